This design comes from an exercise in tuning for small area and a short achievable clock period on the open sky130 flow, not from production work.
In this exercise RTL edits were held to simulation tests only and were not proved equivalent to the original.
Runs are listed by start time; runs that overlapped did not see each other's results, and the first one shown may already differ from the original design.
Some runs may be left out. An edit can pass the tests and still lose a function that they never use.
No activity file was given, so power comes from the tool's default toggle rates.

File: flow/config.mk
export PLATFORM = sky130hd
export DESIGN_NAME = cpu_core
export DESIGN_NICKNAME = cpu_core
export VERILOG_FILES = /design/flow/design.v
export SDC_FILE = /design/flow/constraint.sdc
export NUM_CORES = 4
export LEC_CHECK = 0
export CAP_MARGIN = 20
export CORE_MARGIN = 2
export CORE_UTILIZATION = 30
export SLEW_MARGIN = 20
File: flow/constraint.sdc
create_clock -name core_clock -period 5.0 [get_ports {clk}]
set_input_delay 1.0000 -clock core_clock [delete_from_list [all_inputs] [get_ports {clk}]]
set_output_delay 1.0000 -clock core_clock [all_outputs]
set_load 0.01 [all_outputs]
File: flow/design.v
package cpu_pkg;
    typedef logic [31:0] word_t;      
    typedef logic [4:0]  reg_addr_t;  
    typedef logic [31:0] inst_t;      
    typedef logic [5:0]  opcode_t;    
    typedef logic [5:0]  funct_t;     
    localparam opcode_t OP_SPECIAL = 6'b000000;  
    localparam opcode_t OP_ANDI    = 6'b001100;
    localparam opcode_t OP_ORI     = 6'b001101;
    localparam opcode_t OP_XORI    = 6'b001110;
    localparam opcode_t OP_LUI     = 6'b001111;
    localparam opcode_t OP_PREF    = 6'b110011;  
    localparam funct_t FN_AND  = 6'b100100;
    localparam funct_t FN_OR   = 6'b100101;
    localparam funct_t FN_XOR  = 6'b100110;
    localparam funct_t FN_NOR  = 6'b100111;
    localparam funct_t FN_SLL  = 6'b000000;  
    localparam funct_t FN_SRL  = 6'b000010;
    localparam funct_t FN_SRA  = 6'b000011;
    localparam funct_t FN_SLLV = 6'b000100;
    localparam funct_t FN_SRLV = 6'b000110;
    localparam funct_t FN_SRAV = 6'b000111;
    localparam funct_t FN_SYNC = 6'b001111;
    typedef enum logic [3:0] {
        ALU_NOP = 4'd0,
        ALU_AND = 4'd1,
        ALU_OR  = 4'd2,
        ALU_XOR = 4'd3,
        ALU_NOR = 4'd4,
        ALU_LUI = 4'd5,  
        ALU_SLL = 4'd6,
        ALU_SRL = 4'd7,
        ALU_SRA = 4'd8
    } alu_op_e;
    typedef struct packed {
        alu_op_e   alu_op;
        logic      rd1_en;    
        reg_addr_t rd1_addr;
        logic      rd2_en;    
        reg_addr_t rd2_addr;
        logic      wr_en;
        reg_addr_t wr_addr;
        word_t     imm;
    } dec_t;
    typedef struct packed {
        alu_op_e   alu_op;
        word_t     src1;
        word_t     src2;
        logic      wr_en;
        reg_addr_t wr_addr;
    } id_ex_t;
    typedef struct packed {
        logic      wr_en;
        reg_addr_t wr_addr;
        word_t     data;
    } wb_t;
endpackage
`timescale 1ns/1ps
module inst_decoder
(
    input  cpu_pkg::inst_t i_inst,
    output cpu_pkg::dec_t  o_dec
);
    cpu_pkg::opcode_t     op;
    cpu_pkg::funct_t      funct;
    cpu_pkg::reg_addr_t   rs;
    cpu_pkg::reg_addr_t   rt;
    cpu_pkg::reg_addr_t   rd;
    logic [4:0]  sa;
    logic [15:0] imm16;
    assign op    = i_inst[31:26];
    assign rs    = i_inst[25:21];
    assign rt    = i_inst[20:16];
    assign rd    = i_inst[15:11];
    assign sa    = i_inst[10:6];
    assign funct = i_inst[5:0];
    assign imm16 = i_inst[15:0];
    function automatic cpu_pkg::alu_op_e fn_to_op(input cpu_pkg::funct_t fn);
        case (fn)
            cpu_pkg::FN_AND:          fn_to_op = cpu_pkg::ALU_AND;
            cpu_pkg::FN_OR:           fn_to_op = cpu_pkg::ALU_OR;
            cpu_pkg::FN_XOR:          fn_to_op = cpu_pkg::ALU_XOR;
            cpu_pkg::FN_NOR:          fn_to_op = cpu_pkg::ALU_NOR;
            cpu_pkg::FN_SLL, cpu_pkg::FN_SLLV: fn_to_op = cpu_pkg::ALU_SLL;
            cpu_pkg::FN_SRL, cpu_pkg::FN_SRLV: fn_to_op = cpu_pkg::ALU_SRL;
            cpu_pkg::FN_SRA, cpu_pkg::FN_SRAV: fn_to_op = cpu_pkg::ALU_SRA;
            default:         fn_to_op = cpu_pkg::ALU_NOP;
        endcase
    endfunction
    always_comb
    begin
        o_dec          = '0;
        o_dec.alu_op   = cpu_pkg::ALU_NOP;
        case (op)
            cpu_pkg::OP_SPECIAL:
            begin
                case (funct)
                    cpu_pkg::FN_AND, cpu_pkg::FN_OR, cpu_pkg::FN_XOR, cpu_pkg::FN_NOR:
                    begin
                        o_dec.alu_op   = fn_to_op(funct);
                        o_dec.rd1_en   = 1'b1;  
                        o_dec.rd1_addr = rs;
                        o_dec.rd2_en   = 1'b1;  
                        o_dec.rd2_addr = rt;
                        o_dec.wr_en    = 1'b1;
                        o_dec.wr_addr  = rd;
                    end
                    cpu_pkg::FN_SLL, cpu_pkg::FN_SRL, cpu_pkg::FN_SRA:
                    begin
                        o_dec.alu_op   = fn_to_op(funct);
                        o_dec.rd1_en   = 1'b1;  
                        o_dec.rd1_addr = rt;
                        o_dec.imm      = {27'b0, sa};  
                        o_dec.wr_en    = 1'b1;
                        o_dec.wr_addr  = rd;
                    end
                    cpu_pkg::FN_SLLV, cpu_pkg::FN_SRLV, cpu_pkg::FN_SRAV:
                    begin
                        o_dec.alu_op   = fn_to_op(funct);
                        o_dec.rd1_en   = 1'b1;
                        o_dec.rd1_addr = rt;
                        o_dec.rd2_en   = 1'b1;  
                        o_dec.rd2_addr = rs;
                        o_dec.wr_en    = 1'b1;
                        o_dec.wr_addr  = rd;
                    end
                    cpu_pkg::FN_SYNC: ;   
                    default: ;   
                endcase
            end
            cpu_pkg::OP_ANDI, cpu_pkg::OP_ORI, cpu_pkg::OP_XORI:
            begin
                case (op)
                    cpu_pkg::OP_ANDI: o_dec.alu_op = cpu_pkg::ALU_AND;
                    cpu_pkg::OP_ORI:  o_dec.alu_op = cpu_pkg::ALU_OR;
                    default: o_dec.alu_op = cpu_pkg::ALU_XOR;
                endcase
                o_dec.rd1_en   = 1'b1;
                o_dec.rd1_addr = rs;
                o_dec.imm      = {16'h0000, imm16};  
                o_dec.wr_en    = 1'b1;
                o_dec.wr_addr  = rt;
            end
            cpu_pkg::OP_LUI:
            begin
                o_dec.alu_op  = cpu_pkg::ALU_LUI;
                o_dec.imm     = {imm16, 16'h0000};  
                o_dec.wr_en   = 1'b1;
                o_dec.wr_addr = rt;
            end
            cpu_pkg::OP_PREF: ;       
            default: ;       
        endcase
        if (o_dec.wr_addr == '0)
        begin
            o_dec.wr_en  = 1'b0;
            o_dec.alu_op = cpu_pkg::ALU_NOP;
        end
    end
endmodule
`timescale 1ns/1ps
module id_stage
(
    input  logic      clk,
    input  logic      rst,
    input  cpu_pkg::inst_t     i_inst,
    output cpu_pkg::reg_addr_t o_rd1_addr,
    output cpu_pkg::reg_addr_t o_rd2_addr,
    input  cpu_pkg::word_t     i_rd1_data,
    input  cpu_pkg::word_t     i_rd2_data,
    input  cpu_pkg::wb_t       i_ex_fwd,   
    input  cpu_pkg::wb_t       i_mem_fwd,  
    output cpu_pkg::id_ex_t    o_id_ex
);
    cpu_pkg::dec_t  dec;
    cpu_pkg::word_t src1;
    cpu_pkg::word_t src2;
    inst_decoder u_dec
    (
        .i_inst (i_inst),
        .o_dec  (dec)
    );
    assign o_rd1_addr = dec.rd1_addr;
    assign o_rd2_addr = dec.rd2_addr;
    function automatic cpu_pkg::word_t pick_src(
        input logic      en,
        input cpu_pkg::reg_addr_t addr,
        input cpu_pkg::word_t     rf_data,
        input cpu_pkg::word_t     imm,
        input cpu_pkg::wb_t       ex_fwd,
        input cpu_pkg::wb_t       mem_fwd
    );
        if (!en)
            pick_src = imm;
        else if (ex_fwd.wr_en && ex_fwd.wr_addr == addr)
            pick_src = ex_fwd.data;   
        else if (mem_fwd.wr_en && mem_fwd.wr_addr == addr)
            pick_src = mem_fwd.data;  
        else
            pick_src = rf_data;
    endfunction
    assign src1 = pick_src(dec.rd1_en, dec.rd1_addr, i_rd1_data, dec.imm, i_ex_fwd, i_mem_fwd);
    assign src2 = pick_src(dec.rd2_en, dec.rd2_addr, i_rd2_data, dec.imm, i_ex_fwd, i_mem_fwd);
    always_ff @(posedge clk)
    begin
        o_id_ex.src1    <= src1;
        o_id_ex.src2    <= src2;
        o_id_ex.wr_addr <= dec.wr_addr;
        if (rst)
        begin
            o_id_ex.wr_en  <= 1'b0;
            o_id_ex.alu_op <= cpu_pkg::ALU_NOP;  
        end
        else
        begin
            o_id_ex.wr_en  <= dec.wr_en;
            o_id_ex.alu_op <= dec.alu_op;
        end
    end
endmodule
`timescale 1ns/1ps
module ex_stage
(
    input  logic   clk,
    input  logic   rst,
    input  cpu_pkg::id_ex_t i_id_ex,
    output cpu_pkg::wb_t    o_ex_fwd,  
    output cpu_pkg::wb_t    o_mem      
);
    logic [4:0] shamt;
    cpu_pkg::word_t      result;
    assign shamt = i_id_ex.src2[4:0];  
    always_comb
    begin
        case (i_id_ex.alu_op)
            cpu_pkg::ALU_AND: result = i_id_ex.src1 & i_id_ex.src2;
            cpu_pkg::ALU_OR:  result = i_id_ex.src1 | i_id_ex.src2;
            cpu_pkg::ALU_XOR: result = i_id_ex.src1 ^ i_id_ex.src2;
            cpu_pkg::ALU_NOR: result = ~(i_id_ex.src1 | i_id_ex.src2);
            cpu_pkg::ALU_LUI: result = i_id_ex.src2;           
            cpu_pkg::ALU_SLL: result = i_id_ex.src1 << shamt;
            cpu_pkg::ALU_SRL: result = i_id_ex.src1 >> shamt;  
            cpu_pkg::ALU_SRA: result = cpu_pkg::word_t'($signed(i_id_ex.src1) >>> shamt);  
            default: result = '0;                     
        endcase
    end
    always_comb
    begin
        o_ex_fwd.wr_en   = i_id_ex.wr_en;
        o_ex_fwd.wr_addr = i_id_ex.wr_addr;
        o_ex_fwd.data    = result;
    end
    always_ff @(posedge clk)
    begin
        o_mem.wr_addr <= o_ex_fwd.wr_addr;
        o_mem.data    <= o_ex_fwd.data;
        if (rst)
            o_mem.wr_en <= 1'b0;
        else
            o_mem.wr_en <= o_ex_fwd.wr_en;
    end
endmodule
`timescale 1ns/1ps
module regfile
(
    input  logic      clk,
    input  logic      rst,
    input  cpu_pkg::reg_addr_t i_rd1_addr,
    input  cpu_pkg::reg_addr_t i_rd2_addr,
    output cpu_pkg::word_t     o_rd1_data,
    output cpu_pkg::word_t     o_rd2_data,
    input  cpu_pkg::wb_t       i_wr        
);
    cpu_pkg::word_t regs [32];
    always_ff @(posedge clk)
    begin
        if (rst)
        begin
            for (int i = 0; i < 32; i++)
                regs[i] <= '0;  
        end
        else if (i_wr.wr_en && i_wr.wr_addr != '0)  
        begin
            regs[i_wr.wr_addr] <= i_wr.data;
        end
    end
    assign o_rd1_data = regs[i_rd1_addr];
    assign o_rd2_data = regs[i_rd2_addr];
endmodule
`timescale 1ns/1ps
module cpu_core
(
    input  logic  clk,
    input  logic  rst,
    input  cpu_pkg::inst_t       i_inst,     
    output logic        o_wr_en,    
    output logic [4:0]  o_wr_addr,
    output logic [31:0] o_wr_data
);
    cpu_pkg::wb_t       o_wb;
    assign o_wr_en   = o_wb.wr_en;
    assign o_wr_addr = o_wb.wr_addr;
    assign o_wr_data = o_wb.data;
    cpu_pkg::reg_addr_t rd1_addr;
    cpu_pkg::reg_addr_t rd2_addr;
    cpu_pkg::word_t     rd1_data;
    cpu_pkg::word_t     rd2_data;
    cpu_pkg::wb_t       ex_fwd;
    cpu_pkg::id_ex_t    id_ex;
    id_stage u_id
    (
        .clk        (clk),
        .rst        (rst),
        .i_inst     (i_inst),
        .o_rd1_addr (rd1_addr),
        .o_rd2_addr (rd2_addr),
        .i_rd1_data (rd1_data),
        .i_rd2_data (rd2_data),
        .i_ex_fwd   (ex_fwd),
        .i_mem_fwd  (o_wb),      
        .o_id_ex    (id_ex)
    );
    ex_stage u_ex
    (
        .clk      (clk),
        .rst      (rst),
        .i_id_ex  (id_ex),
        .o_ex_fwd (ex_fwd),
        .o_mem    (o_wb)
    );
    regfile u_rf
    (
        .clk        (clk),
        .rst        (rst),
        .i_rd1_addr (rd1_addr),
        .i_rd2_addr (rd2_addr),
        .o_rd1_data (rd1_data),
        .o_rd2_data (rd2_data),
        .i_wr       (o_wb)       
    );
endmodule
File: flow/run.sh
#!/bin/bash
# synth_recipe.tcl (not shown) runs the flow's synth.tcl, then flattens the netlist and writes it again
# the make line also repeats each setting of config.mk as NAME=value (left out here)
make -C /OpenROAD-flow-scripts/flow DESIGN_CONFIG=/design/flow/config.mk WORK_HOME=/design/flow/orfs CLKGATE_MAP_FILE= SYNTH_SCRIPT=/design/flow/synth_recipe.tcl finish
==> results of run 1 <==
## registers in the layout, indices dropped and copies added, names as in the netlist
register      cells
u_rf.regs      1024
u_id.o_id_ex     74
u_ex.o_mem       38
## stage by stage
stage	power (uW)	worst slack, ns
finish	22200	0.211
global route	22500	0.236
CTS	22000	0.567
detailed placement	13000	-0.249
global placement	13000	-0.316
floorplan	11900	1.43
## final cells by class
cell class	instances	area, um^2
Fill cell	21800	142000
Sequential cell	1136	33000
Multi-Input combinational cell	4933	30600
Timing Repair Buffer	588	5690
Tap cell	2871	3590
Clock buffer	166	3360
Clock inverter	56	584
Inverter	82	308
Antenna cell	34	85.1
## layout by cell type (no fill, tap or decap), types with 108 or more instances in the layout
master	count
and3_1	187
a31oi_1	188
o22ai_1	179
a21oi_1	189
nor2_1	144
edfxtp_1	1024
nor3_1	118
o21ai_0	232
nand2_1	1142
dfxtp_1	108
o221ai_1	167
clkbuf_16	122
a211oi_1	197
nand3_1	344
mux2i_1	141
and2_1	947
buf_4	431
## per-layer routing
metal	wire [um]	global-route usage, %	vias to the layer above
met2	142000	42.8	6291
li1	-	-	25200
met5	319	0	-
met4	29200	20.9	24
met3	53100	10.7	1604
met1	123000	37.4	30500
## where the power goes
group	switching [uW]	internal [uW]	total [uW]	leakage (uW)
clock	4100	5190	9290	0.00192
combinational	1380	574	1950	0.0146
sequential	276	10700	11000	0.0113
total	5750	16400	22200	0.0278
## logic make-up after synthesis
logic type               synth area share [%]
flip-flops                               49.8
AO/OA/AOI/OAI                            15.3
other                                 0.00566
adder cells (fa/ha/maj)                  1.23
buffers and inverters                    4.88
AND/OR/NAND/NOR                          23.8
multiplexers                             4.75
XOR/XNOR                                0.185
## worst max path at each step
stage,startpoint,to,cells past startpoint
after CTS,i_inst[2],u_id.o_id_ex[33],12
after global routing,u_id.o_id_ex[6],u_id.o_id_ex[62],10
after floorplan,i_inst[4],u_id.o_id_ex[17],11
after detailed placement,i_inst[2],u_id.o_id_ex[33],12
final,u_id.o_id_ex[7],u_id.o_id_ex[62],10
after global placement,i_inst[0],u_id.o_id_ex[23],11
==> metrics.csv, run 1 <==
stage;metric;value;unit
floorplan;die width;474;um
hold_path;Hold WC Path Type;reg -> reg;
clock_network;Hold-fix buffers, CTS;0;
place;hpwl dp;224;mm
synthesis;number of synthesized flops with an enable pin;1024;
drt;DR vias/cell;6.45;
synthesis;largest area contributor in the netlist;edfxtp_1;
floorplan;Initial Util;30.2;%
place;Placed Area;0.0731;mm^2
worst_setup_path;CP top delay family;compound AO/OA/AOI/OAI gates;
synthesis;fraction of registers with async set/reset;0;%
global_routing;largest net degree at the start of global routing;71;
timing;final period utilization;95.8;%
synthesis;Top FF cell, synth;edfxtp_1;
clock_network;latest clock arrival within the worst-skew pair;0.83;ns
worst_setup_path;RR Endpoint;u_id.o_id_ex[62];
power_and_ir_drop;Leak;0.0278;uW
timing;Fmax achieved;0.209;GHz
worst_setup_path;WS Path Type;reg -> reg;
clock_network;Worst-path clk slew;0.06;ns
timing;Setup Skew;0.0420;ns
cells_and_area;final core utilization;35.2;%
synthesis;sequential share of the synthesized area;49.8;%
clock_network;htree depth;3;
timing;Worst Max-Slew Pin Slew;1.34;ns
clock_network;CTS max path bufs;3;
cells_and_area;share of post-route cells with drive strength above 1;13.2;%
floorplan;I/O Pins;72;
worst_setup_path;worst path arrival time;5.44;ns
timing;min cycle time layout;4.79;ns
clock_network;Resize count post-CTS;0;
worst_setup_path;Crit Reg-Reg Startpoint;u_id.o_id_ex[7];
worst_setup_path;critical-path maximum fanout;27;
cells_and_area;Area Growth Syn to Fin;16.6;%
synthesis;Mean Syn Cell Area;9.72;um^2
worst_setup_path;worst reg-to-reg setup slack;0.21;ns
clock_network;post-CTS setup buffer count;0;
timing;RSZ-0062 raised after global routing;false;
drt;initial drt markers;13100;
drt;Final ANT Viol Nets;0;
drt;DR vias;63600;
timing;final hold viol count;0;
worst_setup_path;CP required;5.65;ns
place;PortBufs;71;
cells_and_area;Final nets;6957;
floorplan;Die H;474;um
drt;DR DRC count;0;
floorplan;Core Region;0.220;mm^2
synthesis;Cells after Synth;6810;
global_routing;Total Routing Usage GR;30.0;%
drt;Routed WL per cell;35.2;um
floorplan;die area;0.224;mm^2
worst_setup_path;Worst path max stage delay;1.08;ns
synthesis;commonest cells in the netlist;nand2_1 (1145), edfxtp_1 (1024), and2_1 (948);
drt;routed wire length;348;mm
synthesis;synthesized area;0.0662;mm^2
timing;max_slew headroom;9.77;%
clock_network;CTS root buffer;clkbuf_16;
timing;Final setup viols;0;
clock_network;TritonCTS Sinks;1136;
synthesis;synth top area cells;edfxtp_1 (46%), and2_1 (9.0%), nand2_1 (6.5%);
synthesis;post-synth top area share;46.4;%
hold_path;hold-critical path depth;0;
global_routing;vias in the first global route;58200;
drt;Pre-antenna DRT Iters;13;
timing;count of pins over their slew limit;0;
place;DP Cell Count;9609;
synthesis;count leader, synth;nand2_1;
power_and_ir_drop;Max rail drop VDD;0.000294;V
worst_setup_path;CP Cell Sequence;buf_4 > inv_2 > mux2i_1 > a21oi_1 > a21oi_1 > a21oi_1 > a211oi_1 > inv_1 > a222oi_1 > nand2_1;
cells_and_area;Non-Filler Instances;9866;
global_routing;antenna violations before repair;36;
synthesis;flops & latches, synth;1136;
worst_setup_path;worst path bufs/invs;3;
clock_network;CTS tree;done;
place;Routability Congestion;1.02;
worst_setup_path;Most Frequent Cell on Critical Path;a21oi_1;
clock_network;cts bufs inserted;117;
worst_setup_path;Critical Path Sink Type;flop;
floorplan;number of core rows;172;
global_routing;grt ovf;0;
global_routing;first-pass GRT wire length;474;mm
synthesis;synth unique cells;96;
hold_path;WHS Endpoint;u_ex.o_mem[34];
worst_setup_path;CP startpoint kind;flop;
synthesis;synth warn;4;
cells_and_area;Final Instance Area;0.0772;mm^2
timing;final hold slack;0.440;ns
flow_run;Max Cap Violations;0;
timing;TNS Setup;0;ns
worst_setup_path;Worst R2R Path Depth;10;
hold_path;Worst Hold Launch;u_id.o_id_ex[2];
power_and_ir_drop;pwr dens;288;mW/mm^2
status;outcome;complete, no violations;
worst_setup_path;Worst path slowest cell;a222oi_1;
==> run 2: changes to the inputs <==
==> flow/design.v (replaced) <==
package cpu_pkg;
    typedef logic [31:0] word_t;      
    typedef logic [4:0]  reg_addr_t;  
    typedef logic [31:0] inst_t;      
    typedef struct packed {
        logic      wr_en;     
        reg_addr_t wr_addr;
        logic      a_reg;     
        logic      a_sa;      
        logic      b_reg;     
        logic      b_lo;      
        logic      b_hi;      
        logic [3:0] tt;       
        logic      shift;     
        logic      left;      
        logic      arith;     
    } dec_t;
    typedef struct packed {
        logic      wr_en;
        reg_addr_t wr_addr;
        logic [3:0] tt;
        logic      shift;
        logic      left;
        logic      arith;
        word_t     a;
        word_t     b;
    } id_ex_t;
    typedef struct packed {
        logic      wr_en;
        reg_addr_t wr_addr;
        word_t     data;
    } wb_t;
endpackage
`timescale 1ns/1ps
module inst_decoder
(
    input  cpu_pkg::inst_t i_inst,
    output cpu_pkg::dec_t  o_dec
);
    logic [5:0] op;
    logic [5:0] fn;
    assign op = i_inst[31:26];
    assign fn = i_inst[5:0];
    logic special;
    logic is_rlog;   
    logic is_shf;    
    logic is_shv;    
    logic is_ilog;   
    logic is_lui;
    always_comb
    begin
        special = (op == 6'b000000);
        is_rlog = special && (fn[5:2] == 4'b1001);
        is_shf  = special && (fn[5:2] == 4'b0000) && (fn[1:0] != 2'b01);
        is_shv  = special && (fn[5:2] == 4'b0001) && (fn[1:0] != 2'b01);
        is_ilog = (op[5:2] == 4'b0011) && (op[1:0] != 2'b11);
        is_lui  = (op == 6'b001111);
        o_dec.wr_addr = special ? i_inst[15:11] : i_inst[20:16];
        o_dec.wr_en   = (is_rlog || is_shf || is_shv || is_ilog || is_lui) && (o_dec.wr_addr != 5'd0);
        o_dec.a_reg = !is_shf;
        o_dec.a_sa  = is_shf;
        o_dec.b_reg = special;
        o_dec.b_hi  = !special && (op[1:0] == 2'b11);
        o_dec.b_lo  = !special && (op[1:0] != 2'b11);
        case (special ? fn[1:0] : op[1:0])
            2'b00:   o_dec.tt = 4'b1000;  
            2'b01:   o_dec.tt = 4'b1110;  
            2'b10:   o_dec.tt = 4'b0110;  
            default: o_dec.tt = special ? 4'b0001 : 4'b1010;  
        endcase
        o_dec.shift = special && !fn[5];
        o_dec.left  = !fn[1];
        o_dec.arith = fn[0];
    end
endmodule
`timescale 1ns/1ps
module id_stage
(
    input  logic               clk,
    input  logic               rst,
    input  cpu_pkg::inst_t     i_inst,
    output logic [31:1]        o_sel_a,
    output logic [31:1]        o_sel_b,
    output cpu_pkg::word_t     o_xa,
    output cpu_pkg::word_t     o_xb,
    input  cpu_pkg::word_t     i_a,        
    input  cpu_pkg::word_t     i_b,
    input  cpu_pkg::wb_t       i_ex_fwd,   
    output cpu_pkg::id_ex_t    o_id_ex
);
    cpu_pkg::dec_t dec;
    logic [4:0]    rs;
    logic [4:0]    rt;
    logic [15:0]   imm;
    logic [4:0]    sa;
    logic          hit_a;
    logic          hit_b;
    inst_decoder u_dec
    (
        .i_inst (i_inst),
        .o_dec  (dec)
    );
    assign rs  = i_inst[25:21];
    assign rt  = i_inst[20:16];
    assign sa  = i_inst[10:6];
    assign imm = i_inst[15:0];
    assign hit_a = i_ex_fwd.wr_en && (i_ex_fwd.wr_addr == rs);
    assign hit_b = i_ex_fwd.wr_en && (i_ex_fwd.wr_addr == rt);
    always_comb
    begin
        for (int i = 1; i < 32; i++)
        begin
            o_sel_a[i] = dec.a_reg && !hit_a && (rs == 5'(i));
            o_sel_b[i] = dec.b_reg && !hit_b && (rt == 5'(i));
        end
        o_xa = ({32{dec.a_reg && hit_a}} & i_ex_fwd.data)
             | {27'b0, sa & {5{dec.a_sa}}};
        o_xb = ({32{dec.b_reg && hit_b}} & i_ex_fwd.data)
             | {16'b0, imm & {16{dec.b_lo}}}
             | {imm & {16{dec.b_hi}}, 16'b0};
    end
    always_ff @(posedge clk)
    begin
        o_id_ex.a       <= i_a;
        o_id_ex.b       <= i_b;
        o_id_ex.wr_addr <= dec.wr_addr;
        o_id_ex.tt      <= dec.tt;
        o_id_ex.shift   <= dec.shift;
        o_id_ex.left    <= dec.left;
        o_id_ex.arith   <= dec.arith;
        if (rst)
            o_id_ex.wr_en <= 1'b0;
        else
            o_id_ex.wr_en <= dec.wr_en;
    end
endmodule
`timescale 1ns/1ps
module ex_stage
(
    input  logic            clk,
    input  logic            rst,
    input  cpu_pkg::id_ex_t i_id_ex,
    output cpu_pkg::wb_t    o_ex_fwd,  
    output cpu_pkg::wb_t    o_mem      
);
    cpu_pkg::word_t a;
    cpu_pkg::word_t b;
    cpu_pkg::word_t lres;
    cpu_pkg::word_t sres;
    cpu_pkg::word_t result;
    logic [4:0]     amt;
    logic [62:0]    w;
    logic           fill;
    assign a = i_id_ex.a;
    assign b = i_id_ex.b;
    always_comb
        for (int i = 0; i < 32; i++)
            lres[i] = i_id_ex.tt[{a[i], b[i]}];
    assign fill = i_id_ex.arith & b[31];
    assign amt  = a[4:0] ^ {5{i_id_ex.left}};
    assign w    = i_id_ex.left ? {b, 31'b0} : {{31{fill}}, b};
    assign sres = 32'(w >> amt);
    assign result = i_id_ex.shift ? sres : lres;
    always_comb
    begin
        o_ex_fwd.wr_en   = i_id_ex.wr_en;
        o_ex_fwd.wr_addr = i_id_ex.wr_addr;
        o_ex_fwd.data    = result;
    end
    always_ff @(posedge clk)
    begin
        o_mem.wr_addr <= i_id_ex.wr_addr;
        o_mem.data    <= result;
        if (rst)
            o_mem.wr_en <= 1'b0;
        else
            o_mem.wr_en <= i_id_ex.wr_en;
    end
endmodule
`timescale 1ns/1ps
module regfile
(
    input  logic           clk,
    input  logic           rst,
    input  logic [31:1]    i_sel_a,    
    input  logic [31:1]    i_sel_b,    
    input  cpu_pkg::word_t i_xa,       
    input  cpu_pkg::word_t i_xb,       
    output cpu_pkg::word_t o_a,
    output cpu_pkg::word_t o_b,
    input  logic [31:1]    i_we,       
    input  cpu_pkg::word_t i_wdata
);
    cpu_pkg::word_t regs [1:31];
    cpu_pkg::word_t wd;
    logic [31:1]    we;
    assign wd = i_wdata & {32{~rst}};
    assign we = i_we | {31{rst}};
    always_ff @(posedge clk)
    begin
        for (int i = 1; i < 32; i++)
            if (we[i])
                regs[i] <= wd;
    end
    always_comb
    begin
        o_a = i_xa;
        o_b = i_xb;
        for (int i = 1; i < 32; i++)
        begin
            o_a = o_a | (regs[i] & {32{i_sel_a[i]}});
            o_b = o_b | (regs[i] & {32{i_sel_b[i]}});
        end
    end
endmodule
`timescale 1ns/1ps
module cpu_core
(
    input  logic  clk,
    input  logic  rst,
    input  cpu_pkg::inst_t       i_inst,     
    output logic        o_wr_en,    
    output logic [4:0]  o_wr_addr,
    output logic [31:0] o_wr_data
);
    cpu_pkg::wb_t       o_wb;
    assign o_wr_en   = o_wb.wr_en;
    assign o_wr_addr = o_wb.wr_addr;
    assign o_wr_data = o_wb.data;
    logic [31:1]        sel_a;
    logic [31:1]        sel_b;
    cpu_pkg::word_t     xa;
    cpu_pkg::word_t     xb;
    cpu_pkg::word_t     a;
    cpu_pkg::word_t     b;
    cpu_pkg::wb_t       ex_fwd;
    cpu_pkg::id_ex_t    id_ex;
    logic [31:1]        we;
    id_stage u_id
    (
        .clk      (clk),
        .rst      (rst),
        .i_inst   (i_inst),
        .o_sel_a  (sel_a),
        .o_sel_b  (sel_b),
        .o_xa     (xa),
        .o_xb     (xb),
        .i_a      (a),
        .i_b      (b),
        .i_ex_fwd (ex_fwd),
        .o_id_ex  (id_ex)
    );
    ex_stage u_ex
    (
        .clk      (clk),
        .rst      (rst),
        .i_id_ex  (id_ex),
        .o_ex_fwd (ex_fwd),
        .o_mem    (o_wb)
    );
    always_comb
        for (int i = 1; i < 32; i++)
            we[i] = ex_fwd.wr_en && (ex_fwd.wr_addr == 5'(i));
    regfile u_rf
    (
        .clk     (clk),
        .rst     (rst),
        .i_sel_a (sel_a),
        .i_sel_b (sel_b),
        .i_xa    (xa),
        .i_xb    (xb),
        .o_a     (a),
        .o_b     (b),
        .i_we    (we),
        .i_wdata (ex_fwd.data)
    );
endmodule
==> run 2 against run 1 <==
Routed wire length up 8.4%. Sequential cell count down 29. Critical endpoint is now u_id.o_id_ex[52]. Die area down 20%.
==> metrics.csv, run 2 <==
stage;metric;value;unit
cells_and_area;commonest cells after routing, fill and taps aside;edfxtp_1 (992), buf_4 (456), a22oi_1 (385);
synthesis;synth warn;6;
floorplan;I/O Pins;72;
timing;count of pins over their slew limit;0;
floorplan;die area;0.180;mm^2
worst_setup_path;Worst path max stage delay;0.90;ns
cells_and_area;Final nets;4532;
clock_network;CTS root buffer;clkbuf_16;
timing;RSZ-0062 raised after global routing;false;
synthesis;synth top area cells;edfxtp_1 (56%), a22oi_1 (5.5%), dfxtp_1 (4.4%);
synthesis;synthesized area;0.0529;mm^2
drt;Routed WL per cell;54.1;um
floorplan;Die H;424;um
worst_setup_path;CP Cell Sequence;buf_4 > mux2i_1 > mux2_2 > o21a_1 > a31oi_1 > a211oi_1 > nor3_2 > nand2_1 > nand4_1 > buf_12;
clock_network;CTS max path bufs;3;
power_and_ir_drop;pwr dens;393;mW/mm^2
power_and_ir_drop;net switching power;8010;uW
global_routing;antenna violations before repair;34;
clock_network;Worst-path clk slew;0.07;ns
synthesis;Mean Syn Cell Area;12.9;um^2
power_and_ir_drop;Max rail drop VDD;0.000326;V
clock_network;Resize count post-CTS;0;
worst_setup_path;Critical Path Sink Type;flop;
cells_and_area;commonest non-fill, non-tap cell in the layout;edfxtp_1;
clock_network;latest clock arrival within the worst-skew pair;0.80;ns
hold_path;hold-critical path depth;2;
worst_setup_path;critical-path maximum fanout;5;
global_routing;vias in the first global route;46500;
synthesis;fraction of registers with async set/reset;0;%
global_routing;grt ovf;0;
worst_setup_path;Crit Reg-Reg Startpoint;u_id.o_id_ex[2];
cells_and_area;Area Growth Syn to Fin;23.4;%
cells_and_area;Final Instance Area;0.0653;mm^2
worst_setup_path;CP top delay family;simple AND/OR/NAND/NOR gates;
worst_setup_path;WP depth;10;
global_routing;largest net degree at the start of global routing;48;
drt;DR DRC count;0;
synthesis;synth unique cells;93;
global_routing;first-pass GRT wire length;479;mm
place;Placed Area;0.0612;mm^2
worst_setup_path;worst path bufs/invs;2;
cells_and_area;share of post-route cells with drive strength above 1;22.6;%
synthesis;count leader, synth;edfxtp_1;
place;pre-CTS WS;-0.0265;ns
floorplan;Core Region;0.176;mm^2
clock_network;Hold-fix buffers, CTS;0;
synthesis;sequential share of the synthesized area;60.6;%
drt;initial drt markers;11500;
cells_and_area;Largest Register;u_rf.regs;
worst_setup_path;CP startpoint kind;flop;
worst_setup_path;CP required;5.74;ns
global_routing;Total Routing Usage GR;40.6;%
power_and_ir_drop;internal power;17700;uW
clock_network;TritonCTS Sinks;1107;
status;outcome;complete, no violations;
worst_setup_path;worst path arrival time;5.31;ns
worst_setup_path;worst setup path startpoint;u_id.o_id_ex[2];
synthesis;number of synthesized flops with an enable pin;992;
synthesis;commonest cells in the netlist;edfxtp_1 (992), a22oi_1 (385), nand2_1 (244);
timing;final period utilization;91.4;%
power_and_ir_drop;Clk pwr share;36.3;%
drt;DR vias/cell;7.29;
clock_network;htree depth;3;
synthesis;largest area contributor in the netlist;edfxtp_1;
timing;max_slew headroom;14.5;%
worst_setup_path;Worst R2R Path Depth;10;
place;hpwl dp;259;mm
place;PortBufs;71;
place;Routability Congestion;1.10;
timing;setup ws final;0.432;ns
flow_run;Max Cap Violations;0;
timing;Setup Skew;0.0432;ns
power_and_ir_drop;Switching Fraction;31.2;%
timing;Worst Max-Slew Pin Slew;1.27;ns
power_and_ir_drop;Leak;0.0225;uW
power_and_ir_drop;Seq pwr share;47.1;%
hold_path;Hold WC Path Type;reg -> reg;
timing;Fmax achieved;0.219;GHz
clock_network;CTS tree;done;
clock_network;cts bufs inserted;119;
synthesis;Cells after Synth;4100;
worst_setup_path;WS Path Type;reg -> reg;
timing;final hold viol count;0;
synthesis;flops & latches, synth;1107;
cells_and_area;max FFs per register;992;
floorplan;die width;424;um
cells_and_area;largest registers;u_rf.regs: 992 flops, u_id.o_id_ex: 77 flops, u_ex.o_mem: 38 flops;
floorplan;number of core rows;154;
synthesis;Top FF cell, synth;edfxtp_1;
hold_path;Worst Hold Launch;u_rf.regs[25][12];
worst_setup_path;Worst path slowest cell;nor3_2;
drt;Pre-antenna DRT Iters;9;
floorplan;Initial Util;30.1;%
drt;DR vias;50800;
timing;min cycle time layout;4.57;ns
power_and_ir_drop;logic gate share of total power;16.6;%
synthesis;post-synth top area share;56.3;%
timing;Final setup viols;0;
drt;routed wire length;377;mm
clock_network;post-CTS setup buffer count;0;
drt;Final ANT Viol Nets;0;
power_and_ir_drop;Final Power;25700;uW
[run 2: per-layer routing]
metal	wire [um]	vias up	global-route usage, %
li1	-	17900	-
met1	130000	25400	48.2
met2	153000	5648	57.5
met3	54800	1710	16.5
met4	38500	26	33.0
met5	202	-	0
[run 2: cell families after synthesis]
logic type / after synthesis / share of synthesized area (%)
AO/OA/AOI/OAI: 1459 / 21.2
XOR/XNOR: 12 / 0.199
adder cells (fa/ha/maj): 1 / 0.0236
buffers and inverters: 377 / 3.05
flip-flops: 1107 / 60.6
multiplexers: 288 / 6.61
AND/OR/NAND/NOR: 856 / 8.29
[run 2: stage by stage]
step | std cells | hold WS, ns | utilization [%] | TNS, ns
CTS | 6939 | 0.546 | 37.1 | 0
floorplan | 4100 | 0.332 | - | 0
finish | 6958 | 0.556 | 37.2 | 0
detailed placement | 6714 | 0.532 | 34.8 | -0.0265
global route | 6943 | 0.582 | 37.1 | 0
global placement | 6706 | 0.505 | 34.7 | -0.843
[run 2: power by group through the flow]
stage,logic (uW),clock network (uW),registers (uW)
2_1_floorplan,1820,0,11700
3_3_place_gp,4020,0,12200
3_5_place_dp,4000,0,12200
4_1_cts,4010,9310,12000
5_1_grt,4230,9650,12100
6_report,4250,9330,12100
[run 2: layout make-up]
| class | count | area (um^2) |
|---|---|---|
| fill | 16900 | 110000 |
| sequential | 1107 | 32100 |
| multi-input combinational | 2616 | 20200 |
| timing repair buffer | 620 | 5970 |
| clock buffer | 152 | 3180 |
| tap | 2340 | 2930 |
| clock inverter | 73 | 802 |
| inverter | 33 | 124 |
| antenna | 17 | 42.5 |
[run 2: worst paths after layout]
| path | to | slack, ns |
|---|---|---|
| setup / recovery | u_id.o_id_ex[52] | 0.43 |
| setup reg to reg | u_id.o_id_ex[52] | 0.43 |
| hold reg to reg | u_id.o_id_ex[44] | 0.56 |
| hold / removal | u_id.o_id_ex[44] | 0.56 |
[run 2: worst reg2reg max path: stages, from the launching register on]
cell and delay, ns:
dfxtp_1 0.86, buf_4 0.32, mux2i_1 0.11, mux2_2 0.37, o21a_1 0.23, a31oi_1 0.69, a211oi_1 0.40, nor3_2 0.91
nand2_1 0.27, nand4_1 0.24, buf_12 0.12
==> run 3: changes to the inputs <==
--- a/flow/design.v
+++ b/flow/design.v
@@ -22,6 +22,8 @@
         logic      shift;
         logic      left;
         logic      arith;
+        logic      fwd_a;     
+        logic      fwd_b;     
         word_t     a;
         word_t     b;
     } id_ex_t;
@@ -85,7 +87,6 @@
     output cpu_pkg::word_t     o_xb,
     input  cpu_pkg::word_t     i_a,        
     input  cpu_pkg::word_t     i_b,
-    input  cpu_pkg::wb_t       i_ex_fwd,   
     output cpu_pkg::id_ex_t    o_id_ex
 );
     cpu_pkg::dec_t dec;
@@ -93,8 +94,6 @@
     logic [4:0]    rt;
     logic [15:0]   imm;
     logic [4:0]    sa;
-    logic          hit_a;
-    logic          hit_b;
     inst_decoder u_dec
     (
         .i_inst (i_inst),
@@ -104,25 +103,23 @@
     assign rt  = i_inst[20:16];
     assign sa  = i_inst[10:6];
     assign imm = i_inst[15:0];
-    assign hit_a = i_ex_fwd.wr_en && (i_ex_fwd.wr_addr == rs);
-    assign hit_b = i_ex_fwd.wr_en && (i_ex_fwd.wr_addr == rt);
     always_comb
     begin
         for (int i = 1; i < 32; i++)
         begin
-            o_sel_a[i] = dec.a_reg && !hit_a && (rs == 5'(i));
-            o_sel_b[i] = dec.b_reg && !hit_b && (rt == 5'(i));
+            o_sel_a[i] = dec.a_reg && (rs == 5'(i));
+            o_sel_b[i] = dec.b_reg && (rt == 5'(i));
         end
-        o_xa = ({32{dec.a_reg && hit_a}} & i_ex_fwd.data)
-             | {27'b0, sa & {5{dec.a_sa}}};
-        o_xb = ({32{dec.b_reg && hit_b}} & i_ex_fwd.data)
-             | {16'b0, imm & {16{dec.b_lo}}}
+        o_xa = {27'b0, sa & {5{dec.a_sa}}};
+        o_xb = {16'b0, imm & {16{dec.b_lo}}}
              | {imm & {16{dec.b_hi}}, 16'b0};
     end
     always_ff @(posedge clk)
     begin
         o_id_ex.a       <= i_a;
         o_id_ex.b       <= i_b;
+        o_id_ex.fwd_a   <= dec.a_reg && o_id_ex.wr_en && (o_id_ex.wr_addr == rs);
+        o_id_ex.fwd_b   <= dec.b_reg && o_id_ex.wr_en && (o_id_ex.wr_addr == rt);
         o_id_ex.wr_addr <= dec.wr_addr;
         o_id_ex.tt      <= dec.tt;
         o_id_ex.shift   <= dec.shift;
@@ -140,7 +137,7 @@
     input  logic            clk,
     input  logic            rst,
     input  cpu_pkg::id_ex_t i_id_ex,
-    output cpu_pkg::wb_t    o_ex_fwd,  
+    output cpu_pkg::wb_t    o_ex,      
     output cpu_pkg::wb_t    o_mem      
 );
     cpu_pkg::word_t a;
@@ -150,22 +147,30 @@
     cpu_pkg::word_t result;
     logic [4:0]     amt;
     logic [62:0]    w;
+    logic [46:0]    w4;
+    logic [38:0]    w3;
+    logic [34:0]    w2;
+    logic [32:0]    w1;
     logic           fill;
-    assign a = i_id_ex.a;
-    assign b = i_id_ex.b;
+    assign a = i_id_ex.fwd_a ? o_mem.data : i_id_ex.a;
+    assign b = i_id_ex.fwd_b ? o_mem.data : i_id_ex.b;
     always_comb
         for (int i = 0; i < 32; i++)
             lres[i] = i_id_ex.tt[{a[i], b[i]}];
     assign fill = i_id_ex.arith & b[31];
     assign amt  = a[4:0] ^ {5{i_id_ex.left}};
     assign w    = i_id_ex.left ? {b, 31'b0} : {{31{fill}}, b};
-    assign sres = 32'(w >> amt);
+    assign w4   = amt[4] ? w[62:16] : w[46:0];
+    assign w3   = amt[3] ? w4[46:8] : w4[38:0];
+    assign w2   = amt[2] ? w3[38:4] : w3[34:0];
+    assign w1   = amt[1] ? w2[34:2] : w2[32:0];
+    assign sres = amt[0] ? w1[32:1] : w1[31:0];
     assign result = i_id_ex.shift ? sres : lres;
     always_comb
     begin
-        o_ex_fwd.wr_en   = i_id_ex.wr_en;
-        o_ex_fwd.wr_addr = i_id_ex.wr_addr;
-        o_ex_fwd.data    = result;
+        o_ex.wr_en   = i_id_ex.wr_en;
+        o_ex.wr_addr = i_id_ex.wr_addr;
+        o_ex.data    = result;
     end
     always_ff @(posedge clk)
     begin
@@ -188,14 +193,17 @@
     input  cpu_pkg::word_t i_xb,       
     output cpu_pkg::word_t o_a,
     output cpu_pkg::word_t o_b,
-    input  logic [31:1]    i_we,       
-    input  cpu_pkg::word_t i_wdata
+    input  cpu_pkg::wb_t   i_wr        
 );
     cpu_pkg::word_t regs [1:31];
     cpu_pkg::word_t wd;
     logic [31:1]    we;
-    assign wd = i_wdata & {32{~rst}};
-    assign we = i_we | {31{rst}};
+    always_comb
+    begin
+        wd = i_wr.data & {32{~rst}};
+        for (int i = 1; i < 32; i++)
+            we[i] = rst || (i_wr.wr_en && (i_wr.wr_addr == 5'(i)));
+    end
     always_ff @(posedge clk)
     begin
         for (int i = 1; i < 32; i++)
@@ -233,9 +241,8 @@
     cpu_pkg::word_t     xb;
     cpu_pkg::word_t     a;
     cpu_pkg::word_t     b;
-    cpu_pkg::wb_t       ex_fwd;
+    cpu_pkg::wb_t       ex;
     cpu_pkg::id_ex_t    id_ex;
-    logic [31:1]        we;
     id_stage u_id
     (
         .clk      (clk),
@@ -247,7 +254,6 @@
         .o_xb     (xb),
         .i_a      (a),
         .i_b      (b),
-        .i_ex_fwd (ex_fwd),
         .o_id_ex  (id_ex)
     );
     ex_stage u_ex
@@ -255,12 +261,9 @@
         .clk      (clk),
         .rst      (rst),
         .i_id_ex  (id_ex),
-        .o_ex_fwd (ex_fwd),
+        .o_ex     (ex),
         .o_mem    (o_wb)
     );
-    always_comb
-        for (int i = 1; i < 32; i++)
-            we[i] = ex_fwd.wr_en && (ex_fwd.wr_addr == 5'(i));
     regfile u_rf
     (
         .clk     (clk),
@@ -271,7 +274,6 @@
         .i_xb    (xb),
         .o_a     (a),
         .o_b     (b),
-        .i_we    (we),
-        .i_wdata (ex_fwd.data)
-    );
-endmodule
+        .i_wr    (ex)
+    );
+endmodule
--- a/flow/config.mk
+++ b/flow/config.mk
@@ -7,5 +7,6 @@
 export LEC_CHECK = 0
 export CAP_MARGIN = 20
 export CORE_MARGIN = 2
-export CORE_UTILIZATION = 30
+export CORE_UTILIZATION = 45
+export SETUP_SLACK_MARGIN = 2.0
 export SLEW_MARGIN = 20
==> run 3 against run 2 <==
Via count up 1.3%. Maximum frequency rose by 33%. Non-clock buffer count up 367. Combinational power grew about 30%. Routed wire length shrank 18%. Sequential cell count rose by 2. Sequential power is essentially flat. Final area up 8.7%. Synthesized cell count is 4.9% lower. Clock skew increased by 0.013 ns. Largest cell class unchanged.
==> metrics.csv, run 3 <==
stage;metric;value;unit
clock_network;CTS tree;done;
clock_network;htree depth;3;
timing;Worst Max-Slew Pin Slew;1.24;ns
clock_network;latest clock arrival within the worst-skew pair;0.77;ns
global_routing;largest net degree at the start of global routing;65;
power_and_ir_drop;Max rail drop VDD;0.000426;V
cells_and_area;commonest non-fill, non-tap cell in the layout;edfxtp_1;
global_routing;vias in the first global route;46800;
timing;RSZ-0062 raised after global routing;true;
floorplan;Initial Util;45.4;%
floorplan;Die H;338;um
clock_network;Hold-fix buffers, CTS;0;
place;Routability Congestion;1.09;
timing;Setup Skew;0.0561;ns
global_routing;grt ovf;0;
cells_and_area;Final nets;4737;
synthesis;fraction of registers with async set/reset;0;%
floorplan;die area;0.115;mm^2
synthesis;synth unique cells;73;
cells_and_area;largest registers;u_rf.regs: 992 flops, u_id.o_id_ex: 79 flops, u_ex.o_mem: 38 flops;
clock_network;cts bufs inserted;112;
floorplan;die width;338;um
worst_setup_path;WS Path Type;reg -> reg;
synthesis;commonest cells in the netlist;edfxtp_1 (992), a22oi_1 (870), nand2_1 (377);
global_routing;GRT Max-Usage Layer;met2;
drt;Final ANT Viol Nets;0;
synthesis;sequential share of the synthesized area;63.8;%
cells_and_area;final core utilization;64.1;%
synthesis;Cells after Synth;3899;
global_routing;M2 GR Usage;68.3;%
drt;Pre-antenna DRT Iters;17;
place;PortBufs;71;
cells_and_area;Area Growth Syn to Fin;41.1;%
synthesis;Top FF cell, synth;edfxtp_1;
timing;count of pins over their slew limit;0;
global_routing;first-pass GRT wire length;401;mm
global_routing;antenna violations before repair;19;
clock_network;CTS max path bufs;3;
worst_setup_path;CP required;5.52;ns
drt;Routed WL per cell;48.9;um
timing;TNS Setup;0;ns
place;hpwl dp;172;mm
timing;final hold viol count;0;
drt;initial drt markers;14200;
drt;DR DRC count;0;
cells_and_area;Largest Register;u_rf.regs;
hold_path;hold-critical path depth;0;
global_routing;Total Routing Usage GR;51.4;%
floorplan;I/O Pins;72;
worst_setup_path;worst reg-to-reg setup slack;1.56;ns
drt;DR vias;51400;
worst_setup_path;RR Endpoint;u_rf.regs[11][20];
hold_path;WHS Endpoint;u_ex.o_mem[34];
cells_and_area;Non-Filler Instances;6310;
synthesis;post-synth top area share;59.2;%
floorplan;Core Region;0.111;mm^2
worst_setup_path;critical-path maximum fanout;8;
drt;routed wire length;308;mm
clock_network;CTS root buffer;clkbuf_16;
timing;min cycle time layout;3.44;ns
global_routing;met3 Track Usage GR;29.3;%
synthesis;largest area contributor in the netlist;edfxtp_1;
synthesis;Mean Syn Cell Area;12.9;um^2
timing;Fmax achieved;0.291;GHz
worst_setup_path;CP startpoint kind;flop;
clock_network;Worst-path clk slew;0.06;ns
worst_setup_path;worst path arrival time;3.96;ns
synthesis;synthesized area;0.0503;mm^2
worst_setup_path;Critical Path Sink Type;flop;
power_and_ir_drop;pwr dens;377;mW/mm^2
status;outcome;complete, no violations;
synthesis;number of synthesized flops with an enable pin;992;
clock_network;TritonCTS Sinks;1109;
synthesis;flops & latches, synth;1109;
synthesis;synth top area cells;edfxtp_1 (59%), a22oi_1 (13%), dfxtp_1 (4.7%);
cells_and_area;share of post-route cells with drive strength above 1;34.8;%
hold_path;Hold WC Path Type;reg -> reg;
worst_setup_path;Crit Reg-Reg Startpoint;u_id.o_id_ex[65];
timing;Final setup viols;0;
power_and_ir_drop;Leak;0.0258;uW
timing;max_slew headroom;17.6;%
cells_and_area;max FFs per register;992;
power_and_ir_drop;Final Power;26800;uW
synthesis;synth warn;5;
cells_and_area;commonest cells after routing, fill and taps aside;edfxtp_1 (992), a22oi_1 (791), buf_4 (490);
cells_and_area;Fillers;8124;
synthesis;count leader, synth;edfxtp_1;
hold_path;Worst Hold Launch;u_id.o_id_ex[75];
worst_setup_path;Worst R2R Path Depth;16;
place;DP Cell Count;5478;
global_routing;met1 Usage GRT;57.9;%
flow_run;Max Cap Violations;0;
timing;final period utilization;68.8;%
floorplan;number of core rows;122;
drt;DR vias/cell;8.15;
run 3: cell types whose count changed after synthesis, sizes merged, moves of 41 or more:
cell,before,now
a22oi,385,870
a22o,192,49
a221oi,190,56
nand2,246,377
mux2i,183,111
o21ai,128,60
a21oi,126,71
o22ai,68,16
buf,139,89
a211oi,28,73
nor3,74,33
run 3: power by group:
part | switching (uW) | internal [uW] | total (uW)
combinational | 3260 | 2280 | 5540
sequential | 925 | 11200 | 12100
clock | 3820 | 5300 | 9120
total | 8000 | 18800 | 26800
run 3: worst max-delay path by stage:
| stage | from | end | slack, ns | cells after the start |
|---|---|---|---|---|
| final | u_id.o_id_ex[65] | u_rf.regs[11][20] | 1.56 | 16 |
| after global routing | u_id.o_id_ex[64] | u_rf.regs[16][16] | 1.58 | 15 |
| after CTS | u_id.o_id_ex[65] | u_rf.regs[20][4] | 1.67 | 14 |
| after detailed placement | u_id.o_id_ex[65] | u_rf.regs[24][31] | 0.58 | 9 |
| after global placement | u_id.o_id_ex[65] | u_rf.regs[6][31] | 0.60 | 9 |
| after floorplan | u_id.o_id_ex[75] | u_rf.regs[28][0] | 1.21 | 3 |
run 3: timing repair:
action                      CTS  global route
cloned                       71            15
setup endpoints to repair  1262          1303
setup buffers               350           162
hold endpoints to repair      0             0
pin swaps                   168           133
gates resized for setup     674           251
run 3: routing by layer:
| layer | vias to the layer above | share of wire (%) |
|---|---|---|
| li1 | 17800 | - |
| met1 | 24300 | 30 |
| met2 | 6737 | 38 |
| met3 | 2523 | 19 |
| met4 | 34 | 12 |
| met5 | - | 0.41 |
run 3: critical path: stages (launching register included):
cell	delay (ns)
dfxtp_4	0.44
buf_4	0.15
mux2i_4	0.24
buf_12	0.18
xnor2_4	0.13
buf_12	0.14
buf_4	0.14
buf_4	0.15
nand2_1	0.10
o22ai_1	0.26
o21ai_0	0.14
buf_4	0.17
a32oi_1	0.22
buf_4	0.19
a21oi_4	0.14
buf_6	0.23
buf_16	0.13
run 3: kinds of logic (layout without fill, tap and decap cells):
family,after synthesis,in the layout,share of synthesized area [%]
compound gates,1370,1374,20.4
flops,1109,1109,63.8
simple gates,904,905,8.58
buf+inv,317,1211,2.50
mux,183,184,4.44
xor+xnor,15,15,0.261
fa+ha+maj,1,1,0.0249
other cells,0,23,0
run 3: area by class of cell:
class                           count  area (um^2)  area share [%]
Sequential cell                  1109        32200            45.3
Multi-Input combinational cell   2479        20900            29.5
Timing Repair Buffer              987        12000            17.0
Clock buffer                      142         3060            4.31
Tap cell                         1488         1860            2.62
Clock inverter                     69          861            1.21
Antenna cell                       23         57.6          0.0810
Inverter                           13         51.3          0.0722
run 3: stage by stage:
step                      setup WS (ns)  instance area (um^2)  hold slack (ns)
after detailed placement          0.579                 56000            0.475
after floorplan                    1.21                 50900            0.329
after CTS                          1.67                 68000            0.489
after global placement            0.604                 56000            0.491
after global routing               1.58                 71000            0.538
final                              1.56                 71000            0.527
==> run 4: changes to the inputs <==
--- a/flow/design.v
+++ b/flow/design.v
@@ -8,7 +8,6 @@
         logic      a_reg;     
         logic      a_sa;      
         logic      b_reg;     
-        logic      b_lo;      
         logic      b_hi;      
         logic [3:0] tt;       
         logic      shift;     
@@ -63,7 +62,6 @@
         o_dec.a_sa  = is_shf;
         o_dec.b_reg = special;
         o_dec.b_hi  = !special && (op[1:0] == 2'b11);
-        o_dec.b_lo  = !special && (op[1:0] != 2'b11);
         case (special ? fn[1:0] : op[1:0])
             2'b00:   o_dec.tt = 4'b1000;  
             2'b01:   o_dec.tt = 4'b1110;  
@@ -87,6 +85,8 @@
     output cpu_pkg::word_t     o_xb,
     input  cpu_pkg::word_t     i_a,        
     input  cpu_pkg::word_t     i_b,
+    input  cpu_pkg::wb_t       i_mem,      
+    input  logic [31:1]        i_mem_we,   
     output cpu_pkg::id_ex_t    o_id_ex
 );
     cpu_pkg::dec_t dec;
@@ -94,6 +94,8 @@
     logic [4:0]    rt;
     logic [15:0]   imm;
     logic [4:0]    sa;
+    logic          hit_a;
+    logic          hit_b;
     inst_decoder u_dec
     (
         .i_inst (i_inst),
@@ -103,21 +105,34 @@
     assign rt  = i_inst[20:16];
     assign sa  = i_inst[10:6];
     assign imm = i_inst[15:0];
+    assign hit_a = i_mem.wr_en && (i_mem.wr_addr == rs);
+    assign hit_b = i_mem.wr_en && (i_mem.wr_addr == rt);
     always_comb
     begin
         for (int i = 1; i < 32; i++)
         begin
-            o_sel_a[i] = dec.a_reg && (rs == 5'(i));
-            o_sel_b[i] = dec.b_reg && (rt == 5'(i));
+            o_sel_a[i] = (rs == 5'(i)) && !i_mem_we[i];
+            o_sel_b[i] = (rt == 5'(i)) && !i_mem_we[i];
         end
-        o_xa = {27'b0, sa & {5{dec.a_sa}}};
-        o_xb = {16'b0, imm & {16{dec.b_lo}}}
-             | {imm & {16{dec.b_hi}}, 16'b0};
+        o_xa = {32{hit_a}} & i_mem.data;
+        o_xb = {32{hit_b}} & i_mem.data;
+    end
+    cpu_pkg::word_t a_d;
+    cpu_pkg::word_t b_d;
+    always_comb
+    begin
+        a_d       = i_a;
+        a_d[4:0]  = dec.a_sa ? sa : i_a[4:0];
+        case ({dec.b_reg, dec.b_hi})
+            2'b00:   b_d = {16'b0, imm};
+            2'b01:   b_d = {imm, 16'b0};
+            default: b_d = i_b;
+        endcase
     end
     always_ff @(posedge clk)
     begin
-        o_id_ex.a       <= i_a;
-        o_id_ex.b       <= i_b;
+        o_id_ex.a       <= a_d;
+        o_id_ex.b       <= b_d;
         o_id_ex.fwd_a   <= dec.a_reg && o_id_ex.wr_en && (o_id_ex.wr_addr == rs);
         o_id_ex.fwd_b   <= dec.b_reg && o_id_ex.wr_en && (o_id_ex.wr_addr == rt);
         o_id_ex.wr_addr <= dec.wr_addr;
@@ -138,7 +153,8 @@
     input  logic            rst,
     input  cpu_pkg::id_ex_t i_id_ex,
     output cpu_pkg::wb_t    o_ex,      
-    output cpu_pkg::wb_t    o_mem      
+    output cpu_pkg::wb_t    o_mem,     
+    output logic [31:1]     o_mem_we   
 );
     cpu_pkg::word_t a;
     cpu_pkg::word_t b;
@@ -180,6 +196,8 @@
             o_mem.wr_en <= 1'b0;
         else
             o_mem.wr_en <= i_id_ex.wr_en;
+        for (int i = 1; i < 32; i++)
+            o_mem_we[i] <= !rst && i_id_ex.wr_en && (i_id_ex.wr_addr == 5'(i));
     end
 endmodule
 `timescale 1ns/1ps
@@ -193,16 +211,16 @@
     input  cpu_pkg::word_t i_xb,       
     output cpu_pkg::word_t o_a,
     output cpu_pkg::word_t o_b,
-    input  cpu_pkg::wb_t   i_wr        
+    input  logic [31:1]    i_we,       
+    input  cpu_pkg::word_t i_wdata
 );
     cpu_pkg::word_t regs [1:31];
     cpu_pkg::word_t wd;
     logic [31:1]    we;
     always_comb
     begin
-        wd = i_wr.data & {32{~rst}};
-        for (int i = 1; i < 32; i++)
-            we[i] = rst || (i_wr.wr_en && (i_wr.wr_addr == 5'(i)));
+        wd = i_wdata & {32{~rst}};
+        we = i_we | {31{rst}};
     end
     always_ff @(posedge clk)
     begin
@@ -243,6 +261,7 @@
     cpu_pkg::word_t     b;
     cpu_pkg::wb_t       ex;
     cpu_pkg::id_ex_t    id_ex;
+    logic [31:1]        mem_we;
     id_stage u_id
     (
         .clk      (clk),
@@ -254,6 +273,8 @@
         .o_xb     (xb),
         .i_a      (a),
         .i_b      (b),
+        .i_mem    (o_wb),
+        .i_mem_we (mem_we),
         .o_id_ex  (id_ex)
     );
     ex_stage u_ex
@@ -262,7 +283,8 @@
         .rst      (rst),
         .i_id_ex  (id_ex),
         .o_ex     (ex),
-        .o_mem    (o_wb)
+        .o_mem    (o_wb),
+        .o_mem_we (mem_we)
     );
     regfile u_rf
     (
@@ -274,6 +296,7 @@
         .i_xb    (xb),
         .o_a     (a),
         .o_b     (b),
-        .i_wr    (ex)
+        .i_we    (mem_we),
+        .i_wdata (o_wb.data)
     );
 endmodule
==> flow/flow/run.sh (new file) <==
#!/bin/bash
# The standard layout, with the resizer free to change a cell's footprint
# when it sizes cells for timing (the platform default keeps footprints).
# Runs in the standard flow's work folder; each step's output goes to a log file here,
# and ORFS's own per-step logs stay under orfs/logs.
set -euo pipefail
bash standard.sh synth > synth.log 2>&1
bash standard.sh MATCH_CELL_FOOTPRINT=0 finish > layout.log 2>&1
==> flow/standard.sh (new file) <==
#!/bin/bash
# synth_recipe.tcl (not shown) runs the flow's synth.tcl, then flattens the netlist and writes it again
# the make line also repeats each setting of config.mk as NAME=value (left out here)
make -C /OpenROAD-flow-scripts/flow DESIGN_CONFIG=/design/flow/config.mk WORK_HOME=/design/flow/orfs CLKGATE_MAP_FILE= SYNTH_SCRIPT=/design/flow/synth_recipe.tcl "${@:-finish}"
--- a/flow/config.mk
+++ b/flow/config.mk
@@ -8,5 +8,7 @@
 export CAP_MARGIN = 20
 export CORE_MARGIN = 2
 export CORE_UTILIZATION = 45
-export SETUP_SLACK_MARGIN = 2.0
+export CTS_CLUSTER_DIAMETER = 80
+export CTS_CLUSTER_SIZE = 20
+export SETUP_SLACK_MARGIN = 2.5
 export SLEW_MARGIN = 20
removed: flow/run.sh
==> run 4 against run 3 <==
Routed wire length is 4.8% lower. Final cell count is 10% lower. Die area is 0.72% higher. Clock-buffer cell count is 24 lower. Clock power is 29% lower. Via count is 7.9% lower. Register-to-register slack better by 0.74 ns. Sequential share of layout area is 5.7 points higher. Global-route usage is 3.3 points lower. Synthesized area is 0.73% higher. Synthesized cell count is 6.1% lower. Sequential cell count is 31 higher.
==> metrics.csv, run 4 <==
stage;metric;value;unit
power_and_ir_drop;Clk pwr share;28.1;%
synthesis;synth warn;5;
worst_setup_path;CP Cell Sequence;buf_8 > buf_8 > nand2b_4 > buf_6 > nor3_4 > buf_6 > buf_6 > buf_4 > a221oi_2 > nand4_1 > a2111oi_4 > o21ai_1;
synthesis;commonest cells in the netlist;edfxtp_1 (992), a22oi_1 (364), a221oi_1 (273);
cells_and_area;share of post-route cells with drive strength above 1;30.1;%
worst_setup_path;worst path arrival time;3.29;ns
clock_network;CTS max path bufs;3;
worst_setup_path;WS Path Type;in -> reg;
place;Placed Area;0.0556;mm^2
floorplan;number of core rows;123;
synthesis;synth top area cells;edfxtp_1 (59%), dfxtp_1 (5.8%), a22oi_1 (5.4%);
cells_and_area;final core utilization;57.5;%
floorplan;Core Region;0.112;mm^2
worst_setup_path;critical-path maximum fanout;5;
clock_network;latest clock arrival within the worst-skew pair;0.73;ns
floorplan;Die H;340;um
cells_and_area;largest registers;u_rf.regs: 992 flops, u_id.o_id_ex: 79 flops, u_ex.o_mem: 38 flops;
timing;Final setup viols;0;
global_routing;grt ovf;0;
clock_network;htree depth;3;
floorplan;die area;0.115;mm^2
floorplan;I/O Pins;72;
drt;routed wire length;294;mm
place;hpwl dp;158;mm
global_routing;Total Routing Usage GR;48.2;%
power_and_ir_drop;pwr dens;360;mW/mm^2
clock_network;cts bufs inserted;74;
global_routing;first-pass GRT wire length;376;mm
power_and_ir_drop;Switching Fraction;31.1;%
timing;final hold viol count;0;
cells_and_area;Largest Register;u_rf.regs;
cells_and_area;commonest cells after routing, fill and taps aside;edfxtp_1 (992), buf_4 (372), a22oi_1 (351);
synthesis;flops & latches, synth;1140;
status;outcome;complete, no violations;
drt;Pre-antenna DRT Iters;11;
global_routing;met1 Usage GRT;56.9;%
timing;count of pins over their slew limit;0;
global_routing;largest net degree at the start of global routing;48;
worst_setup_path;CP startpoint kind;primary input;
drt;Routed WL per cell;51.7;um
worst_setup_path;CP required;5.58;ns
hold_path;Hold WC Path Type;reg -> reg;
synthesis;Mean Syn Cell Area;13.8;um^2
floorplan;die width;340;um
clock_network;CTS root buffer;clkbuf_16;
drt;DR DRC count;0;
flow_run;Max Cap Violations;0;
clock_network;Hold-fix buffers, CTS;0;
cells_and_area;Final nets;4140;
power_and_ir_drop;logic gate share of total power;19.2;%
synthesis;largest area contributor in the netlist;edfxtp_1;
drt;initial drt markers;12000;
place;PortBufs;71;
power_and_ir_drop;Leak;0.0226;uW
power_and_ir_drop;net switching power;7240;uW
cells_and_area;Final Instance Area;0.0645;mm^2
drt;DR vias/cell;8.34;
timing;setup ws final;2.29;ns
synthesis;post-synth top area share;58.8;%
cells_and_area;Area Growth Syn to Fin;27.3;%
timing;Worst Max-Slew Pin Slew;1.23;ns
clock_network;CTS tree;done;
clock_network;TritonCTS Sinks;1140;
worst_setup_path;Worst path slowest cell;a2111oi_4;
timing;min cycle time layout;2.71;ns
worst_setup_path;Most Frequent Cell on Critical Path;buf_6;
power_and_ir_drop;Max rail drop VDD;0.000279;V
drt;Final ANT Viol Nets;0;
global_routing;M2 GR Usage;65.1;%
timing;TNS Setup;0;ns
worst_setup_path;Worst path max stage delay;0.61;ns
power_and_ir_drop;Seq pwr share;52.7;%
global_routing;vias in the first global route;42300;
synthesis;count leader, synth;edfxtp_1;
timing;RSZ-0062 raised after global routing;true;
synthesis;Top FF cell, synth;edfxtp_1;
clock_network;Worst-path clk slew;0.08;ns
timing;Fmax achieved;0.370;GHz
cells_and_area;max FFs per register;992;
cells_and_area;commonest non-fill, non-tap cell in the layout;edfxtp_1;
timing;max_slew headroom;18.0;%
global_routing;GRT Max-Usage Layer;met2;
floorplan;Initial Util;45.2;%
global_routing;met3 Track Usage GR;25.9;%
place;pre-CTS WS;0.477;ns
synthesis;fraction of registers with async set/reset;0;%
synthesis;Cells after Synth;3663;
synthesis;number of synthesized flops with an enable pin;992;
power_and_ir_drop;internal power;16000;uW
synthesis;synth unique cells;69;
synthesis;synthesized area;0.0507;mm^2
global_routing;antenna violations before repair;19;
timing;Setup Skew;0.0363;ns
worst_setup_path;Critical Path Sink Type;flop;
place;Routability Congestion;1.02;
synthesis;sequential share of the synthesized area;64.6;%
timing;final period utilization;54.1;%
drt;DR vias;47400;
-- run 4: cell types whose count changed in the layout (fill, tap and decap cells not counted), moves of 45 or more --
cell,previous run,this run
a211oi_4,45,0
a221oi_1,22,161
a221oi_2,31,109
a22o_1,48,267
a22oi_1,791,351
a22oi_2,79,13
buf_12,178,116
buf_16,57,6
buf_4,490,372
buf_6,150,72
nand2_1,347,135
nand4_1,95,142
-- run 4: timing repair --
item / 4_1_cts / 5_1_grt
gates resized for setup: 417 / 281
cloned: 19 / 8
setup endpoints to repair: 342 / 118
pin swaps: 85 / 146
setup buffers: 202 / 131
hold endpoints to repair: 0 / 0
-- run 4: routing by layer --
layer	wire length (um)	share of wire, %	vias to the layer above
met3	55700	19	1958
met2	113000	39	6084
met1	92200	31	22800
li1	-	-	16500
met4	32100	11	14
met5	172	0.059	-
-- run 4: cell families after synthesis --
group	synth area share (%)
AOI/OAI and AO/OA	20.3
xor gates and xnor gates	0.466
adders and majority gates	0.0247
buffers and inverters	2.77
DFF	64.6
muxes	4.41
and+or+nand+nor	7.44
-- run 4: stage by stage --
| stage | instances | total power, uW | hold WS [ns] |
|---|---|---|---|
| floorplan | 3663 | 13700 | 0.326 |
| global route | 5667 | 23500 | 0.466 |
| CTS | 5527 | 22300 | 0.467 |
| finish | 5682 | 23300 | 0.474 |
| global placement | 5166 | 15500 | 0.477 |
| detailed placement | 5169 | 15500 | 0.457 |
-- run 4: power groups by stage --
stage | combinational (uW) | clock, uW | sequential, uW
2_1_floorplan | 1660 | 0 | 12000
3_3_place_gp | 3110 | 0 | 12400
3_5_place_dp | 3090 | 0 | 12400
4_1_cts | 3720 | 6440 | 12100
5_1_grt | 4460 | 6820 | 12300
6_report | 4470 | 6520 | 12300
-- run 4: critical path: cells and delay by family --
kind                   cells  cell delay, ns
buffers and inverters      6            0.83
AND/OR/NAND/NOR            3            0.40
AO/OA/AOI/OAI              3            1.04
-- run 4: layout make-up --
cell class / count / area [um^2]
Antenna cell: 16 / 40.0
Clock buffer: 118 / 2070
Clock inverter: 19 / 244
Fill cell: 8707 / 47700
Inverter: 5 / 18.8
Multi-Input combinational cell: 2213 / 19800
Sequential cell: 1140 / 32900
Tap cell: 1500 / 1880
Timing Repair Buffer: 671 / 7600
-- run 4: worst paths after layout --
check | slack (ns) | end | cells after the start | from
worst max-delay path | 2.29 | u_id.o_id_ex[18] | 12 | i_inst[19]
worst min-delay path | 0.47 | u_ex.o_mem[33] | 0 | u_id.o_id_ex[74]
worst max register to register | 2.30 | u_ex.o_mem[7] | 11 | u_id.o_id_ex[65]
worst min register to register | 0.47 | u_ex.o_mem[33] | 0 | u_id.o_id_ex[74]
==> run 5: changes to the inputs <==
==> flow/run.sh (new file) <==
#!/bin/bash
# synth_recipe.tcl (not shown) runs the flow's synth.tcl, then flattens the netlist and writes it again
# the make line also repeats each setting of config.mk as NAME=value (left out here)
make -C /OpenROAD-flow-scripts/flow DESIGN_CONFIG=/design/flow/config.mk WORK_HOME=/design/flow/orfs CLKGATE_MAP_FILE= SYNTH_SCRIPT=/design/flow/synth_recipe.tcl finish
removed: flow/flow/run.sh
removed: flow/standard.sh
==> run 5 against run 4 <==
Still clean on timing, DRC and antenna. Via count rose by 4.6%. Combinational power rose by 9.2%. Clock-buffer cell count fell by 9. Hold slack got worse by 0.015 ns. First-iteration DRC count rose by 6.8%. Routed wire length rose by 5.9%. Total power rose by 0.76%. Non-clock buffer count rose by 145. Final area rose by 3.5%. Critical path depth rose by 2. Worst setup slack got worse by 0.28 ns. Critical endpoint is now u_id.o_id_ex[10].
==> metrics.csv, run 5 <==
stage;metric;value;unit
synthesis;number of synthesized flops with an enable pin;992;
clock_network;Worst-path clk slew;0.09;ns
synthesis;synth warn;5;
place;PortBufs;71;
global_routing;antenna violations before repair;33;
synthesis;synth top area cells;edfxtp_1 (59%), dfxtp_1 (5.8%), a22oi_1 (5.4%);
timing;Fmax achieved;0.335;GHz
synthesis;Top FF cell, synth;edfxtp_1;
timing;final hold viol count;0;
worst_setup_path;WS Path Type;in -> reg;
timing;Final setup viols;0;
clock_network;htree depth;3;
drt;Routed WL per cell;53.2;um
drt;Final ANT Viol Nets;0;
synthesis;post-synthesis mux area share;4.41;%
clock_network;CTS max path bufs;3;
worst_setup_path;Critical Path Sink Type;flop;
global_routing;vias in the first global route;44300;
clock_network;cts bufs inserted;71;
flow_run;Max Cap Violations;0;
worst_setup_path;critical-path maximum fanout;5;
timing;min cycle time layout;2.99;ns
synthesis;largest area contributor in the netlist;edfxtp_1;
place;Routability Congestion;1.00;
timing;final period utilization;59.8;%
worst_setup_path;CP required;5.64;ns
synthesis;post-synthesis compound-gate area fraction;20.3;%
clock_network;CTS root buffer;clkbuf_16;
synthesis;Cells after Synth;3663;
floorplan;number of core rows;123;
global_routing;Total Routing Usage GR;50.9;%
drt;Pre-antenna DRT Iters;14;
place;DP Cell Count;5197;
floorplan;Core Region;0.112;mm^2
worst_setup_path;worst path arrival time;3.63;ns
cells_and_area;Final nets;4280;
synthesis;post-synth top area share;58.8;%
timing;max_slew headroom;13.5;%
hold_path;hold-critical path depth;0;
worst_setup_path;CP Cell Sequence;buf_6 > buf_6 > nand2b_4 > buf_6 > buf_6 > nor3_4 > buf_12 > buf_8 > buf_12 > a22o_1 > a221oi_2 > nand4_1 > a2111oi_4 > o21ai_1;
cells_and_area;commonest cells after routing, fill and taps aside;edfxtp_1 (992), buf_4 (445), a22oi_1 (342);
synthesis;commonest cells in the netlist;edfxtp_1 (992), a22oi_1 (364), a221oi_1 (273);
timing;Worst Max-Slew Pin Slew;1.30;ns
hold_path;Worst Hold Launch;u_id.o_id_ex[74];
worst_setup_path;Worst path slowest cell;nor3_4;
global_routing;first-pass GRT wire length;396;mm
drt;DR DRC count;0;
floorplan;I/O Pins;72;
synthesis;sequential share of the synthesized area;64.6;%
synthesis;synth unique cells;69;
drt;DR vias/cell;8.48;
place;hpwl dp;164;mm
floorplan;Initial Util;45.2;%
clock_network;TritonCTS Sinks;1140;
hold_path;Hold WC Path Type;reg -> reg;
floorplan;die width;340;um
timing;RSZ-0062 raised after global routing;true;
worst_setup_path;Worst path max stage delay;0.84;ns
drt;DR vias;49500;
cells_and_area;share of post-route cells with drive strength above 1;33.8;%
cells_and_area;max FFs per register;992;
synthesis;post-synthesis xor/xnor area fraction;0.466;%
clock_network;CTS tree;done;
power_and_ir_drop;pwr dens;351;mW/mm^2
power_and_ir_drop;Max rail drop VDD;0.000251;V
worst_setup_path;Crit Reg-Reg Startpoint;u_id.o_id_ex[64];
power_and_ir_drop;Leak;0.0234;uW
synthesis;count leader, synth;edfxtp_1;
synthesis;fraction of registers with async set/reset;0;%
synthesis;synthesized area;0.0507;mm^2
cells_and_area;Largest Register;u_rf.regs;
synthesis;flops & latches, synth;1140;
global_routing;grt ovf;0;
floorplan;Die H;340;um
synthesis;largest family of logic cells by synthesized area;compound AO/OA/AOI/OAI gates;
worst_setup_path;worst reg-to-reg setup slack;2.15;ns
status;outcome;complete, no violations;
worst_setup_path;CP startpoint kind;primary input;
worst_setup_path;RR Endpoint;u_ex.o_mem[15];
cells_and_area;commonest non-fill, non-tap cell in the layout;edfxtp_1;
floorplan;die area;0.115;mm^2
drt;initial drt markers;12800;
cells_and_area;Non-Filler Instances;5841;
hold_path;WHS Endpoint;u_ex.o_mem[33];
worst_setup_path;Most Frequent Cell on Critical Path;buf_6;
synthesis;simple logic cell fraction of the synthesized area;7.44;%
global_routing;largest net degree at the start of global routing;49;
clock_network;latest clock arrival within the worst-skew pair;0.73;ns
drt;routed wire length;311;mm
synthesis;adder-cell share of the synthesized area;0.0247;%
timing;Setup Skew;0.0404;ns
cells_and_area;largest registers;u_rf.regs: 992 flops, u_id.o_id_ex: 79 flops, u_ex.o_mem: 38 flops;
cells_and_area;Area Growth Syn to Fin;31.8;%
power_and_ir_drop;Final Power;23400;uW
worst_setup_path;Worst R2R Path Depth;10;
timing;count of pins over their slew limit;0;
timing;final hold slack;0.459;ns
synthesis;Mean Syn Cell Area;13.8;um^2
==> run 5: changes by cell type in the layout (fill, tap and decap cells not counted), moves of 10 or more <==
cell	previous run	this run
buf_4	372	445
buf_12	116	156
diode_2	16	45
a221oi_1	161	143
clkbuf_16	96	82
a221oi_2	109	126
dlygate4sd2_1	0	33
buf_6	72	83
buf_16	6	29
bufbuf_16	0	10
dlymetal6s2s_1	35	0
==> run 5: where the power goes <==
group	internal [uW]	switching (uW)	total, uW
combinational	1790	3090	4880
clock	2760	3510	6270
sequential	11500	821	12300
total	16000	7430	23400
==> run 5: layout make-up <==
cell class / instances / area (um^2)
clock inverter: 15 / 166
timing repair buffer: 816 / 9650
inverter: 5 / 18.8
fill: 8512 / 45400
antenna: 45 / 113
clock buffer: 109 / 1940
tap: 1500 / 1880
sequential: 1140 / 32900
multi-input combinational: 2211 / 20200
==> run 5: cell families after synthesis <==
family	after synthesis
mux	181
buf+inv	316
fa+ha+maj	1
simple gates	719
compound gates	1279
xor+xnor	27
flops	1140
==> run 5: metrics by stage <==
stage	utilization, %	TNS, ns	setup WS, ns	instance area [um^2]
6_report	59.6	0	2.01	66800
5_1_grt	59.5	0	2.07	66700
4_1_cts	57.0	0	2.25	63900
3_5_place_dp	49.8	0	0.347	55900
3_3_place_gp	49.8	-0.0997	-0.0997	55800
2_1_floorplan	-	0	2.39	52400
==> run 5: worst max path at each step <==
stage,from,to
finish,i_inst[19],u_id.o_id_ex[10]
global placement,i_inst[18],u_id.o_id_ex[12]
global route,i_inst[19],u_id.o_id_ex[26]
detailed placement,i_inst[17],u_id.o_id_ex[2]
floorplan,i_inst[19],u_id.o_id_ex[24]
CTS,u_id.o_id_ex[65],u_ex.o_mem[7]
==> run 5: routing by layer <==
layer | share of wire [%] | GRT usage (%) | up-vias | wire, um
met1 | 30 | 56.8 | 23700 | 93900
met4 | 12 | 43.0 | 40 | 38500
li1 | - | - | 16800 | -
met2 | 38 | 68.6 | 6521 | 119000
met5 | 0.39 | 1.59 | - | 1210
met3 | 19 | 30.1 | 2492 | 58800
==> run 5: worst max-delay path: cells and delay by family <==
family	cells	cell delay (ns)
AO/OA/AOI/OAI	4	0.41
AND/OR/NAND/NOR	3	1.21
buffers and inverters	7	1.00
==> run 5: repair_timing <==
| action | 4_1_cts | 5_1_grt |
|---|---|---|
| gates resized for setup | 611 | 216 |
| setup endpoints to repair | 264 | 97 |
| pin swaps | 151 | 159 |
| cloned | 29 | 12 |
| hold buffers | 0 | 0 |
| setup buffers | 302 | 131 |

==> static timing again, ports no longer ideal <==
How much do the figures lean on ideal ports? The routed layouts below were timed once more, with nothing changed but the port constraints. Step 1 assumes that a clkbuf_16 drives the clock port and a buf_2 every other input. Step 2 adds t to the input delays and takes it off the output delays; t is the mean of the earliest and latest rising clock arrival at the registers after step 1. Input paths then give back, and output paths get back, about the clock's delay inside the block. a / b / c = ideal / step 1 / step 2; a / b = the first two.
run	t, ns	slack for setup (ns)	hold slack, ns	slew at the worst register clock pin (ns)
run 1	0.895	0.211 / 0.211 / -0.571	0.440 / 0.440 / 0.440	0.07 / 0.07
run 2	0.866	0.432 / 0.432 / -0.219	0.556 / 0.556 / 0.556	0.08 / 0.08
run 3	0.812	1.558 / 1.558 / 1.052	0.527 / 0.527 / 0.527	0.07 / 0.07
run 4	0.787	2.294 / 2.295 / 1.529	0.474 / 0.474 / 0.474	0.09 / 0.09
run 5	0.777	2.011 / 2.049 / 1.272	0.459 / 0.459 / 0.459	0.10 / 0.10
With both steps, setup timing fails in run 1 and run 2, where it was met with ideal ports. For run 1, which loses most, drivers alone change the setup slack by 0.000 ns; drivers and shift together by -0.782 ns.
